Background: an optimization exercise with open tools, aiming at small area, a short achievable clock period and few clock cycles per item. Do not read the settings as production practice.
The RTL was checked by simulation tests, not by an equivalence proof against the original design.
Runs are listed by start time; runs that overlapped did not see each other's results, and the first one shown may already differ from the original design.
Not every run is shown, and edits may drop behaviour that the tests do not exercise.
Power figures rest on the tool's default switching activity, not on a simulated workload.

File: design/flow/config.mk
export PLATFORM = sky130hd
export DESIGN_NAME = limit_order_matching_engine
export DESIGN_NICKNAME = limit_order_matching_engine
export VERILOG_FILES = /design/flow/design.v
export SDC_FILE = /design/flow/constraint.sdc
export NUM_CORES = 4
export LEC_CHECK = 0
export CAP_MARGIN = 20
export CORE_MARGIN = 2
export CORE_UTILIZATION = 40
export SLEW_MARGIN = 20
export SYNTH_MEMORY_MAX_BITS = 16384
File: design/flow/constraint.sdc
create_clock -name core_clock -period 10.0 [get_ports {aclk}]
set_input_delay 2.0000 -clock core_clock [delete_from_list [all_inputs] [get_ports {aclk}]]
set_output_delay 2.0000 -clock core_clock [all_outputs]
set_load 0.01 [all_outputs]
File: design/flow/design.v
`timescale 1ns / 1ps
package lome_pkg;
    typedef enum logic [2:0] {
        ST_IDLE,
        ST_SCAN,
        ST_ACT,
        ST_DECIDE,
        ST_WRB,
        ST_WRA
    } state_t;
    typedef enum logic {
        PH_LOOKUP,
        PH_BEST
    } phase_t;
    localparam logic       ACT_ADD       = 1'b0;
    localparam logic       ACT_CANCEL    = 1'b1;
    localparam logic       KIND_TRADE    = 1'b0;
    localparam logic       KIND_ACK      = 1'b1;
    localparam logic [1:0] STAT_OK       = 2'd0;
    localparam logic [1:0] STAT_NOTFOUND = 2'd1;
    localparam logic [1:0] STAT_FULL     = 2'd2;
    localparam logic [1:0] STAT_DUP      = 2'd3;
    localparam int ID_BITS  = 64;
    localparam int QTY_BITS = 32;
    localparam int ARR_BITS = 32;
endpackage
`timescale 1ns / 1ps
module lome_ram #(
    parameter int WIDTH = 8,
    parameter int DEPTH = 32
) (
    input  logic                     aclk,
    input  logic                     we,
    input  logic [$clog2(DEPTH)-1:0] waddr,
    input  logic [WIDTH-1:0]         wdata,
    input  logic [$clog2(DEPTH)-1:0] raddr,
    output logic [WIDTH-1:0]         rdata
);
    logic [WIDTH-1:0] mem [DEPTH];
    always_ff @(posedge aclk) begin
        if (we) begin
            mem[waddr] <= wdata;
        end
        rdata <= mem[raddr];
    end
endmodule
`timescale 1ns / 1ps
import lome_pkg::*;
module lome_scan #(
    parameter int IW = 5,
    parameter int PB = 16
) (
    input  logic                aclk,
    input  logic                aresetn,
    input  logic                clr,
    input  logic                in_vld,
    input  logic [IW-1:0]       in_idx,
    input  logic                in_live,
    input  logic                in_buy,
    input  logic [PB-1:0]       in_price,
    input  logic [ID_BITS-1:0]  in_ident,
    input  logic [QTY_BITS-1:0] in_rem,
    input  logic [ARR_BITS-1:0] in_arr,
    input  logic [ID_BITS-1:0]  key_id,
    input  logic [ARR_BITS-1:0] ctr,
    output logic                hit,
    output logic [IW-1:0]       hit_idx,
    output logic                bid_ok,
    output logic [IW-1:0]       bid_idx,
    output logic [PB-1:0]       bid_px,
    output logic [ID_BITS-1:0]  bid_id,
    output logic [QTY_BITS-1:0] bid_rem,
    output logic [ARR_BITS-1:0] bid_arr,
    output logic                ask_ok,
    output logic [IW-1:0]       ask_idx,
    output logic [PB-1:0]       ask_px,
    output logic [ID_BITS-1:0]  ask_id,
    output logic [QTY_BITS-1:0] ask_rem,
    output logic [ARR_BITS-1:0] ask_arr
);
    logic [ARR_BITS-1:0] age, bage, aage;
    logic                take_bid, take_ask;
    always_comb begin
        age      = ctr - in_arr;
        bage     = ctr - bid_arr;
        aage     = ctr - ask_arr;
        take_bid = in_vld && in_live && in_buy &&
                   (!bid_ok || in_price > bid_px ||
                    (in_price == bid_px && age > bage));
        take_ask = in_vld && in_live && !in_buy &&
                   (!ask_ok || in_price < ask_px ||
                    (in_price == ask_px && age > aage));
    end
    always_ff @(posedge aclk) begin
        if (!aresetn || clr) begin
            hit    <= 1'b0;
            bid_ok <= 1'b0;
            ask_ok <= 1'b0;
        end else begin
            if (in_vld && in_live && in_ident == key_id) begin
                hit     <= 1'b1;
                hit_idx <= in_idx;
            end
            if (take_bid) begin
                bid_ok  <= 1'b1;
                bid_idx <= in_idx;
                bid_px  <= in_price;
                bid_id  <= in_ident;
                bid_rem <= in_rem;
                bid_arr <= in_arr;
            end
            if (take_ask) begin
                ask_ok  <= 1'b1;
                ask_idx <= in_idx;
                ask_px  <= in_price;
                ask_id  <= in_ident;
                ask_rem <= in_rem;
                ask_arr <= in_arr;
            end
        end
    end
endmodule
`timescale 1ns / 1ps
import lome_pkg::*;
module limit_order_matching_engine #(
    parameter int ORDER_SLOTS = 32,
    parameter int PRICE_BITS  = 16
) (
    input  logic         aclk,
    input  logic         aresetn,
    input  logic         s_tvalid,
    output logic         s_tready,
    input  logic [119:0] s_tdata,
    input  logic         s_tuser,
    output logic         m_tvalid,
    input  logic         m_tready,
    output logic [215:0] m_tdata,
    output logic         m_tuser,
    output logic         m_tlast
);
    localparam int IW = $clog2(ORDER_SLOTS);
    localparam int CW = $clog2(ORDER_SLOTS + 1);
    localparam int EW = 1 + PRICE_BITS + ID_BITS + QTY_BITS + ARR_BITS;
    lome_pkg::state_t              state_reg, state_next;
    lome_pkg::phase_t              phase_reg, phase_next;
    logic [ORDER_SLOTS-1:0] live_reg, live_next;
    logic [ARR_BITS-1:0] ctr_reg, ctr_next;
    logic [CW-1:0]       cnt_reg, cnt_next;
    logic                pv_reg, pv_next;
    logic [IW-1:0]       pidx_reg, pidx_next;
    logic                allow_reg, allow_next;
    logic [1:0]          status_reg, status_next;
    logic [QTY_BITS-1:0] q_reg, q_next;
    logic                act_reg, act_next;
    logic [ID_BITS-1:0]  id_reg, id_next;
    logic                buy_reg, buy_next;
    logic [PRICE_BITS-1:0] price_reg, price_next;
    logic [QTY_BITS-1:0] qty_reg, qty_next;
    logic                mv_reg, mv_next;
    logic [215:0]        md_reg, md_next;
    logic                mu_reg, mu_next;
    logic                ml_reg, ml_next;
    logic                we;
    logic [IW-1:0]       waddr, raddr;
    logic [EW-1:0]       wdata, rdata;
    logic                clr;
    logic                hit, bid_ok, ask_ok;
    logic [IW-1:0]       hit_idx, bid_idx, ask_idx;
    logic [PRICE_BITS-1:0] bid_px, ask_px;
    logic [ID_BITS-1:0]  bid_id, ask_id;
    logic [QTY_BITS-1:0] bid_rem, ask_rem, rem_left;
    logic [ARR_BITS-1:0] bid_arr, ask_arr;
    logic                full;
    logic [IW-1:0]       free_idx;
    logic                out_free;
    lome_ram #(.WIDTH(EW), .DEPTH(ORDER_SLOTS)) u_ram (
        .aclk  (aclk),
        .we    (we),
        .waddr (waddr),
        .wdata (wdata),
        .raddr (raddr),
        .rdata (rdata)
    );
    lome_scan #(.IW(IW), .PB(PRICE_BITS)) u_scan (
        .aclk      (aclk),
        .aresetn   (aresetn),
        .clr       (clr),
        .in_vld    (pv_reg),
        .in_idx    (pidx_reg),
        .in_live   (live_reg[pidx_reg]),
        .in_buy    (rdata[EW-1]),
        .in_price  (rdata[EW-2 -: PRICE_BITS]),
        .in_ident  (rdata[ARR_BITS+QTY_BITS +: ID_BITS]),
        .in_rem    (rdata[ARR_BITS +: QTY_BITS]),
        .in_arr    (rdata[ARR_BITS-1:0]),
        .key_id    (id_reg),
        .ctr       (ctr_reg),
        .hit       (hit),
        .hit_idx   (hit_idx),
        .bid_ok    (bid_ok),
        .bid_idx   (bid_idx),
        .bid_px    (bid_px),
        .bid_id    (bid_id),
        .bid_rem   (bid_rem),
        .bid_arr   (bid_arr),
        .ask_ok    (ask_ok),
        .ask_idx   (ask_idx),
        .ask_px    (ask_px),
        .ask_id    (ask_id),
        .ask_rem   (ask_rem),
        .ask_arr   (ask_arr)
    );
    always_comb begin
        full     = 1'b1;
        free_idx = '0;
        for (int i = ORDER_SLOTS - 1; i >= 0; i--) begin
            if (!live_reg[i]) begin
                full     = 1'b0;
                free_idx = IW'(i);
            end
        end
    end
    assign s_tready = (state_reg == ST_IDLE);
    assign m_tvalid = mv_reg;
    assign m_tdata  = md_reg;
    assign m_tuser  = mu_reg;
    assign m_tlast  = ml_reg;
    assign out_free = !mv_reg || m_tready;
    always_ff @(posedge aclk) begin
        if (!aresetn) begin
            state_reg <= ST_IDLE;
            live_reg  <= '0;
            ctr_reg   <= '0;
            mv_reg    <= 1'b0;
            pv_reg    <= 1'b0;
        end else begin
            state_reg <= state_next;
            live_reg  <= live_next;
            ctr_reg   <= ctr_next;
            mv_reg    <= mv_next;
            pv_reg    <= pv_next;
        end
        phase_reg  <= phase_next;
        cnt_reg    <= cnt_next;
        pidx_reg   <= pidx_next;
        allow_reg  <= allow_next;
        status_reg <= status_next;
        q_reg      <= q_next;
        act_reg    <= act_next;
        id_reg     <= id_next;
        buy_reg    <= buy_next;
        price_reg  <= price_next;
        qty_reg    <= qty_next;
        md_reg     <= md_next;
        mu_reg     <= mu_next;
        ml_reg     <= ml_next;
    end
    always_comb begin
        state_next  = state_reg;
        phase_next  = phase_reg;
        live_next   = live_reg;
        ctr_next    = ctr_reg;
        cnt_next    = cnt_reg;
        pv_next     = 1'b0;
        pidx_next   = pidx_reg;
        allow_next  = allow_reg;
        status_next = status_reg;
        q_next      = q_reg;
        act_next    = act_reg;
        id_next     = id_reg;
        buy_next    = buy_reg;
        price_next  = price_reg;
        qty_next    = qty_reg;
        mv_next     = mv_reg && !m_tready;
        md_next     = md_reg;
        mu_next     = mu_reg;
        ml_next     = ml_reg;
        we          = 1'b0;
        waddr       = free_idx;
        wdata       = {buy_reg, price_reg, id_reg, qty_reg, ctr_reg};
        raddr       = cnt_reg[IW-1:0];
        clr         = 1'b0;
        rem_left    = '0;
        case (state_reg)
            ST_IDLE: begin
                if (s_tvalid) begin
                    act_next    = s_tuser;
                    id_next     = s_tdata[63:0];
                    buy_next    = s_tdata[64];
                    price_next  = PRICE_BITS'(s_tdata[80:65]);
                    qty_next    = s_tdata[112:81];
                    status_next = STAT_OK;
                    allow_next  = 1'b0;
                    phase_next  = PH_LOOKUP;
                    cnt_next    = '0;
                    clr         = 1'b1;
                    state_next  = ST_SCAN;
                end
            end
            ST_SCAN: begin
                if (cnt_reg < CW'(ORDER_SLOTS)) begin
                    pv_next   = 1'b1;
                    pidx_next = cnt_reg[IW-1:0];
                    cnt_next  = cnt_reg + 1'b1;
                end else begin
                    state_next = (phase_reg == PH_LOOKUP) ? ST_ACT : ST_DECIDE;
                end
            end
            ST_ACT: begin
                if (act_reg == ACT_CANCEL) begin
                    if (hit) begin
                        live_next[hit_idx] = 1'b0;
                    end else begin
                        status_next = STAT_NOTFOUND;
                    end
                end else if (hit) begin
                    status_next = STAT_DUP;
                end else if (qty_reg != '0) begin
                    if (full) begin
                        status_next = STAT_FULL;
                    end else begin
                        we                  = 1'b1;
                        live_next[free_idx] = 1'b1;
                        ctr_next            = ctr_reg + 1'b1;
                        allow_next          = 1'b1;
                    end
                end
                phase_next = PH_BEST;
                cnt_next   = '0;
                clr        = 1'b1;
                state_next = ST_SCAN;
            end
            ST_DECIDE: begin
                if (out_free) begin
                    mv_next = 1'b1;
                    if (allow_reg && bid_ok && ask_ok && bid_px >= ask_px) begin
                        q_next  = (bid_rem < ask_rem) ? bid_rem : ask_rem;
                        mu_next = KIND_TRADE;
                        ml_next = 1'b0;
                        md_next = {6'd0, 16'd0, 16'd0,
                                   ((bid_rem < ask_rem) ? bid_rem : ask_rem),
                                   16'(bid_px), ask_id, bid_id, STAT_OK};
                        state_next = ST_WRB;
                    end else begin
                        mu_next = KIND_ACK;
                        ml_next = 1'b1;
                        md_next = {6'd0,
                                   (ask_ok ? 16'(ask_px) : 16'd0),
                                   (bid_ok ? 16'(bid_px) : 16'd0),
                                   32'd0, 16'd0, 64'd0, 64'd0, status_reg};
                        state_next = ST_IDLE;
                    end
                end
            end
            ST_WRB: begin
                rem_left = bid_rem - q_reg;
                waddr    = bid_idx;
                wdata    = {1'b1, bid_px, bid_id, rem_left, bid_arr};
                if (rem_left == '0) begin
                    live_next[bid_idx] = 1'b0;
                end else begin
                    we = 1'b1;
                end
                state_next = ST_WRA;
            end
            ST_WRA: begin
                rem_left = ask_rem - q_reg;
                waddr    = ask_idx;
                wdata    = {1'b0, ask_px, ask_id, rem_left, ask_arr};
                if (rem_left == '0) begin
                    live_next[ask_idx] = 1'b0;
                end else begin
                    we = 1'b1;
                end
                phase_next = PH_BEST;
                cnt_next   = '0;
                clr        = 1'b1;
                state_next = ST_SCAN;
            end
            default: begin
                state_next = ST_IDLE;
            end
        endcase
    end
endmodule
File: design/flow/run.sh
#!/bin/bash
# synth_recipe.tcl (not shown) runs the flow's synth.tcl, then flattens the netlist and writes it again
# the make line also repeats each setting of config.mk as NAME=value (left out here)
make -C /OpenROAD-flow-scripts/flow DESIGN_CONFIG=/design/flow/config.mk WORK_HOME=/design/flow/orfs CLKGATE_MAP_FILE= SYNTH_SCRIPT=/design/flow/synth_recipe.tcl finish
==> results.sh, run 1 <==
export IMPL_areaGrowthSynthToFinish_pct=14.76
export IMPL_globalRoute_totalOverflow=0
export IMPL_status="timing/DRC/antenna clean"
export IMPL_synth_commonest_cells="edfxtp_1, mux4_2, clkbuf_1"
export IMPL_hpwl_um=328500
export IMPL_antenna_left=0
export IMPL_cts_resized=0
export IMPL_port_buffers=331
export IMPL_initial_core_util_pct=40.14
export IMPL_largest_register_ffs=4640
export IMPL_tightestPinTransition_ns=1.150
export IMPL_post_cts_buffers=0
export IMPL_fin_skew_ns=0.06792
export IMPL_yosysWarnings=3
export IMPL_synthTopCellsByArea="edfxtp_1, mux4_2, dfxtp_1"
export IMPL_cts_sinks=5532
export IMPL_cts_max_level=6
export IMPL_fin_crit_sh_pct=78.36
export IMPL_drt_pass1_iter_count=6
export IMPL_placed_cell_area_sq_mm=0.2364
export IMPL_antenna_found_initial=23
export IMPL_first_iter_violations=13860
export IMPL_clock_latency_ns=1.09
export IMPL_multi_input_area_sq_mm=0.05602
export IMPL_clock_tree_buffer_depth=4
export IMPL_hold_depth=0
export IMPL_synth_area_per_cell_sq_um=20.36
export IMPL_hold_class="flip-flop to flip-flop"
export IMPL_drive_gt1_share_pct=23.65
export IMPL_slew_headroom_pct=23.36
export IMPL_crit_required_ns=10.67
export IMPL_synth_edf_count=5315
export IMPL_setup_violations=0
export IMPL_ioPinCount=345
export IMPL_whs_endpoint="u_scan.ask_rem[10]$_DFFE_PP_"
export IMPL_final_hold_violation_count=0
export IMPL_worstHoldStart="u_ram.rdata[42]$_DFF_P_"
export IMPL_cts_root_buf="clkbuf_16"
export IMPL_rsz0062_at_grt="false"
export IMPL_core_sq_mm=0.5527
export IMPL_wire_per_inst_um=30.97
export IMPL_die_area_sq_mm=0.5606
export IMPL_hold_buffers=0
export IMPL_power_density_mw_per_mm2=203.1
export IMPL_wl_um=599400
export IMPL_rows=273
export IMPL_end_kind="flip-flop"
export IMPL_num_nets_final=12060
export IMPL_yosysMostFrequentCell="edfxtp_1"
export IMPL_grt_pass1_vias=113800
export IMPL_r2r_start="ctr_reg[0]$_SDFFE_PN0P_"
export IMPL_vdd_drop_max_mv=0.1918
export IMPL_cp_max_fo=53
export IMPL_startpoint_type="flip-flop"
export IMPL_ys_seq_elements=5532
export IMPL_final_area_sq_mm=0.2546
export IMPL_cts_tree="done"
export IMPL_period_needed_ns=7.836
export IMPL_dominantRegCellSynth="edfxtp_1"
export IMPL_yosys_cell_types_count=96
export IMPL_crit_start="ctr_reg[0]$_SDFFE_PN0P_"
export IMPL_r2r_end="u_scan.ask_px[1]$_DFFE_PP_"
export IMPL_cts_buffers=558
export IMPL_grt_usage_pct=20.88
export IMPL_fin_util_pct=46.07
export IMPL_num_vias=113200
export IMPL_ys_seq_area_share_pct=73.90
export IMPL_grt_pass1_wl_um=846800
export IMPL_yosysTopAreaCell="edfxtp_1"
export IMPL_p_leak_nw=82.18
export IMPL_rr_worst_depth=23
export IMPL_drc=0
export IMPL_fp_dieW_um=748.7
export IMPL_netlist_area_leader_share_pct=71.94
export IMPL_synth_area_sq_mm=0.2219
export IMPL_arrival_ns=8.50
export IMPL_nFillCells=45710
export IMPL_netlist_instances=10900
export IMPL_die_y_um=748.7
export IMPL_slew_viol_final=0
export IMPL_gp_congestion=0.8668
export IMPL_maxCapViolations=0
export IMPL_avgViaCountPerCell=5.849
export IMPL_regToRegSetupSlack_ns=2.16
export IMPL_clk_pin_slew_ns=0.06
export IMPL_grt_max_degree=140
export IMPL_fmax_mhz=127.6
export IMPL_worst_setup_path_type="flip-flop to flip-flop"
export IMPL_seq_area_sq_mm=0.1640
export IMPL_async_flop_share_pct=0
-- power breakdown --
part	total, mW	switching (mW)	internal, mW
Combinational	5.01	2.66	2.35
Clock	20.6	8.84	11.7
Sequential	26.1	0.362	25.8
Total	51.7	11.9	39.8
-- layer usage --
metal	wire [um]	share of wire, %	global-route usage, %	vias to the layer above
met5	53	0.0088	0	-
met4	12300	2.1	4.456	8
met3	43050	7.2	2.987	737
met2	281600	47	33.04	4705
met1	262300	44	30.99	61210
li1	-	-	-	46530
-- layout by cell type (no fill, tap or decap), types with 133 or more instances in the layout --
master           Yosys  layout
buf_4                9     249
clkdlybuf4s50_1      0     331
and2_1             191     190
dfxtp_1            217     216
edfxtp_1          5315    5315
nor2_1             248     228
inv_1              279     279
clkbuf_16            0     572
mux4_2            1460    1460
ha_1               311     311
mux2_2             149     149
clkbuf_1           373     133
nand2_1            364     364
a21oi_1            247     230
-- kinds of logic (layout without fill, tap and decap cells) --
logic type	Yosys count	after routing	share of synthesized area (%)
fa+ha+maj	316	316	1.799
other cells	1	12	0.001690
mux	1731	1731	16.13
flops	5532	5532	73.90
xor+xnor	216	216	0.8527
buf+inv	778	1933	1.333
simple gates	1292	1292	2.928
compound gates	1033	1033	3.060
-- through the flow --
step           hold WS, ns  power (mW)  cells  setup TNS [ns]  setup slack [ns]
5_1_grt             0.4387       53.26  19350               0             1.695
6_report            0.4269       51.70  19350               0             2.164
3_3_place_gp        0.4119       31.59  18340               0             2.142
3_5_place_dp        0.4157       31.66  18340               0             2.149
4_1_cts             0.4288       52.12  19340               0             2.116
2_1_floorplan       0.4037       29.87  10900        -3582.09            -1.151
-- worst max path at each step --
| stage | end | slack (ns) |
|---|---|---|
| after detailed placement | u_scan.ask_px[0]$_DFFE_PP_ | 2.15 |
| after global routing | u_scan.ask_rem[1]$_DFFE_PP_ | 1.70 |
| final | u_scan.ask_px[1]$_DFFE_PP_ | 2.16 |
| after global placement | u_scan.ask_px[0]$_DFFE_PP_ | 2.14 |
| after floorplan | u_ram.mem[10][0]$_DFFE_PP_ | -1.15 |
| after CTS | u_scan.ask_rem[1]$_DFFE_PP_ | 2.12 |
-- worst max-delay path, stage by stage (launching register included) --
cell	delay [ns]
dfxtp_1	0.34
inv_1	0.14
ha_1	0.21
inv_1	0.07
fa_1	0.40
a21o_1	0.20
a21o_1	0.21
a2111oi_0	0.78
nor4_1	0.17
o41ai_1	0.60
a21oi_1	0.25
a41oi_1	0.53
a311oi_1	0.25
o31ai_1	0.52
nand2b_1	0.11
a21o_1	0.20
xnor2_1	0.13
ha_1	0.29
nand4_1	0.13
nor2_1	0.20
a21o_1	0.15
a31oi_1	0.11
nor2_4	0.54
buf_4	0.76
-- final cells by class --
class / count / area share, %
sequential: 5532 / 64.40
tap: 7287 / 3.581
inverter: 281 / 0.4148
timing repair buffer: 649 / 2.569
antenna: 6 / 0.005897
clock buffer: 735 / 5.980
clock inverter: 268 / 1.052
multi-input combinational: 4594 / 22.00
Testbench counts, summed over its fixed seeds: cycles 498,884, items 6,400.
==> run 2: changes to the inputs <==
==> design/flow/design.v (replaced) <==
`timescale 1ns / 1ps
package lome_pkg;
    typedef enum logic [2:0] {
        ST_IDLE,
        ST_SCAN,
        ST_ACT,
        ST_DECIDE,
        ST_WRB,
        ST_WRA
    } state_t;
    typedef enum logic {
        PH_LOOKUP,
        PH_BEST
    } phase_t;
    localparam logic       ACT_ADD       = 1'b0;
    localparam logic       ACT_CANCEL    = 1'b1;
    localparam logic       KIND_TRADE    = 1'b0;
    localparam logic       KIND_ACK      = 1'b1;
    localparam logic [1:0] STAT_OK       = 2'd0;
    localparam logic [1:0] STAT_NOTFOUND = 2'd1;
    localparam logic [1:0] STAT_FULL     = 2'd2;
    localparam logic [1:0] STAT_DUP      = 2'd3;
    localparam int ID_BITS  = 64;
    localparam int QTY_BITS = 32;
    localparam int ARR_BITS = 32;
endpackage
`timescale 1ns / 1ps
import lome_pkg::*;
module limit_order_matching_engine #(
    parameter int ORDER_SLOTS = 32,
    parameter int PRICE_BITS  = 16
) (
    input  logic         aclk,
    input  logic         aresetn,
    input  logic         s_tvalid,
    output logic         s_tready,
    input  logic [119:0] s_tdata,
    input  logic         s_tuser,
    output logic         m_tvalid,
    input  logic         m_tready,
    output logic [215:0] m_tdata,
    output logic         m_tuser,
    output logic         m_tlast
);
    localparam int N  = ORDER_SLOTS;
    localparam int PB = PRICE_BITS;
    logic [N-1:0][ID_BITS-1:0]  id_r;
    logic [N-1:0][PB-1:0]       px_r;
    logic [N-1:0][QTY_BITS-1:0] q_r;
    logic [N-1:0]               bm_r, am_r;
    logic                w_v, w_act, w_buy;
    logic [ID_BITS-1:0]  w_id;
    logic [PB-1:0]       w_px;
    logic [QTY_BITS-1:0] w_q;
    logic                k_v, k_act, k_buy;
    logic [ID_BITS-1:0]  k_id;
    logic [PB-1:0]       k_px;
    logic [QTY_BITS-1:0] k_q;
    logic                mv_r, mu_r;
    logic [209:0]        md_r;
    logic accept, out_free, proceed, finish, w_load;
    assign s_tready = !k_v;
    assign accept   = s_tvalid && !k_v;
    assign out_free = !mv_r || m_tready;
    assign proceed  = w_v && out_free;
    assign m_tvalid = mv_r;
    assign m_tdata  = {6'd0, md_r};
    assign m_tuser  = mu_r;
    assign m_tlast  = mu_r;
    logic [N-1:0] occ, hit, ge, le, pre, suf;
    logic         anyhit, full, qz, xing, go, trade, ins, canc, bidhit;
    logic [QTY_BITS-1:0] hq, tq, dq, hdq;
    logic         borrow, head_exh;
    logic [1:0]   status;
    logic [PB-1:0] bb, ba;
    assign occ = bm_r | am_r;
    always_comb begin
        for (int i = 0; i < N; i++) begin
            hit[i] = occ[i] && (id_r[i] == w_id);
            ge[i]  = bm_r[i] && (px_r[i] >= w_px);
            le[i]  = am_r[i] && (px_r[i] <= w_px);
        end
    end
    for (genvar g = 0; g < N; g++) begin : g_scan
        assign pre[g] = |hit[g:0];
        assign suf[g] = |hit[N-1:g];
    end
    assign anyhit = |hit;
    assign bidhit = |(hit & bm_r);
    assign full   = &occ;
    assign qz     = (w_q == '0);
    assign xing  = w_buy ? (am_r[N-1] && (w_px >= px_r[N-1]))
                          : (bm_r[0] && (px_r[0] >= w_px));
    assign go     = !w_act && !anyhit && !qz && !full;
    assign trade  = go && xing;
    assign ins    = go && !xing;
    assign canc   = w_act && anyhit;
    assign hq       = w_buy ? q_r[N-1] : q_r[0];
    assign {borrow, dq} = {1'b0, w_q} - {1'b0, hq};
    assign head_exh = !borrow;                   
    assign tq       = borrow ? w_q : hq;
    assign hdq      = hq - w_q;
    always_comb begin
        if (w_act)       status = anyhit ? STAT_OK : STAT_NOTFOUND;
        else if (anyhit) status = STAT_DUP;
        else if (qz)     status = STAT_OK;
        else if (full)   status = STAT_FULL;
        else             status = STAT_OK;
        if (ins && w_buy && !ge[0])   bb = w_px;
        else if (canc && hit[0])      bb = bm_r[1] ? px_r[1] : '0;
        else                          bb = bm_r[0] ? px_r[0] : '0;
        if (ins && !w_buy && !le[N-1]) ba = w_px;
        else if (canc && hit[N-1])    ba = am_r[N-2] ? px_r[N-2] : '0;
        else                          ba = am_r[N-1] ? px_r[N-1] : '0;
    end
    logic [N-1:0] sl, sr, sn, sd;
    logic rm_bid_head, rm_ask_head;
    assign rm_ask_head = trade && head_exh && w_buy;
    assign rm_bid_head = trade && head_exh && !w_buy;
    always_comb begin
        for (int i = 0; i < N; i++) begin
            sr[i] = (canc && pre[i] && bm_r[i]) || (rm_bid_head && bm_r[i]) ||
                    ((i < N - 1) && ins && !w_buy && am_r[(i+1)%N] && !le[(i+1)%N]);
            sl[i] = (canc && suf[i] && am_r[i]) || (rm_ask_head && am_r[i]) ||
                    ((i > 0) && ins && w_buy && bm_r[(i+N-1)%N] && !ge[(i+N-1)%N]);
            sn[i] = ins && (w_buy ? (!ge[i] && (i == 0 || ge[(i+N-1)%N]))
                                  : (!le[i] && (i == N - 1 || le[(i+1)%N])));
            sd[i] = trade && !head_exh && (w_buy ? (i == N - 1) : (i == 0));
        end
    end
    always_ff @(posedge aclk) begin
        for (int i = 0; i < N; i++) begin
            if (proceed) begin
                if (sn[i]) begin
                    id_r[i] <= w_id;
                    px_r[i] <= w_px;
                    q_r[i]  <= w_q;
                end else if (sl[i]) begin
                    id_r[i] <= id_r[(i+N-1)%N];
                    px_r[i] <= px_r[(i+N-1)%N];
                    q_r[i]  <= q_r[(i+N-1)%N];
                end else if (sr[i]) begin
                    id_r[i] <= id_r[(i+1)%N];
                    px_r[i] <= px_r[(i+1)%N];
                    q_r[i]  <= q_r[(i+1)%N];
                end else if (sd[i]) begin
                    q_r[i]  <= hdq;
                end
            end
        end
    end
    assign finish = proceed && !trade;
    assign w_load = !w_v || finish;
    always_ff @(posedge aclk) begin
        if (!aresetn) begin
            bm_r <= '0;
            am_r <= '0;
            w_v  <= 1'b0;
            k_v  <= 1'b0;
            mv_r <= 1'b0;
        end else begin
            if (proceed) begin
                if (ins && w_buy)
                    bm_r <= {bm_r[N-2:0], 1'b1};
                else if ((canc && bidhit) || rm_bid_head)
                    bm_r <= {1'b0, bm_r[N-1:1]};
                if (ins && !w_buy)
                    am_r <= {1'b1, am_r[N-1:1]};
                else if ((canc && !bidhit) || rm_ask_head)
                    am_r <= {am_r[N-2:0], 1'b0};
            end
            if (w_load) begin
                w_v <= k_v || accept;
                k_v <= 1'b0;
            end else if (accept) begin
                k_v <= 1'b1;
            end
            mv_r <= proceed || (mv_r && !m_tready);
        end
    end
    always_ff @(posedge aclk) begin
        if (w_load) begin
            if (k_v) begin
                w_act <= k_act;
                w_id  <= k_id;
                w_buy <= k_buy;
                w_px  <= k_px;
                w_q   <= k_q;
            end else begin
                w_act <= s_tuser;
                w_id  <= s_tdata[63:0];
                w_buy <= s_tdata[64];
                w_px  <= s_tdata[80:65];
                w_q   <= s_tdata[112:81];
            end
        end else if (proceed && trade) begin
            w_q <= borrow ? '0 : dq;
        end
        if (!w_load && accept) begin
            k_act <= s_tuser;
            k_id  <= s_tdata[63:0];
            k_buy <= s_tdata[64];
            k_px  <= s_tdata[80:65];
            k_q   <= s_tdata[112:81];
        end
        if (proceed) begin
            mu_r <= !trade;
            if (trade)
                md_r <= {32'd0, tq, (w_buy ? w_px : px_r[0]),
                         (w_buy ? id_r[N-1] : w_id), (w_buy ? w_id : id_r[0]), 2'd0};
            else
                md_r <= {ba, bb, 176'd0, status};
        end
    end
endmodule
==> results.sh, run 2 <==
export IMPL_setup_violations=0
export IMPL_arrival_ns=10.69
export IMPL_grt_max_degree=225
export IMPL_whs_endpoint="w_act$_DFFE_PN_"
export IMPL_post_cts_buffers=0
export IMPL_power_mw=41.30
export IMPL_wl_um=1272000
export IMPL_fin_skew_ns=0.1216
export IMPL_hold_buffers=0
export IMPL_hold_slack_ns=0.4791
export IMPL_largest_register_ffs=2048
export IMPL_finalSetupTns_ns=0
export IMPL_rr_worst_depth=23
export IMPL_hpwl_um=919100
export IMPL_synth_area_sq_mm=0.2505
export IMPL_rows=290
export IMPL_grt_pass1_vias=203600
export IMPL_drc=0
export IMPL_clock_tree_buffer_depth=4
export IMPL_core_sq_mm=0.6237
export IMPL_vdd_drop_max_mv=0.1722
export IMPL_num_vias=221800
export IMPL_yosysWarnings=1
export IMPL_clock_latency_ns=1.16
export IMPL_dominantRegCellSynth="edfxtp_1"
export IMPL_yosysTopAreaCell="edfxtp_1"
export IMPL_hold_class="flip-flop to flip-flop"
export IMPL_hold_depth=1
export IMPL_final_hold_violation_count=0
export IMPL_tightestPinTransition_ns=1.340
export IMPL_netlist_area_leader_share_pct=48.23
export IMPL_placed_cell_area_sq_mm=0.2648
export IMPL_grt_pass1_wl_um=1715000
export IMPL_ys_seq_elements=4090
export IMPL_status="timing/DRC/antenna clean"
export IMPL_yosysMostFrequentCell="edfxtp_1"
export IMPL_ys_seq_area_share_pct=48.77
export IMPL_antenna_found_initial=89
export IMPL_fin_crit_sh_pct=99.18
export IMPL_worstHoldStart="k_act$_DFFE_PP_"
export IMPL_globalRoute_totalOverflow=0
export IMPL_ioPinCount=345
export IMPL_synthTopCellsByArea="edfxtp_1, mux2i_1, xor2_1"
export IMPL_finalNonFillerCells=33410
export IMPL_synth_edf_count=4023
export IMPL_fmax_mhz=100.8
export IMPL_regMostFlops="id_r"
export IMPL_drive_gt1_share_pct=7.275
export IMPL_maxCapViolations=0
export IMPL_dpl_cell_count=32460
export IMPL_slew_viol_final=0
export IMPL_drt_pass1_iter_count=9
export IMPL_gp_congestion=1.048
export IMPL_crit_start="w_id[37]$_DFFE_PN_"
export IMPL_layout_common_cells="edfxtp_1, nor2_1, o21ai_0"
export IMPL_cts_buffers=469
export IMPL_netlist_instances=25500
export IMPL_r2r_end="q_r[966]$_DFFE_PP_"
export IMPL_synth_commonest_cells="edfxtp_1, nor2_1, o21ai_0"
export IMPL_clk_pin_slew_ns=0.06
export IMPL_synth_area_per_cell_sq_um=9.824
export IMPL_fin_util_pct=44.89
export IMPL_regToRegSetupSlack_ns=0.08
export IMPL_avgViaCountPerCell=6.636
export IMPL_power_density_mw_per_mm2=147.5
export IMPL_initial_core_util_pct=40.16
export IMPL_cts_resized=0
export IMPL_rsz0062_at_grt="false"
export IMPL_async_flop_share_pct=0
export IMPL_slew_headroom_pct=9.823
export IMPL_final_common_cell="edfxtp_1"
export IMPL_p_leak_nw=100.8
export IMPL_cts_root_buf="clkbuf_16"
export IMPL_startpoint_type="flip-flop"
export IMPL_areaGrowthSynthToFinish_pct=11.79
export IMPL_first_iter_violations=37000
export IMPL_die_y_um=795.3
export IMPL_postLayoutSetupSlackWorst_ns=0.08234
export IMPL_die_area_sq_mm=0.6326
export IMPL_cts_max_level=5
export IMPL_cts_tree="done"
export IMPL_end_kind="flip-flop"
export IMPL_cts_sinks=4090
export IMPL_num_nets_final=25320
export IMPL_port_buffers=331
export IMPL_r2r_start="w_id[37]$_DFFE_PN_"
export IMPL_worst_setup_path_type="flip-flop to flip-flop"
export IMPL_yosys_cell_types_count=92
export IMPL_cp_max_fo=32
export IMPL_final_area_sq_mm=0.2800
export IMPL_dp_slack_ns=0.9199
export IMPL_wire_per_inst_um=38.07
export IMPL_grt_usage_pct=38.37
export IMPL_crit_required_ns=10.77
export IMPL_antenna_left=0
export IMPL_period_needed_ns=9.918
export IMPL_fp_dieW_um=795.3
[run 2: logic make-up after synthesis]
kind of cell,share of synthesized area (%)
AND/OR/NAND/NOR,13.44
AO/OA/AOI/OAI,14.74
flip-flops,48.77
buffers and inverters,4.721
multiplexers,8.807
XOR/XNOR,6.626
adder cells (fa/ha/maj),2.898
other,0.001497
[run 2: worst max-delay path: stages (launching register included)]
cell	delay, ns
edfxtp_1	1.05
buf_4	0.49
buf_4	0.36
xor2_1	0.11
nor4_1	1.11
nand4_1	0.22
nor4_1	0.78
nand2_1	0.22
and3_1	0.24
nand2_2	0.18
or3_1	0.58
inv_1	0.11
ha_1	0.21
o21a_1	0.10
o21ai_0	0.34
nand2b_1	0.28
nor2_1	0.09
a21boi_2	0.27
nor4b_2	0.78
nand3_1	0.41
o311ai_0	0.40
buf_4	0.19
a41oi_4	0.48
buf_12	0.38
[run 2: worst max path at each step]
stage | end | slack (ns) | cells past startpoint
after detailed placement | id_r[599]$_DFFE_PP_ | 0.92 | 22
after CTS | id_r[621]$_DFFE_PP_ | 0.83 | 22
after global placement | id_r[623]$_DFFE_PP_ | 0.80 | 22
after global routing | q_r[415]$_DFFE_PP_ | 0.37 | 22
final | q_r[966]$_DFFE_PP_ | 0.08 | 23
after floorplan | id_r[512]$_DFFE_PP_ | 0.09 | 5
[run 2: cell type report]
| cell class | instances | area (sq um) |
|---|---|---|
| fillers | 58910 | 343700 |
| flip-flops and latches | 4090 | 122200 |
| multi-input cells | 18580 | 118400 |
| repair buffers | 1181 | 12760 |
| clock buffers | 571 | 12280 |
| well taps | 8322 | 10410 |
| clock inverters | 303 | 2731 |
| inverters | 295 | 1125 |
| diodes | 76 | 190.2 |
[run 2: where the power goes]
group | internal, mW | switching (mW) | total (mW)
Sequential | 18.9 | 0.307 | 19.2
Combinational | 1.28 | 3.04 | 4.32
Clock | 9.78 | 7.99 | 17.8
Total | 30.0 | 11.3 | 41.3
[run 2: layer usage]
layer	GRT usage [%]	part of all wire [%]	up-vias
met5	0.2798	0.034	-
met4	30.64	10	30
met3	10.63	12	4120
met2	58.03	43	16970
met1	45.93	35	108200
li1	-	-	92470
Testbench counts for the RTL of run 2, summed over its fixed seeds: cycles 8,007, items 6,400.
==> run 3: changes to the inputs <==
==> design/flow/design.v (replaced) <==
`timescale 1ns / 1ps
package lome_pkg;
    typedef enum logic [2:0] {
        ST_IDLE,
        ST_SCAN,
        ST_ACT,
        ST_DECIDE,
        ST_WRB,
        ST_WRA
    } state_t;
    typedef enum logic {
        PH_LOOKUP,
        PH_BEST
    } phase_t;
    localparam logic       ACT_ADD       = 1'b0;
    localparam logic       ACT_CANCEL    = 1'b1;
    localparam logic       KIND_TRADE    = 1'b0;
    localparam logic       KIND_ACK      = 1'b1;
    localparam logic [1:0] STAT_OK       = 2'd0;
    localparam logic [1:0] STAT_NOTFOUND = 2'd1;
    localparam logic [1:0] STAT_FULL     = 2'd2;
    localparam logic [1:0] STAT_DUP      = 2'd3;
    localparam int ID_BITS  = 64;
    localparam int QTY_BITS = 32;
    localparam int ARR_BITS = 32;
endpackage
`timescale 1ns / 1ps
import lome_pkg::*;
module limit_order_matching_engine #(
    parameter int ORDER_SLOTS = 32,
    parameter int PRICE_BITS  = 16
) (
    input  logic         aclk,
    input  logic         aresetn,
    input  logic         s_tvalid,
    output logic         s_tready,
    input  logic [119:0] s_tdata,
    input  logic         s_tuser,
    output logic         m_tvalid,
    input  logic         m_tready,
    output logic [215:0] m_tdata,
    output logic         m_tuser,
    output logic         m_tlast
);
    localparam int N  = ORDER_SLOTS;
    localparam int PB = PRICE_BITS;
    localparam int QB = QTY_BITS;
    localparam int IB = ID_BITS;
    localparam int RB = 178;    
    logic [N-1:0][IB-1:0] id_r;
    logic [N-1:0][PB-1:0] px_r;
    logic [N-1:0][QB-1:0] q_r;
    logic [N-1:0]         bm_r, am_r, wf_r, kf_r;
    logic                 full_r;
    logic          w_v, w_act, w_buy, w_sell, w_qz;
    logic [IB-1:0] w_id;
    logic [PB-1:0] w_px;
    logic [QB-1:0] w_q;
    logic          k_v, k_act, k_buy, k_qz;
    logic [IB-1:0] k_id;
    logic [PB-1:0] k_px;
    logic [QB-1:0] k_q;
    logic          ov_r, ou_r, sv_r, su_r;
    logic [RB-1:0] od_r, sd_r;
    logic accept, step, finish, w_load, pop;
    logic [IB-1:0] s_id;
    logic [PB-1:0] s_key;
    logic [QB-1:0] s_q;
    assign s_tready = !k_v;
    assign accept   = s_tvalid && !k_v;
    assign step     = w_v && !sv_r;           
    assign pop      = ov_r && m_tready;
    assign s_id     = s_tdata[63:0];
    assign s_key    = s_tdata[80:65] ^ {PB{!s_tdata[64]}};
    assign s_q      = s_tdata[112:81];
    assign m_tvalid = ov_r;
    assign m_tuser  = ou_r;
    assign m_tlast  = ou_r;
    assign m_tdata  = {6'd0,
                       od_r[33:2] & {32{ou_r}},
                       od_r[177:34] & {144{!ou_r}},
                       od_r[33:2] & {32{!ou_r}},
                       od_r[1:0]};
    logic [N-1:0] occ, hit, ge, le, pre, suf, kge;
    logic         anyhit, bidhit, xing, hx, add_ok, go;
    logic         ins_b, ins_s, can, rm_b, rm_a, dec_b, dec_a, trade;
    logic [QB-1:0] hq, tq, dq, hdq;
    logic [1:0]   status;
    logic [PB-1:0] bb, ba;
    assign occ = bm_r | am_r;
    assign hit = wf_r & occ;
    always_comb begin
        for (int i = 0; i < N; i++) begin
            kge[i] = (px_r[i] >= w_px);
        end
    end
    assign ge = bm_r & kge;
    assign le = am_r & kge;
    for (genvar g = 0; g < N; g++) begin : g_scan
        assign pre[g] = |hit[g:0];
        assign suf[g] = |hit[N-1:g];
    end
    assign anyhit = |hit;
    assign bidhit = |(hit & bm_r);
    assign xing   = (w_buy  && am_r[N-1] && (w_px >= ~px_r[N-1])) ||
                    (w_sell && bm_r[0]   && (px_r[0] >= ~w_px));
    assign hx     = (w_buy && (w_q >= q_r[N-1])) || (w_sell && (w_q >= q_r[0]));
    assign add_ok = !w_act && !w_qz && !full_r;
    assign go     = add_ok && !anyhit;
    assign ins_b  = step && go && !xing && w_buy;
    assign ins_s  = step && go && !xing && w_sell;
    assign can    = step && w_act;
    assign rm_a   = step && go && xing && hx && w_buy;
    assign rm_b   = step && go && xing && hx && w_sell;
    assign dec_a  = step && go && xing && !hx && w_buy;
    assign dec_b  = step && go && xing && !hx && w_sell;
    assign trade  = go && xing;
    assign hq     = w_buy ? q_r[N-1] : q_r[0];
    assign dq     = w_q - hq;
    assign hdq    = hq - w_q;
    assign tq     = hx ? hq : w_q;
    always_comb begin
        if (w_act)       status = anyhit ? STAT_OK : STAT_NOTFOUND;
        else if (anyhit) status = STAT_DUP;
        else if (w_qz)   status = STAT_OK;
        else if (full_r) status = STAT_FULL;
        else             status = STAT_OK;
        if (go && !xing && w_buy && !ge[0])     bb = w_px;
        else if (w_act && hit[0])               bb = bm_r[1] ? px_r[1] : '0;
        else                                    bb = bm_r[0] ? px_r[0] : '0;
        if (go && !xing && w_sell && !le[N-1])  ba = ~w_px;
        else if (w_act && hit[N-1])             ba = am_r[N-2] ? ~px_r[N-2] : '0;
        else                                    ba = am_r[N-1] ? ~px_r[N-1] : '0;
    end
    logic [N-1:0] pn, pl, pr, pd, pk;
    always_comb begin
        for (int i = 0; i < N; i++) begin
            pr[i] = (can && pre[i] && bm_r[i]) || (rm_b && bm_r[i]) ||
                    ((i < N - 1) && ins_s && am_r[(i+1)%N] && !le[(i+1)%N]);
            pl[i] = (can && suf[i] && am_r[i]) || (rm_a && am_r[i]) ||
                    ((i > 0) && ins_b && bm_r[(i+N-1)%N] && !ge[(i+N-1)%N]);
            pn[i] = (ins_b && !ge[i] && (i == 0 || ge[(i+N-1)%N])) ||
                    (ins_s && !le[i] && (i == N - 1 || le[(i+1)%N]));
            pd[i] = (i == 0 && dec_b) || (i == N - 1 && dec_a);
        end
    end
    assign pk = ~(pn | pl | pr);
    for (genvar g = 0; g < N; g++) begin : g_slot
        localparam int L = (g + N - 1) % N;
        localparam int R = (g + 1) % N;
        logic ph;
        assign ph = pk[g] && !pd[g];
        always_ff @(posedge aclk) begin
            id_r[g] <= ({IB{pn[g]}} & w_id) | ({IB{pl[g]}} & id_r[L]) |
                       ({IB{pr[g]}} & id_r[R]) | ({IB{pk[g]}} & id_r[g]);
            px_r[g] <= ({PB{pn[g]}} & w_px) | ({PB{pl[g]}} & px_r[L]) |
                       ({PB{pr[g]}} & px_r[R]) | ({PB{pk[g]}} & px_r[g]);
            q_r[g]  <= ({QB{pn[g]}} & w_q) | ({QB{pl[g]}} & q_r[L]) |
                       ({QB{pr[g]}} & q_r[R]) | ({QB{pd[g]}} & hdq) |
                       ({QB{ph}} & q_r[g]);
        end
    end
    logic [N-1:0] bm_n, am_n;
    always_comb begin
        bm_n = bm_r;
        am_n = am_r;
        if (ins_b)                     bm_n = {bm_r[N-2:0], 1'b1};
        else if ((can && bidhit) || rm_b) bm_n = {1'b0, bm_r[N-1:1]};
        if (ins_s)                     am_n = {1'b1, am_r[N-1:1]};
        else if ((can && anyhit && !bidhit) || rm_a) am_n = {am_r[N-2:0], 1'b0};
    end
    function automatic logic [N-1:0] mv_flags(input logic [N-1:0] f, input logic x,
                                              input logic [N-1:0] n, input logic [N-1:0] l,
                                              input logic [N-1:0] r, input logic [N-1:0] k);
        logic [N-1:0] o;
        for (int i = 0; i < N; i++)
            o[i] = (n[i] && x) || (l[i] && f[(i+N-1)%N]) || (r[i] && f[(i+1)%N]) || (k[i] && f[i]);
        mv_flags = o;
    endfunction
    logic [N-1:0] cmp_s, mf_s, mf_k, mf_w;
    logic         e_ws, e_wk;
    always_comb begin
        for (int i = 0; i < N; i++) cmp_s[i] = (id_r[i] == s_id);
    end
    assign e_ws = (w_id == s_id);
    assign e_wk = (w_id == k_id);
    assign mf_s = mv_flags(cmp_s, e_ws, pn, pl, pr, pk);
    assign mf_k = mv_flags(kf_r, e_wk, pn, pl, pr, pk);
    assign mf_w = mv_flags(wf_r, 1'b0, pn, pl, pr, pk);
    assign finish = step && !trade;
    assign w_load = !w_v || finish;
    logic [RB-1:0] res;
    assign res = trade ? {tq, (w_buy ? w_px : px_r[0]),
                          (w_buy ? id_r[N-1] : w_id), (w_buy ? w_id : id_r[0]), 2'd0}
                       : {144'd0, ba, bb, status};
    always_ff @(posedge aclk) begin
        if (!aresetn) begin
            bm_r   <= '0;
            am_r   <= '0;
            full_r <= 1'b0;
            w_v    <= 1'b0;
            k_v    <= 1'b0;
            ov_r   <= 1'b0;
            sv_r   <= 1'b0;
        end else begin
            bm_r   <= bm_n;
            am_r   <= am_n;
            full_r <= &(bm_n | am_n);
            if (w_load) begin
                w_v <= k_v || accept;
                k_v <= 1'b0;
            end else if (accept) begin
                k_v <= 1'b1;
            end
            if (!ov_r || pop) begin
                ov_r <= sv_r || step;
                sv_r <= 1'b0;
            end else if (step) begin
                sv_r <= 1'b1;
            end
        end
    end
    always_ff @(posedge aclk) begin
        if (w_load) begin
            if (k_v) begin
                w_act  <= k_act;
                w_id   <= k_id;
                w_buy  <= k_buy;
                w_sell <= !k_buy;
                w_px   <= k_px;
                w_q    <= k_q;
                w_qz   <= k_qz;
                wf_r   <= mf_k;
            end else begin
                w_act  <= s_tuser;
                w_id   <= s_id;
                w_buy  <= s_tdata[64];
                w_sell <= !s_tdata[64];
                w_px   <= s_key;
                w_q    <= s_q;
                w_qz   <= (s_q == '0);
                wf_r   <= mf_s;
            end
        end else begin
            wf_r <= mf_w;
            if (step && trade) begin
                w_q  <= hx ? dq : '0;
                w_qz <= !hx || (w_q == hq);
            end
        end
        if (!w_load && accept) begin
            k_act <= s_tuser;
            k_id  <= s_id;
            k_buy <= s_tdata[64];
            k_px  <= s_key;
            k_q   <= s_q;
            k_qz  <= (s_q == '0);
            kf_r  <= mf_s;
        end else begin
            kf_r  <= mf_k;
        end
        if (!ov_r || pop) begin
            if (sv_r) begin
                od_r <= sd_r;
                ou_r <= su_r;
            end else if (step) begin
                od_r <= res;
                ou_r <= !trade;
            end
        end else if (step) begin
            sd_r <= res;
            su_r <= !trade;
        end
    end
endmodule
==> design/flow/flow/run.sh (new file) <==
#!/bin/bash
set -euo pipefail
bash standard.sh SETUP_SLACK_MARGIN=7 finish > standard_make.log 2>&1
==> design/flow/standard.sh (new file) <==
#!/bin/bash
# synth_recipe.tcl (not shown) runs the flow's synth.tcl, then flattens the netlist and writes it again
# the make line also repeats each setting of config.mk as NAME=value (left out here)
make -C /OpenROAD-flow-scripts/flow DESIGN_CONFIG=/design/flow/config.mk WORK_HOME=/design/flow/orfs CLKGATE_MAP_FILE= SYNTH_SCRIPT=/design/flow/synth_recipe.tcl "${@:-finish}"
--- a/design/flow/config.mk
+++ b/design/flow/config.mk
@@ -8,5 +8,5 @@
 export CAP_MARGIN = 20
 export CORE_MARGIN = 2
-export CORE_UTILIZATION = 40
+export CORE_UTILIZATION = 55
 export SLEW_MARGIN = 20
 export SYNTH_MEMORY_MAX_BITS = 16384
removed: design/flow/run.sh
==> results.sh, run 3 <==
export IMPL_synth_commonest_cells="dfxtp_1, a221o_1, a22o_1"
export IMPL_cts_max_level=5
export IMPL_fp_dieW_um=644.9
export IMPL_yosysTopAreaCell="dfxtp_1"
export IMPL_grt_max_degree=208
export IMPL_stop_error="[ERROR GRT-0116] Global routing finished with congestion. Check the congestion regions in the DRC Viewer."
export IMPL_hpwl_um=804400
export IMPL_async_flop_share_pct=0
export IMPL_yosys_cell_types_count=90
export IMPL_cts_root_buf="clkbuf_16"
export IMPL_synth_area_sq_mm=0.2259
export IMPL_grt_usage_pct=89.70
export IMPL_synthTopCellsByArea="dfxtp_1, a221o_1, a22o_1"
export IMPL_synth_edf_count=589
export IMPL_port_buffers=331
export IMPL_ys_seq_elements=4306
export IMPL_initial_core_util_pct=55.20
export IMPL_netlist_area_leader_share_pct=32.93
export IMPL_grt_pass1_vias=274300
export IMPL_haltStage="global routing"
export IMPL_cts_sinks=4306
export IMPL_clock_tree_buffer_depth=4
export IMPL_cts_buffers=465
export IMPL_yosysMostFrequentCell="dfxtp_1"
export IMPL_dpl_cell_count=25490
export IMPL_gp_congestion=1.075
export IMPL_grt_pass1_wl_um=2679000
export IMPL_status="aborted with a tool error"
export IMPL_ioPinCount=345
export IMPL_rows=235
export IMPL_synth_area_per_cell_sq_um=10.43
export IMPL_netlist_instances=21660
export IMPL_die_y_um=644.9
export IMPL_dominantRegCellSynth="dfxtp_1"
export IMPL_ys_seq_area_share_pct=40.76
export IMPL_globalRoute_totalOverflow=3069
export IMPL_yosysWarnings=1
run 3: changes by cell type after synthesis, sizes merged, moves of 188 or more:
| cell | previous run | this run |
|---|---|---|
| o21ai | 2515 | 339 |
| xor2 | 1430 | 1242 |
| a221o | 20 | 3580 |
| a21oi | 1257 | 405 |
| edfxtp | 4023 | 589 |
| mux2i | 2106 | 244 |
| nand3 | 1707 | 118 |
| a22o | 17 | 3579 |
| dfxtp | 67 | 3717 |
| nand2 | 1495 | 550 |
| nor2 | 3059 | 392 |
| xnor2 | 465 | 1010 |
| a31oi | 1567 | 19 |
run 3: how the worst max path moves through the flow:
stage / endpoint / slack, ns / cells past startpoint
4_1_cts: id_r[1312]$_DFF_P_ / 5.24 / 24
3_5_place_dp: id_r[1379]$_DFF_P_ / 2.73 / 17
3_3_place_gp: id_r[1388]$_DFF_P_ / 2.70 / 17
2_1_floorplan: sd_r[0]$_DFFE_PP_ / 4.78 / 2
run 3: logic make-up after synthesis:
kind of cell,synth area share [%]
AO/OA/AOI/OAI,34.44
XOR/XNOR,8.730
adder cells (fa/ha/maj),3.728
buffers and inverters,4.891
flip-flops,40.76
multiplexers,1.609
other,0.001660
AND/OR/NAND/NOR,5.842
run 3: routing by layer:
metal / global-route usage [%] / overflow
met5: 63.24 / 29
met4: 86.68 / 1174
met1: 90.95 / 210
met2: 97.13 / 1351
met3: 83.34 / 305
run 3: through the flow:
stage               setup WS, ns  area [sq um]  util (%)  hold slack, ns
floorplan                  4.776        226700         -          0.4563
global placement           2.703        232900     56.90          0.4967
detailed placement         2.734        232900     56.91          0.4954
CTS                        5.242        304100     74.31          0.4773
run 3: repair_timing:
action | 4_1_cts
cloned | 1000
pin swaps | 623
hold endpoints to repair | 0
hold buffers | 0
setup buffers | 1472
setup endpoints to repair | 4820
resized for setup | 4341
run 3: power by group through the flow:
stage	Clock [mW]	Combinational, mW	Sequential (mW)
2_1_floorplan	0	3.51	19.1
3_5_place_dp	0	5.73	19.9
4_1_cts	18.1	7.03	19.6
3_3_place_gp	0	5.68	19.9
Testbench counts for the RTL of run 3, summed over its fixed seeds: cycles 8,007, items 6,400.
==> run 4: changes to the inputs <==
==> design/flow/design.v (replaced) <==
`timescale 1ns / 1ps
package lome_pkg;
    typedef enum logic [2:0] {
        ST_IDLE,
        ST_SCAN,
        ST_ACT,
        ST_DECIDE,
        ST_WRB,
        ST_WRA
    } state_t;
    typedef enum logic {
        PH_LOOKUP,
        PH_BEST
    } phase_t;
    localparam logic       ACT_ADD       = 1'b0;
    localparam logic       ACT_CANCEL    = 1'b1;
    localparam logic       KIND_TRADE    = 1'b0;
    localparam logic       KIND_ACK      = 1'b1;
    localparam logic [1:0] STAT_OK       = 2'd0;
    localparam logic [1:0] STAT_NOTFOUND = 2'd1;
    localparam logic [1:0] STAT_FULL     = 2'd2;
    localparam logic [1:0] STAT_DUP      = 2'd3;
    localparam int ID_BITS  = 64;
    localparam int QTY_BITS = 32;
    localparam int ARR_BITS = 32;
endpackage
`timescale 1ns / 1ps
import lome_pkg::*;
module limit_order_matching_engine #(
    parameter int ORDER_SLOTS = 32,
    parameter int PRICE_BITS  = 16
) (
    input  logic         aclk,
    input  logic         aresetn,
    input  logic         s_tvalid,
    output logic         s_tready,
    input  logic [119:0] s_tdata,
    input  logic         s_tuser,
    output logic         m_tvalid,
    input  logic         m_tready,
    output logic [215:0] m_tdata,
    output logic         m_tuser,
    output logic         m_tlast
);
    localparam int N  = ORDER_SLOTS;
    localparam int PB = PRICE_BITS;
    localparam int QB = QTY_BITS;
    localparam int IB = ID_BITS;
    localparam int RB = 210;    
    logic [N-1:0][IB-1:0] id_r;
    logic [N-1:0][PB-1:0] px_r;
    logic [N-1:0][QB-1:0] q_r;
    logic [N-1:0]         bm_r, am_r;
    logic                 full_r;
    logic          sk_v, sk_act, sk_buy, sk_qz;
    logic [IB-1:0] sk_id;
    logic [PB-1:0] sk_key;
    logic [QB-1:0] sk_q;
    logic          k_v, k_act, k_buy, k_qz;
    logic [IB-1:0] k_id;
    logic [PB-1:0] k_key;
    logic [QB-1:0] k_q;
    logic          w_v, w_act, w_buy, w_sell, w_qz;
    logic [IB-1:0] w_id;
    logic [PB-1:0] w_key;
    logic [QB-1:0] w_q;
    logic [N-1:0]  wf_r, gf_r;
    logic          aw_r, bw_r, xw_r, hw_r;
    logic          ov_r, ou_r, sv_r, su_r;
    logic [RB-1:0] od_r, sd_r;
    logic accept, step, finish, w_load, k_take, pop;
    logic          i_act, i_buy, i_qz;
    logic [IB-1:0] i_id;
    logic [PB-1:0] i_key;
    logic [QB-1:0] i_q;
    assign s_tready = !sk_v;
    assign accept   = s_tvalid && !sk_v;
    assign step     = w_v && !sv_r;           
    assign pop      = ov_r && m_tready;
    assign i_act = s_tuser;
    assign i_id  = s_tdata[63:0];
    assign i_buy = s_tdata[64];
    assign i_key = s_tdata[80:65] ^ {PB{!s_tdata[64]}};
    assign i_q   = s_tdata[112:81];
    assign i_qz  = (s_tdata[112:81] == '0);
    assign m_tvalid = ov_r;
    assign m_tuser  = ou_r;
    assign m_tlast  = ou_r;
    assign m_tdata  = {6'd0, od_r};
    logic [N-1:0] ge, le, pre, suf;
    logic         go, trade, ins_b, ins_s, can, rm_a, rm_b, dec_a, dec_b;
    logic         nbb, nba, rmbh, rmah;
    logic [QB-1:0] hq, tq, dq, hdq;
    logic [1:0]   status;
    logic [PB-1:0] bb, ba;
    assign ge = bm_r & gf_r;
    assign le = am_r & gf_r;
    for (genvar g = 0; g < N; g++) begin : g_scan
        assign pre[g] = |wf_r[g:0];
        assign suf[g] = |wf_r[N-1:g];
    end
    assign go     = !w_act && !w_qz && !full_r && !aw_r;
    assign trade  = go && xw_r;
    assign ins_b  = step && go && !xw_r && w_buy;
    assign ins_s  = step && go && !xw_r && w_sell;
    assign can    = step && w_act;
    assign rm_a   = step && go && xw_r && hw_r && w_buy;
    assign rm_b   = step && go && xw_r && hw_r && w_sell;
    assign dec_a  = step && go && xw_r && !hw_r && w_buy;
    assign dec_b  = step && go && xw_r && !hw_r && w_sell;
    assign nbb    = ins_b && !ge[0];                           
    assign nba    = ins_s && !le[N-1];                         
    assign rmbh   = rm_b || (can && aw_r && bw_r && wf_r[0]);       
    assign rmah   = rm_a || (can && aw_r && !bw_r && wf_r[N-1]);    
    assign hq     = w_buy ? q_r[N-1] : q_r[0];
    assign dq     = w_q - hq;
    assign hdq    = hq - w_q;
    assign tq     = hw_r ? hq : w_q;
    always_comb begin
        if (w_act)       status = aw_r ? STAT_OK : STAT_NOTFOUND;
        else if (aw_r)   status = STAT_DUP;
        else if (w_qz)   status = STAT_OK;
        else if (full_r) status = STAT_FULL;
        else             status = STAT_OK;
        if (go && !xw_r && w_buy && !ge[0])      bb = w_key;
        else if (w_act && aw_r && bw_r && wf_r[0]) bb = bm_r[1] ? px_r[1] : '0;
        else                                     bb = bm_r[0] ? px_r[0] : '0;
        if (go && !xw_r && w_sell && !le[N-1])   ba = ~w_key;
        else if (w_act && aw_r && !bw_r && wf_r[N-1]) ba = am_r[N-2] ? ~px_r[N-2] : '0;
        else                                     ba = am_r[N-1] ? ~px_r[N-1] : '0;
    end
    logic [N-1:0] pn, pl, pr, pd, pk;
    always_comb begin
        for (int i = 0; i < N; i++) begin
            pr[i] = (can && pre[i] && bm_r[i]) || (rm_b && bm_r[i]) ||
                    ((i < N - 1) && ins_s && am_r[(i+1)%N] && !le[(i+1)%N]);
            pl[i] = (can && suf[i] && am_r[i]) || (rm_a && am_r[i]) ||
                    ((i > 0) && ins_b && bm_r[(i+N-1)%N] && !ge[(i+N-1)%N]);
            pn[i] = (ins_b && !ge[i] && (i == 0 || ge[(i+N-1)%N])) ||
                    (ins_s && !le[i] && (i == N - 1 || le[(i+1)%N]));
            pd[i] = (i == 0 && dec_b) || (i == N - 1 && dec_a);
        end
    end
    assign pk = ~(pn | pl | pr);
    for (genvar g = 0; g < N; g++) begin : g_slot
        localparam int L = (g + N - 1) % N;
        localparam int R = (g + 1) % N;
        logic ph;
        assign ph = pk[g] && !pd[g];
        always_ff @(posedge aclk) begin
            id_r[g] <= ({IB{pn[g]}} & w_id) | ({IB{pl[g]}} & id_r[L]) |
                       ({IB{pr[g]}} & id_r[R]) | ({IB{pk[g]}} & id_r[g]);
            px_r[g] <= ({PB{pn[g]}} & w_key) | ({PB{pl[g]}} & px_r[L]) |
                       ({PB{pr[g]}} & px_r[R]) | ({PB{pk[g]}} & px_r[g]);
            q_r[g]  <= ({QB{pn[g]}} & w_q) | ({QB{pl[g]}} & q_r[L]) |
                       ({QB{pr[g]}} & q_r[R]) | ({QB{pd[g]}} & hdq) |
                       ({QB{ph}} & q_r[g]);
        end
    end
    logic [N-1:0] bm_n, am_n;
    always_comb begin
        bm_n = bm_r;
        am_n = am_r;
        if (ins_b)                            bm_n = {bm_r[N-2:0], 1'b1};
        else if ((can && aw_r && bw_r) || rm_b)  bm_n = {1'b0, bm_r[N-1:1]};
        if (ins_s)                            am_n = {1'b1, am_r[N-1:1]};
        else if ((can && aw_r && !bw_r) || rm_a) am_n = {am_r[N-2:0], 1'b0};
    end
    function automatic logic [N-1:0] mv_flags(input logic [N-1:0] f, input logic x,
                                              input logic [N-1:0] n, input logic [N-1:0] l,
                                              input logic [N-1:0] r, input logic [N-1:0] k);
        logic [N-1:0] o;
        for (int i = 0; i < N; i++)
            o[i] = (n[i] && x) || (l[i] && f[(i+N-1)%N]) || (r[i] && f[(i+1)%N]) || (k[i] && f[i]);
        mv_flags = o;
    endfunction
    function automatic logic sum_ge(input logic [QB-1:0] a, input logic [QB-1:0] b,
                                    input logic [QB-1:0] c);
        logic [QB-1:0] x, y, z;
        logic [QB+1:0] t;
        x = a ^ b ^ ~c;
        y = (a & b) | (a & ~c) | (b & ~c);
        t = {2'b00, x} + {1'b0, y, 1'b1};
        sum_ge = t[QB+1] || t[QB];
    endfunction
    function automatic logic ge_sum(input logic [QB-1:0] a, input logic [QB-1:0] b,
                                    input logic [QB-1:0] c);
        logic [QB-1:0] x, y;
        logic [QB+1:0] t;
        x = a ^ ~b ^ ~c;
        y = (a & ~b) | (a & ~c) | (~b & ~c);
        t = {2'b00, x} + {1'b0, y, 1'b1} + {{(QB+1){1'b0}}, 1'b1};
        ge_sum = t[QB+1];
    endfunction
    function automatic logic crosses(input logic [PB-1:0] a, input logic [PB-1:0] b);
        crosses = ({1'b0, a} + {1'b0, b}) >= {1'b0, {PB{1'b1}}};
    endfunction
    logic [N-1:0] kid, kge, wf_n, gf_n;
    logic         e_wk, g_wk, kany, kbid, aw_n, bw_n;
    logic         kins, knb, krm, kdec;
    logic [PB-1:0] kh0, kh1;
    logic [QB-1:0] kq0, kq1;
    logic         kc0, kc1, kc2, kd0, kd1, kd2, kd3, kx_n, kh_n;
    always_comb begin
        for (int i = 0; i < N; i++) begin
            kid[i] = (id_r[i] == k_id);
            kge[i] = (px_r[i] >= k_key);
        end
    end
    assign e_wk = (w_id == k_id);
    assign g_wk = (w_key >= k_key);
    assign kany = |(kid & (bm_r | am_r));
    assign kbid = |(kid & bm_r);
    assign kins = e_wk && (ins_b || ins_s);
    assign wf_n = mv_flags(kid, e_wk, pn, pl, pr, pk);
    assign gf_n = mv_flags(kge, g_wk, pn, pl, pr, pk);
    assign aw_n = (kany && !(e_wk && can && aw_r) && !(rm_a && kid[N-1]) && !(rm_b && kid[0])) || kins;
    assign bw_n = kins ? w_buy : kbid;
    assign kh0 = k_buy ? px_r[N-1] : px_r[0];
    assign kh1 = k_buy ? px_r[N-2] : px_r[1];
    assign kq0 = k_buy ? q_r[N-1] : q_r[0];
    assign kq1 = k_buy ? q_r[N-2] : q_r[1];
    assign knb  = k_buy ? nba : nbb;            
    assign krm  = k_buy ? rmah : rmbh;          
    assign kdec = k_buy ? dec_a : dec_b;        
    assign kc0 = crosses(k_key, kh0);
    assign kc1 = crosses(k_key, kh1);
    assign kc2 = crosses(k_key, w_key);
    assign kd0 = (k_q >= kq0);
    assign kd1 = (k_q >= kq1);
    assign kd2 = (k_q >= w_q);
    assign kd3 = sum_ge(k_q, w_q, kq0);
    always_comb begin
        if (knb) begin
            kx_n = kc2;
            kh_n = kd2;
        end else if (krm) begin
            kx_n = (k_buy ? am_r[N-2] : bm_r[1]) && kc1;
            kh_n = kd1;
        end else begin
            kx_n = (k_buy ? am_r[N-1] : bm_r[0]) && kc0;
            kh_n = kdec ? kd3 : kd0;
        end
    end
    logic [PB-1:0] wh1;
    logic          wx_n, wh_n;
    assign wh1  = w_buy ? px_r[N-2] : px_r[1];
    assign wx_n = (w_buy ? am_r[N-2] : bm_r[1]) && crosses(w_key, wh1);
    assign wh_n = w_buy ? ge_sum(w_q, q_r[N-1], q_r[N-2]) : ge_sum(w_q, q_r[0], q_r[1]);
    assign finish = step && !trade;
    assign w_load = !w_v || finish;
    assign k_take = !k_v || w_load;
    logic [RB-1:0] res;
    assign res = trade ? {32'd0, tq, (w_buy ? w_key : px_r[0]),
                          (w_buy ? id_r[N-1] : w_id), (w_buy ? w_id : id_r[0]), 2'd0}
                       : {ba, bb, 176'd0, status};
    always_ff @(posedge aclk) begin
        if (!aresetn) begin
            bm_r   <= '0;
            am_r   <= '0;
            full_r <= 1'b0;
            sk_v   <= 1'b0;
            k_v    <= 1'b0;
            w_v    <= 1'b0;
            ov_r   <= 1'b0;
            sv_r   <= 1'b0;
        end else begin
            bm_r   <= bm_n;
            am_r   <= am_n;
            full_r <= &(bm_n | am_n);
            if (k_take) begin
                k_v  <= sk_v || accept;
                sk_v <= 1'b0;
            end else if (accept) begin
                sk_v <= 1'b1;
            end
            if (w_load)
                w_v <= k_v;
            if (!ov_r || pop) begin
                ov_r <= sv_r || step;
                sv_r <= 1'b0;
            end else if (step) begin
                sv_r <= 1'b1;
            end
        end
    end
    always_ff @(posedge aclk) begin
        if (!k_take && accept) begin
            sk_act <= i_act;
            sk_id  <= i_id;
            sk_buy <= i_buy;
            sk_key <= i_key;
            sk_q   <= i_q;
            sk_qz  <= i_qz;
        end
        if (k_take) begin
            if (sk_v) begin
                k_act <= sk_act;
                k_id  <= sk_id;
                k_buy <= sk_buy;
                k_key <= sk_key;
                k_q   <= sk_q;
                k_qz  <= sk_qz;
            end else begin
                k_act <= i_act;
                k_id  <= i_id;
                k_buy <= i_buy;
                k_key <= i_key;
                k_q   <= i_q;
                k_qz  <= i_qz;
            end
        end
        if (w_load) begin
            w_act  <= k_act;
            w_id   <= k_id;
            w_buy  <= k_buy;
            w_sell <= !k_buy;
            w_key  <= k_key;
            w_q    <= k_q;
            w_qz   <= k_qz;
            wf_r   <= wf_n;
            gf_r   <= gf_n;
            aw_r   <= aw_n;
            bw_r   <= bw_n;
            xw_r   <= kx_n;
            hw_r   <= kh_n;
        end else begin
            wf_r <= mv_flags(wf_r, 1'b0, pn, pl, pr, pk);
            gf_r <= mv_flags(gf_r, 1'b0, pn, pl, pr, pk);
            if (step && trade) begin
                w_q  <= hw_r ? dq : '0;
                w_qz <= !hw_r || (w_q == hq);
                xw_r <= wx_n;
                hw_r <= wh_n;
            end
        end
        if (!ov_r || pop) begin
            if (sv_r) begin
                od_r <= sd_r;
                ou_r <= su_r;
            end else if (step) begin
                od_r <= res;
                ou_r <= !trade;
            end
        end else if (step) begin
            sd_r <= res;
            su_r <= !trade;
        end
    end
endmodule
==> design/flow/flow/run.sh (replaced) <==
#!/bin/bash
set -euo pipefail
bash standard.sh SETUP_SLACK_MARGIN=6 TNS_END_PERCENT=20 finish > standard_make.log 2>&1
==> results.sh, run 4 <==
export IMPL_status="aborted with a tool error"
export IMPL_haltStage="global routing"
export IMPL_stop_error="[ERROR GRT-0232] Routing congestion too high. Check the congestion heatmap in the GUI."
export IMPL_rows=238
export IMPL_grt_max_degree=240
export IMPL_ioPinCount=345
export IMPL_ys_seq_elements=4490
export IMPL_netlist_area_leader_share_pct=32.00
export IMPL_hold_buffers=0
export IMPL_yosys_cell_types_count=90
export IMPL_synth_area_sq_mm=0.2326
export IMPL_cts_max_level=6
export IMPL_globalRoute_totalOverflow=1
export IMPL_cts_buffers=518
export IMPL_synth_commonest_cells="nand2_1, dfxtp_1, a222oi_1"
export IMPL_dominantRegCellSynth="dfxtp_1"
export IMPL_synth_edf_count=772
export IMPL_clock_tree_buffer_depth=4
export IMPL_synth_area_per_cell_sq_um=8.992
export IMPL_netlist_instances=25870
export IMPL_gp_congestion=1.071
export IMPL_ys_seq_area_share_pct=41.97
export IMPL_grt_usage_pct=62.46
export IMPL_hpwl_um=837000
export IMPL_initial_core_util_pct=55.28
export IMPL_synthTopCellsByArea="dfxtp_1, a222oi_1, nand2_1"
export IMPL_yosysTopAreaCell="dfxtp_1"
export IMPL_cts_root_buf="clkbuf_16"
export IMPL_cts_sinks=4490
export IMPL_port_buffers=331
export IMPL_yosysWarnings=1
export IMPL_die_y_um=654.3
export IMPL_async_flop_share_pct=0
export IMPL_fp_dieW_um=654.3
export IMPL_yosysMostFrequentCell="nand2_1"
export IMPL_dpl_cell_count=29910
run 4: cell count changes after synthesis, moves of 167 or more:
| cell | delta |
|---|---|
| edfxtp_1 | +183 |
| nand2_1 | +6913 |
| xnor2_1 | -508 |
| a222oi_1 | +3562 |
| a221o_1 | -3527 |
| a22o_1 | -3571 |
| xor2_1 | +470 |
| nor2b_1 | -167 |
run 4: per-layer routing:
| layer | GRT overflow | track usage (%) |
|---|---|---|
| met1 | 0 | 68.78 |
| met3 | 0 | 39.45 |
| met4 | 0 | 58.59 |
| met2 | 1 | 79.35 |
| met5 | 0 | 11.79 |
run 4: timing repair:
action,CTS
gates cloned,74
endpoints found under the setup margin,3945
setup buffers,135
pin swaps,77
gates resized for setup,570
run 4: power by group through the flow:
| stage | clock network (mW) | registers [mW] | logic, mW |
|---|---|---|---|
| floorplan | 0 | 19.5 | 2.88 |
| global placement | 0 | 19.8 | 5.00 |
| detailed placement | 0 | 19.8 | 5.05 |
| CTS | 19.6 | 19.4 | 5.28 |
run 4: how the worst min path moves through the flow:
stage	from	to	slack, ns	depth (start not counted)
4_1_cts	q_r[80]$_DFF_P_	q_r[80]$_DFF_P_	0.46	2
3_5_place_dp	q_r[222]$_DFF_P_	q_r[222]$_DFF_P_	0.45	2
3_3_place_gp	q_r[69]$_DFF_P_	q_r[69]$_DFF_P_	0.44	2
2_1_floorplan	k_act$_DFFE_PN_	w_act$_DFFE_PN_	0.40	0
run 4: through the flow:
| stage | instance area, sq um | worst slack [ns] | total power [mW] | utilization, % |
|---|---|---|---|---|
| 3_3_place_gp | 239900 | 4.184 | 24.80 | 57.01 |
| 4_1_cts | 261700 | 5.819 | 44.26 | 62.20 |
| 2_1_floorplan | 232700 | 4.307 | 22.33 | - |
| 3_5_place_dp | 239900 | 4.101 | 24.85 | 57.02 |
run 4: cells by family after synthesis:
kind of cell | count (synthesis) | share of synthesized area, %
muxes | 487 | 2.210
xor gates and xnor gates | 2214 | 8.337
AOI/OAI and AO/OA | 5527 | 21.08
DFF | 4490 | 41.97
adders and majority gates | 881 | 4.956
other | 1 | 0.001612
and+or+nand+nor | 9224 | 16.30
buffers and inverters | 3044 | 5.146
Testbench counts for the RTL of run 4, summed over its fixed seeds: cycles 8,015, items 6,400.
==> run 5: changes to the inputs <==
==> design/flow/flow/run.sh (replaced) <==
#!/bin/bash
set -euo pipefail
bash standard.sh SETUP_SLACK_MARGIN=5.5 TNS_END_PERCENT=50 finish > standard_make.log 2>&1
==> results.sh, run 5 <==
export IMPL_status="aborted with a tool error"
export IMPL_haltStage="global routing"
export IMPL_stop_error="[ERROR GRT-0232] Routing congestion too high. Check the congestion heatmap in the GUI."
export IMPL_grt_usage_pct=59.56
export IMPL_yosysTopAreaCell="dfxtp_1"
export IMPL_ioPinCount=345
export IMPL_cts_buffers=518
export IMPL_dpl_cell_count=29910
export IMPL_hpwl_um=837000
export IMPL_yosys_cell_types_count=90
export IMPL_synth_area_sq_mm=0.2326
export IMPL_cts_max_level=6
export IMPL_fp_dieW_um=654.3
export IMPL_placed_cell_area_sq_mm=0.2399
export IMPL_async_flop_share_pct=0
export IMPL_initial_core_util_pct=55.28
export IMPL_synth_edf_count=772
export IMPL_port_buffers=331
export IMPL_clock_tree_buffer_depth=4
export IMPL_gp_congestion=1.071
export IMPL_yosysMostFrequentCell="nand2_1"
export IMPL_cts_sinks=4490
export IMPL_synth_commonest_cells="nand2_1, dfxtp_1, a222oi_1"
export IMPL_netlist_area_leader_share_pct=32.00
export IMPL_die_y_um=654.3
export IMPL_dp_slack_ns=4.101
export IMPL_grt_max_degree=240
export IMPL_ys_seq_area_share_pct=41.97
export IMPL_dominantRegCellSynth="dfxtp_1"
export IMPL_yosysWarnings=1
export IMPL_synthTopCellsByArea="dfxtp_1, a222oi_1, nand2_1"
export IMPL_ys_seq_elements=4490
export IMPL_rows=238
export IMPL_synth_area_per_cell_sq_um=8.992
export IMPL_netlist_instances=25870
export IMPL_cts_root_buf="clkbuf_16"
export IMPL_globalRoute_totalOverflow=1
==> run 5: cell counts after synthesis <==
Identical to the previous run, type by type.
==> run 5: worst max-delay path by stage <==
stage                               end  slack (ns)
detailed placement      q_r[29]$_DFF_P_        4.10
CTS                 sk_id[17]$_DFFE_PP_        5.30
global placement        q_r[29]$_DFF_P_        4.18
floorplan             sd_r[0]$_DFFE_PP_        4.31
==> run 5: power groups by stage <==
stage               Sequential [mW]  Combinational, mW  Clock [mW]
global placement               19.8               5.00           0
detailed placement             19.8               5.05           0
floorplan                      19.5               2.88           0
CTS                            19.4               5.14        19.6
==> run 5: kinds of logic after synthesis <==
logic type	synth area share, %
simple gates	16.30
compound gates	21.08
flops	41.97
buf+inv	5.146
xor+xnor	8.337
fa+ha+maj	4.956
mux	2.210
other cells	0.001612
==> run 5: timing repair <==
item	in CTS
pin swaps	30
hold buffers	0
gates resized for setup	183
setup endpoints to repair	3276
cloned	35
setup buffers	42
==> run 5: per-layer routing <==
layer	track usage (%)	GRT overflow
met5	6.825	0
met4	54.60	0
met3	34.23	0
met2	77.40	1
met1	67.16	0
==> run 6: changes to the inputs <==
==> design/flow/flow/run.sh (replaced) <==
#!/bin/bash
set -euo pipefail
bash standard.sh SETUP_SLACK_MARGIN=7 TNS_END_PERCENT=15 finish > standard_make.log 2>&1
==> results.sh, run 6 <==
export IMPL_yosysMostFrequentCell="nand2_1"
export IMPL_synth_area_per_cell_sq_um=8.992
export IMPL_synth_commonest_cells="nand2_1, dfxtp_1, a222oi_1"
export IMPL_synthTopCellsByArea="dfxtp_1, a222oi_1, nand2_1"
export IMPL_netlist_instances=25870
export IMPL_stop_error="[ERROR GRT-0116] Global routing finished with congestion. Check the congestion regions in the DRC Viewer."
export IMPL_hold_buffers=0
export IMPL_status="aborted with a tool error"
export IMPL_ys_seq_area_share_pct=41.97
export IMPL_cts_buffers=518
export IMPL_grt_pass1_wl_um=2150000
export IMPL_fp_dieW_um=654.3
export IMPL_grt_usage_pct=72.08
export IMPL_dominantRegCellSynth="dfxtp_1"
export IMPL_port_buffers=331
export IMPL_yosysWarnings=1
export IMPL_rows=238
export IMPL_async_flop_share_pct=0
export IMPL_cts_sinks=4490
export IMPL_hpwl_um=837000
export IMPL_netlist_area_leader_share_pct=32.00
export IMPL_synth_area_sq_mm=0.2326
export IMPL_clock_tree_buffer_depth=4
export IMPL_cts_max_level=6
export IMPL_placed_cell_area_sq_mm=0.2399
export IMPL_yosys_cell_types_count=90
export IMPL_yosysTopAreaCell="dfxtp_1"
export IMPL_dp_slack_ns=4.101
export IMPL_globalRoute_totalOverflow=20
export IMPL_ys_seq_elements=4490
export IMPL_initial_core_util_pct=55.28
export IMPL_grt_max_degree=240
export IMPL_cts_root_buf="clkbuf_16"
export IMPL_haltStage="global routing"
export IMPL_synth_edf_count=772
export IMPL_gp_congestion=1.071
export IMPL_grt_pass1_vias=246100
export IMPL_ioPinCount=345
export IMPL_die_y_um=654.3
==> run 6: per-stage QoR <==
stage          hold WS (ns)  instances
2_1_floorplan        0.4003      25870
3_3_place_gp         0.4443      29910
3_5_place_dp         0.4510      29910
4_1_cts              0.4590      31760
==> run 6: kinds of logic after synthesis <==
family                     count (synthesis)  share of synthesized area (%)
AOI/OAI and AO/OA                       5527                          21.08
and+or+nand+nor                         9224                          16.30
adders and majority gates                881                          4.956
muxes                                    487                          2.210
buffers and inverters                   3044                          5.146
xor gates and xnor gates                2214                          8.337
DFF                                     4490                          41.97
other                                      1                       0.001612
==> run 6: repair_timing <==
item	in CTS
endpoints found under the hold margin	0
setup endpoints to repair	4932
setup buffers	570
pin swaps	353
resized for setup	1632
gates cloned	335
==> run 6: how the worst max path moves through the flow <==
stage	startpoint	to	slack (ns)	depth (start not counted)
after detailed placement	w_buy$_DFFE_PN_	q_r[29]$_DFF_P_	4.10	14
after CTS	px_r[0]$_DFF_P_	xw_r$_DFFE_PP_	5.82	15
after floorplan	m_tready	sd_r[0]$_DFFE_PP_	4.31	2
after global placement	w_buy$_DFFE_PN_	q_r[29]$_DFF_P_	4.18	14
==> run 6: layer usage <==
| metal | global-route usage (%) | overflow |
|---|---|---|
| met1 | 75.99 | 0 |
| met2 | 86.01 | 7 |
| met4 | 64.24 | 11 |
| met5 | 32.46 | 0 |
| met3 | 57.64 | 2 |
==> run 6: power by group through the flow <==
stage | clock network [mW] | logic, mW | registers (mW)
after floorplan | 0 | 2.88 | 19.5
after global placement | 0 | 5.00 | 19.8
after detailed placement | 0 | 5.05 | 19.8
after CTS | 19.6 | 5.49 | 19.4

[afterwards: timing with drivers on the ports]
Ports are ideal in the flow. The routed layouts listed here were re-timed in OpenROAD. Step 1 assumes that a clkbuf_16 drives the clock port and a buf_2 every other input. Step 2 moves the port delays by t, midway between the first and last clock arrival at a register: inputs arrive t later, outputs are due t later. That takes back most of the time a late clock gives input paths. a / b / c = ideal / step 1 / step 2; a / b = the first two.
run	shift t [ns]	setup slack, ns	hold slack, ns
run 1	1.183	2.164 / 2.164 / 2.164	0.427 / 0.427 / 0.427
run 2	1.233	0.082 / 0.082 / 0.082	0.479 / 0.479 / 0.479
After both steps setup and hold are still met in every run listed.
